This design comes from an exercise in tuning for a short achievable clock period and few clock cycles per item on the open sky130 flow, not from production work. In this exercise RTL edits were held to simulation tests only and were not proved equivalent to the original. Runs are listed by start time; runs that overlapped did not see each other's results, and the first one shown may already differ from the original design. Not every run is shown, and edits may drop behaviour that the tests do not exercise. In runs 2 to 11 the design's own scripts or RTL, not TritonCTS, make the clock network. The flow treats the clock pin as an ideal source. Dropping or thinning the clock tree relies on that and would not hold on a real chip. Power figures rest on the tool's default switching activity, not on a simulated workload.

==> design.v <==
package core_pkg;
  typedef logic [31:0] word_t;
  typedef logic [4:0]  reg_idx_t;
  typedef enum logic [6:0] {
    OP_IMM = 7'b0010011,   
    OP_REG = 7'b0110011    
  } opcode_e;
  typedef enum logic [2:0] {
    F3_ADD = 3'b000,
    F3_SLL = 3'b001,
    F3_SLT = 3'b010,
    F3_XOR = 3'b100,
    F3_SR  = 3'b101,   
    F3_OR  = 3'b110,
    F3_AND = 3'b111
  } funct3_e;
  typedef enum logic [3:0] {
    ALU_ADD,
    ALU_SUB,
    ALU_AND,
    ALU_OR,
    ALU_XOR,
    ALU_SLT,
    ALU_SLL,
    ALU_SRL
  } alu_op_e;
  typedef struct packed {
    logic [6:0] funct7;
    reg_idx_t   rs2;
    reg_idx_t   rs1;
    logic [2:0] funct3;
    reg_idx_t   rd;
    logic [6:0] opcode;
  } inst_fmt_t;
  typedef struct packed {
    alu_op_e  alu_op;
    logic     src2_is_imm;
    logic     wr_en;
    reg_idx_t rd;
    reg_idx_t rs1;
    reg_idx_t rs2;
    word_t    imm;
  } ctrl_t;
  typedef struct packed {
    logic     valid;
    reg_idx_t rd;
    word_t    data;
  } retire_t;
endpackage
module fetch_sequencer (
  input  logic        clk,
  input  logic        rst_q,    
  input  logic [31:0] inst,
  output logic [31:0] pc,
  output logic [31:0] ir,       
  output logic        ir_v      
);
  logic [29:0] pcw;
  always_ff @(posedge clk) begin
    if (!rst_q) begin
      pcw <= 30'h2000_0000;
    end else begin
      pcw <= pcw + 30'd1;
    end
  end
  assign pc = {pcw, 2'b00};
  always_ff @(posedge clk) begin
    ir   <= inst;
    ir_v <= rst_q;
  end
endmodule
module decode_unit (
  input  logic [31:0] inst,
  output logic        exec,       
  output logic        is_reg,     
  output logic [4:0]  rd,
  output logic [4:0]  rs1,
  output logic [4:0]  rs2,
  output logic [31:0] imm,        
  output logic        sub,        
  output logic [6:0]  sel         
);
  logic [6:0] opcode;
  logic [2:0] f3;
  logic       alt;
  logic       is_imm;
  logic       legal;
  assign opcode = inst[6:0];
  assign f3     = inst[14:12];
  assign alt    = inst[30];
  assign rd     = inst[11:7];
  assign rs1    = inst[19:15];
  assign rs2    = inst[24:20];
  assign is_reg = (opcode == 7'b0110011);
  assign is_imm = (opcode == 7'b0010011);
  assign legal = (f3 != 3'b011) && !(f3 == 3'b101 && alt);
  assign exec  = (is_reg || is_imm) && legal;
  assign imm = (f3 == 3'b001 || f3 == 3'b101) ? {27'd0, inst[24:20]}
                                              : {{20{inst[31]}}, inst[31:20]};
  assign sub = (f3 == 3'b010) || (f3 == 3'b000 && is_reg && alt);
  assign sel[0] = (f3 == 3'b000);
  assign sel[1] = (f3 == 3'b010);
  assign sel[2] = (f3 == 3'b001);
  assign sel[3] = (f3 == 3'b101);
  assign sel[4] = (f3 == 3'b100);
  assign sel[5] = (f3 == 3'b110);
  assign sel[6] = (f3 == 3'b111);
endmodule
module reg_file (
  input  logic        clk,
  input  logic        rst_q,
  input  logic        we,
  input  logic [4:0]  wa,
  input  logic [31:0] wd,
  input  logic [4:0]  ra1,
  input  logic [4:0]  ra2,
  output logic [31:0] rd1,
  output logic [31:0] rd2
);
  logic [31:0] regs [1:32-1];
  logic [32-1:0][31:0] rv;    
  assign rv[0] = 32'd0;
  genvar i;
  generate
    for (i = 1; i < 32; i++) begin : g_reg
      always_ff @(posedge clk) begin
        if (!rst_q) begin
          regs[i] <= '0;
        end else if (we && wa == i) begin
          regs[i] <= wd;
        end
      end
      assign rv[i] = regs[i];
    end
  endgenerate
  assign rd1 = rv[ra1];
  assign rd2 = rv[ra2];
endmodule
module execute_unit (
  input  logic [31:0] op_a,      
  input  logic [31:0] op_b,      
  input  logic [31:0] op_bx,     
  input  logic [31:0] fwd,       
  input  logic        fwd_a,
  input  logic        fwd_b,
  input  logic        sub,
  input  logic [6:0]  sel,
  output logic [31:0] result
);
  logic [31:0] a;
  logic [31:0] b;
  logic [31:0] bx;
  logic [31:0] sum;
  logic        lt;
  logic [31:0] sll;
  logic [31:0] srl;
  assign a  = fwd_a ? fwd : op_a;
  assign b  = fwd_b ? fwd : op_b;
  assign bx = fwd_b ? (fwd ^ {32{sub}}) : op_bx;
  logic [31:0] g [0:5];
  logic [31:0] p [0:5];
  logic [31:0] hp;
  assign hp   = a ^ bx;
  assign g[0] = (a & bx) | {31'd0, hp[0] & sub};
  assign p[0] = hp;
  genvar l, i;
  generate
    for (l = 0; l < 5; l++) begin : g_lvl
      for (i = 0; i < 32; i++) begin : g_bit
        if (i >= (1 << l)) begin : g_op
          assign g[l+1][i] = g[l][i] | (p[l][i] & g[l][i - (1 << l)]);
          assign p[l+1][i] = p[l][i] & p[l][i - (1 << l)];
        end else begin : g_pass
          assign g[l+1][i] = g[l][i];
          assign p[l+1][i] = p[l][i];
        end
      end
    end
  endgenerate
  assign sum = hp ^ {g[5][30:0], sub};
  assign lt = (a[31] ^ b[31]) ? a[31] : sum[31];
  assign sll = a << b[4:0];
  assign srl = a >> b[4:0];
  assign result = ({32{sel[0]}} & sum)
                | {31'd0, sel[1] & lt}
                | ({32{sel[2]}} & sll)
                | ({32{sel[3]}} & srl)
                | ({32{sel[4]}} & (a ^ b))
                | ({32{sel[5]}} & (a | b))
                | ({32{sel[6]}} & (a & b));
endmodule
module core_top (
  input  logic    clk,
  input  logic    rst_n,
  input  logic [31:0]       inst,
  output logic [31:0]       pc,
  output logic              retire_valid,
  output logic [4:0]        retire_rd,
  output logic [31:0]       retire_data
);
  logic rst_q;
  always_ff @(posedge clk) begin
    rst_q <= rst_n;
  end
  logic [31:0] ir;
  logic        ir_v;
  fetch_sequencer u_seq (
    .clk   (clk),
    .rst_q (rst_q),
    .inst  (inst),
    .pc    (pc),
    .ir    (ir),
    .ir_v  (ir_v)
  );
  logic        d_exec;
  logic        d_is_reg;
  logic [4:0]  d_rd;
  logic [4:0]  d_rs1;
  logic [4:0]  d_rs2;
  logic [31:0] d_imm;
  logic        d_sub;
  logic [6:0]  d_sel;
  decode_unit u_dec (
    .inst   (ir),
    .exec   (d_exec),
    .is_reg (d_is_reg),
    .rd     (d_rd),
    .rs1    (d_rs1),
    .rs2    (d_rs2),
    .imm    (d_imm),
    .sub    (d_sub),
    .sel    (d_sel)
  );
  logic        e_v;       
  logic        e_we;      
  logic [4:0]  e_rd;
  logic [31:0] e_a;
  logic [31:0] e_b;
  logic [31:0] e_bx;
  logic        e_fwd_a;
  logic        e_fwd_b;
  logic        e_sub;
  logic [6:0]  e_sel;
  logic        w_v;
  logic        w_we;
  logic [4:0]  w_rd;
  logic [31:0] w_data;    
  logic [31:0] r_data;    
  logic [31:0] f_data;    
  logic [31:0] rf_a;
  logic [31:0] rf_b;
  reg_file u_rf (
    .clk   (clk),
    .rst_q (rst_q),
    .we    (w_we),
    .wa    (w_rd),
    .wd    (w_data),
    .ra1   (d_rs1),
    .ra2   (d_rs2),
    .rd1   (rf_a),
    .rd2   (rf_b)
  );
  logic        d_v;
  logic [31:0] d_a;
  logic [31:0] d_b;
  assign d_v = ir_v && rst_q && d_exec;
  assign d_a = (w_we && w_rd == d_rs1) ? w_data : rf_a;
  assign d_b = !d_is_reg ? d_imm
             : (w_we && w_rd == d_rs2) ? w_data : rf_b;
  always_ff @(posedge clk) begin
    e_v     <= d_v;
    e_we    <= d_v && (d_rd != 5'd0);
    e_rd    <= d_rd;
    e_a     <= d_a;
    e_b     <= d_b;
    e_bx    <= d_b ^ {32{d_sub}};
    e_fwd_a <= e_we && e_rd == d_rs1;
    e_fwd_b <= d_is_reg && e_we && e_rd == d_rs2;
    e_sub   <= d_sub;
    e_sel   <= d_sel;
  end
  logic [31:0] e_res;
  execute_unit u_exe (
    .op_a   (e_a),
    .op_b   (e_b),
    .op_bx  (e_bx),
    .fwd    (f_data),
    .fwd_a  (e_fwd_a),
    .fwd_b  (e_fwd_b),
    .sub    (e_sub),
    .sel    (e_sel),
    .result (e_res)
  );
  always_ff @(posedge clk) begin
    w_v    <= e_v && rst_q && rst_n;
    w_we   <= e_we && rst_q;
    w_rd   <= e_rd;
    f_data <= e_res;
    if (e_v) begin
      r_data <= e_res;
    end
    if (e_we) begin
      w_data <= e_res;
    end
  end
  assign retire_valid = w_v;
  assign retire_rd    = w_rd;
  assign retire_data  = r_data;
endmodule
==> run.sh <==
#!/bin/bash
# synth_recipe.tcl (not shown) runs the flow's synth.tcl, then flattens the netlist and writes it again
# the make line also repeats each setting of config.mk as NAME=value (left out here)
make -C /OpenROAD-flow-scripts/flow DESIGN_CONFIG=/design/flow/config.mk WORK_HOME=/design/flow/orfs CLKGATE_MAP_FILE= SYNTH_SCRIPT=/design/flow/synth_recipe.tcl finish
==> config.mk <==
export PLATFORM = sky130hd
export DESIGN_NAME = core_top
export DESIGN_NICKNAME = core_top
export VERILOG_FILES = /design/flow/design.v
export SDC_FILE = /design/flow/constraint.sdc
export NUM_CORES = 4
export LEC_CHECK = 0
export CAP_MARGIN = 20
export CORE_MARGIN = 2
export CORE_UTILIZATION = 40
export SLEW_MARGIN = 20
==> constraint.sdc <==
create_clock -name core_clock -period 12.0 [get_ports {clk}]
set_input_delay 2.4000 -clock core_clock [delete_from_list [all_inputs] [get_ports {clk}]]
set_output_delay 2.4000 -clock core_clock [all_outputs]
set_load 0.01 [all_outputs]
==> flow_summary.ini, run 1 <==
[clock_tree]
cts_buffers = 143
clock_latency_ps = 820
clk_pin_slew_ps = 60
cts_resized = 0
ctsHoldBuffers = 0
clk_path_buf_depth = 3
cts-root-buf = clkbuf_16
htree_levels = 4
cts_tree = built
cts_sinks = 1272
postCtsSetupRepairBufs = 0

[placed_design]
dpl.hpwl_mm = 161.1
place_congestion = 0.9845
placed_area_um2 = 71740
dp_slack_ps = 6687
dp_cells = 9132
port_buffers = 101

[sta]
min_period_ps = 5259
report.final.slew_viol_count = 0
finalClockSkew_ps = 25.82
slew_headroom_pct = 14.91
fmax_ghz = 0.1902
fin_ws_ps = 6741
setup_viol = 0
worstMarginPinSlew_ps = 1276
grt_setup_unrepaired = false
fin_crit_sh_pct = 43.82
hold_slack_ps = 345.1
setup_tns_ps = 0
finalHoldViolations = 0

[min_path]
hold_path.class = reg -> reg
hp-start = u_seq.ir[9]
min_delay_worst_endpoint = e_rd[2]
hold_depth = 0

[status]
status = no timing/DRC/antenna violations

[global_route]
overflow = 0
antenna_found_initial = 8
grt_pass1_wl_mm = 394.6
grt_max_degree = 241
gr-usage-all-layers_pct = 30.82
grt_pass1_vias = 55150

[synth]
synthesis.area_um2 = 69070
synth-edff-count = 64
synth-async-reset-ratio_pct = 0
synth_flop_cell = dfxtp_1
yosysWarnings = 7
syn_inst = 7278
synth_cell_types = 83
ys_seq_area_share_pct = 37.80
ys_seq_elements = 1272
postSynthAreaPerCell_um2 = 9.490

[power_and_ir_drop]
p_per_area_nw_per_um2 = 124.5
leakage_nw = 25.85
ir_drop_v = 0.0001437

[detailed_routing]
drtAntennaViolNets = 0
wirelength_mm = 277.3
drt_iter0_markers = 7858
wire_per_inst_um = 29.51
dr.pass1.iters = 8
drc_errors = 0
vias = 58070
vias_per_cell = 6.181

[layout]
fin_area_um2 = 76610
drive_gt1_share_pct = 16.48
final_common_cell = nand2_1
fin_cells = 9395
fin_nets = 7101
syn2layout_area_growth_pct = 10.92
mostFrequentLayoutCells = 2152 x nand2_1, 1193 x dfxtp_1, 1001 x a21boi_0

[worst_setup_path]
crit_arrival_ps = 5910
critPathMaxFanout = 43
worst-setup-path-type = reg -> reg
rr_startpoint = u_seq.ir[20]
r2r_cells = 9
start_kind = register
required_ps = 12650
r2r_end = e_bx[25]
r2r_setup_slack_ps = 6740
worst_setup_path_end_kind = register

[die]
start_util_pct = 40.26
core-area_um2 = 171500
fp.dieH_um = 419.5
rows = 152
ios = 104
die_x_um = 419.5
die-area_um2 = 176000

[job]
cap_violations = 0
==> flip-flops by register name (all words and copies together) (netlist names), 7 cells and up <==
name	cells
e_b	32
f_data	32
u_seq.pcw	30
u_seq.ir	32
u_rf.regs	992
e_bx	32
e_a	32
e_sel	7
w_data	32
r_data	32
==> layout make-up <==
class | instances | area, um2
flip-flops and latches | 1272 | 26150
multi-input cells | 5220 | 40210
inverters | 76 | 285.3
clock buffers | 201 | 4143
well taps | 2310 | 2890
clock inverters | 57 | 673.1
fillers | 16190 | 94930
repair buffers | 256 | 2255
diodes | 3 | 7.507
==> stage by stage <==
stage	utilization (%)	total power, mW
after floorplan	-	4.850
after global placement	41.80	5.049
after detailed placement	41.82	5.050
after CTS	44.63	9.566
after global routing	44.66	9.765
final	44.66	9.536
==> synth_stat cells (all sizes together) (5+ instances only) <==
| library cell | number | area (um2) |
|---|---|---|
| nor4 | 7 | 50.05 |
| nand2 | 2175 | 8164 |
| and3 | 15 | 93.84 |
| nor3 | 21 | 105.1 |
| mux2i | 217 | 2231 |
| nand3 | 33 | 165.2 |
| o311ai | 6 | 52.56 |
| o21a | 9 | 67.56 |
| ha | 96 | 1201 |
| mux4 | 578 | 13020 |
| edfxtp | 64 | 1922 |
| nor2 | 199 | 747.0 |
| and2 | 28 | 175.2 |
| a22oi | 7 | 52.55 |
| o21ai | 132 | 664.4 |
| xnor2 | 67 | 586.8 |
| a22o | 64 | 560.5 |
| a31oi | 14 | 102.6 |
| a21boi | 1003 | 7530 |
| nor2b | 11 | 68.82 |
| a21o | 34 | 255.2 |
| a211o | 10 | 87.58 |
| a221o | 12 | 120.1 |
| o221ai | 12 | 105.1 |
| dfxtp | 1208 | 24180 |
| a21oi | 163 | 815.8 |
| o31ai | 5 | 42.54 |
| a211oi | 28 | 215.2 |
| buf | 139 | 747.0 |
| or3 | 9 | 56.30 |
| o22ai | 9 | 56.30 |
| clkbuf | 572 | 2180 |
| o211ai | 38 | 309.0 |
| nand4 | 12 | 75.07 |
| inv | 76 | 285.3 |
| xor2 | 60 | 525.5 |
| nand2b | 16 | 100.1 |
| mux2 | 79 | 889.6 |
==> logic make-up (layout without fill, tap and decap cells) <==
group,after synthesis,in the layout,synth area share [%]
flip-flops,1272,1272,37.80
adder cells (fa/ha/maj),98,98,1.797
multiplexers,874,874,23.36
XOR/XNOR,127,127,1.610
other,1,5,0.005429
AND/OR/NAND/NOR,2542,2542,14.37
AO/OA/AOI/OAI,1577,1577,16.41
buffers and inverters,787,590,4.650
==> metal layers <==
layer | routed length (um) | global-route usage [%] | share of wire [%]
met4 | 16370 | 16.67 | 5.9
met3 | 29830 | 7.409 | 11
met5 | 24 | 0 | 0.0087
met1 | 106400 | 39.46 | 38
met2 | 124600 | 47.97 | 45
==> worst max-delay path, stage by stage, from the launching register on <==
cell and delay [ps]:
dfxtp_4 850, buf_4 820, buf_4 770, buf_4 720, mux4_2 580, mux4_2 540, mux2i_1 180, o21ai_1 80
a21o_1 240, xor2_1 140
==> worst max path at each step <==
stage,startpoint,end,slack (ps)
CTS,u_seq.ir[20],e_bx[25],6640
detailed placement,u_seq.ir[20],e_bx[25],6690
floorplan,e_fwd_b,r_data[25],7990
global placement,u_seq.ir[20],e_bx[29],6650
finish,u_seq.ir[20],e_bx[25],6740
global route,u_seq.ir[20],e_bx[25],6310
==> power by group <==
| group | internal (mW) | switching (mW) | total, mW |
|---|---|---|---|
| sequential | 4.30 | 0.0576 | 4.35 |
| clock | 2.64 | 1.93 | 4.57 |
| combinational | 0.237 | 0.379 | 0.615 |
Testbench counts, summed over its fixed seeds: cycles 16,032, items 16,000.
==> run 2, diff against run 1 <==
--- a/design.v
+++ b/design.v
@@ -55,3 +55,5 @@
   output logic [31:0] ir,       
-  output logic        ir_v      
+  output logic        ir_v,     
+  output logic [31:1] oh1,      
+  output logic [31:1] oh2       
 );
@@ -69,2 +71,6 @@
     ir_v <= rst_q;
+    for (int i = 1; i < 32; i++) begin
+      oh1[i] <= (inst[19:15] == 5'(i));
+      oh2[i] <= (inst[24:20] == 5'(i));
+    end
   end
@@ -111,7 +117,6 @@
   input  logic        rst_q,
-  input  logic        we,
-  input  logic [4:0]  wa,
+  input  logic [31:1] wsel,     
   input  logic [31:0] wd,
-  input  logic [4:0]  ra1,
-  input  logic [4:0]  ra2,
+  input  logic [31:1] rsel1,
+  input  logic [31:1] rsel2,
   output logic [31:0] rd1,
@@ -120,4 +125,2 @@
   logic [31:0] regs [1:32-1];
-  logic [32-1:0][31:0] rv;    
-  assign rv[0] = 32'd0;
   genvar i;
@@ -128,3 +131,3 @@
           regs[i] <= '0;
-        end else if (we && wa == i) begin
+        end else if (wsel[i]) begin
           regs[i] <= wd;
@@ -132,7 +135,12 @@
       end
-      assign rv[i] = regs[i];
     end
   endgenerate
-  assign rd1 = rv[ra1];
-  assign rd2 = rv[ra2];
+  always_comb begin
+    rd1 = '0;
+    rd2 = '0;
+    for (int k = 1; k < 32; k++) begin
+      rd1 = rd1 | ({32{rsel1[k]}} & regs[k]);
+      rd2 = rd2 | ({32{rsel2[k]}} & regs[k]);
+    end
+  end
 endmodule
@@ -143,4 +151,6 @@
   input  logic [31:0] fwd,       
-  input  logic        fwd_a,
-  input  logic        fwd_b,
+  input  logic [3:0]  fa,        
+  input  logic [3:0]  fb,        
+  input  logic [3:0]  fbp,       
+  input  logic [3:0]  fbn,       
   input  logic        sub,
@@ -156,5 +166,10 @@
   logic [31:0] srl;
-  assign a  = fwd_a ? fwd : op_a;
-  assign b  = fwd_b ? fwd : op_b;
-  assign bx = fwd_b ? (fwd ^ {32{sub}}) : op_bx;
+  genvar i, l;
+  generate
+    for (i = 0; i < 32; i++) begin : g_op
+      assign a[i]  = op_a[i]  | (fwd[i] & fa[i/8]);
+      assign b[i]  = op_b[i]  | (fwd[i] & fb[i/8]);
+      assign bx[i] = op_bx[i] | (fwd[i] & fbp[i/8]) | (~fwd[i] & fbn[i/8]);
+    end
+  endgenerate
   logic [31:0] g [0:5];
@@ -165,3 +180,2 @@
   assign p[0] = hp;
-  genvar l, i;
   generate
@@ -206,2 +220,4 @@
   logic        ir_v;
+  logic [31:1] oh1;
+  logic [31:1] oh2;
   fetch_sequencer u_seq (
@@ -212,3 +228,5 @@
     .ir    (ir),
-    .ir_v  (ir_v)
+    .ir_v  (ir_v),
+    .oh1   (oh1),
+    .oh2   (oh2)
   );
@@ -235,2 +253,3 @@
   logic        e_we;      
+  logic [31:1] e_wsel;    
   logic [4:0]  e_rd;
@@ -239,4 +258,6 @@
   logic [31:0] e_bx;
-  logic        e_fwd_a;
-  logic        e_fwd_b;
+  logic [3:0]  e_fa;      
+  logic [3:0]  e_fb;
+  logic [3:0]  e_fbp;
+  logic [3:0]  e_fbn;
   logic        e_sub;
@@ -245,6 +266,8 @@
   logic        w_we;
+  logic [31:1] w_wsel;
   logic [4:0]  w_rd;
   logic [31:0] w_data;    
-  logic [31:0] r_data;    
   logic [31:0] f_data;    
+  logic [4:0]  r_rd;      
+  logic [31:0] r_data;
   logic [31:0] rf_a;
@@ -254,7 +277,6 @@
     .rst_q (rst_q),
-    .we    (w_we),
-    .wa    (w_rd),
+    .wsel  (w_wsel),
     .wd    (w_data),
-    .ra1   (d_rs1),
-    .ra2   (d_rs2),
+    .rsel1 (oh1),
+    .rsel2 (oh2),
     .rd1   (rf_a),
@@ -263,5 +285,7 @@
   logic        d_v;
+  logic        d_we;
   logic [31:0] d_a;
   logic [31:0] d_b;
-  assign d_v = ir_v && rst_q && d_exec;
+  assign d_v  = ir_v && rst_q && d_exec;
+  assign d_we = d_v && (d_rd != 5'd0);
   assign d_a = (w_we && w_rd == d_rs1) ? w_data : rf_a;
@@ -269,11 +293,40 @@
              : (w_we && w_rd == d_rs2) ? w_data : rf_b;
+  logic [31:1] d_wsel;
+  logic [31:0] oh1_x;
+  logic [31:0] oh2_x;
+  logic [3:0]  d_fa;
+  logic [3:0]  d_fb;
+  logic        p_a2;
+  logic        p_b2;
+  always_comb begin
+    for (int i = 1; i < 32; i++) begin
+      d_wsel[i] = d_we && (d_rd == 5'(i));
+    end
+  end
+  always_ff @(posedge clk) begin
+    p_a2 <= d_we && (d_rd == inst[19:15]);
+    p_b2 <= d_we && (d_rd == inst[24:20]);
+  end
+  assign oh1_x = {oh1, 1'b0};
+  assign oh2_x = {oh2, 1'b0};
+  assign d_fa[0] = e_we && (e_rd == d_rs1);
+  assign d_fa[1] = |(e_wsel & oh1);
+  assign d_fa[2] = p_a2;
+  assign d_fa[3] = e_we && oh1_x[e_rd];
+  assign d_fb[0] = d_is_reg && e_we && (e_rd == d_rs2);
+  assign d_fb[1] = d_is_reg && |(e_wsel & oh2);
+  assign d_fb[2] = d_is_reg && p_b2;
+  assign d_fb[3] = d_is_reg && e_we && oh2_x[e_rd];
   always_ff @(posedge clk) begin
     e_v     <= d_v;
-    e_we    <= d_v && (d_rd != 5'd0);
+    e_we    <= d_we;
+    e_wsel  <= d_wsel;
     e_rd    <= d_rd;
-    e_a     <= d_a;
-    e_b     <= d_b;
-    e_bx    <= d_b ^ {32{d_sub}};
-    e_fwd_a <= e_we && e_rd == d_rs1;
-    e_fwd_b <= d_is_reg && e_we && e_rd == d_rs2;
+    e_a     <= d_fa[0] ? 32'd0 : d_a;
+    e_b     <= d_fb[0] ? 32'd0 : d_b;
+    e_bx    <= d_fb[0] ? 32'd0 : (d_b ^ {32{d_sub}});
+    e_fa    <= d_fa;
+    e_fb    <= d_fb;
+    e_fbp   <= d_fb & {4{!d_sub}};
+    e_fbn   <= d_fb & {4{d_sub}};
     e_sub   <= d_sub;
@@ -287,4 +340,6 @@
     .fwd    (f_data),
-    .fwd_a  (e_fwd_a),
-    .fwd_b  (e_fwd_b),
+    .fa     (e_fa),
+    .fb     (e_fb),
+    .fbp    (e_fbp),
+    .fbn    (e_fbn),
     .sub    (e_sub),
@@ -296,7 +351,7 @@
     w_we   <= e_we && rst_q;
+    w_wsel <= e_wsel & {31{rst_q}};
     w_rd   <= e_rd;
     f_data <= e_res;
-    if (e_v) begin
-      r_data <= e_res;
-    end
+    r_rd   <= e_rd & {5{e_v}};
+    r_data <= e_res & {32{e_v}};
     if (e_we) begin
@@ -306,3 +361,3 @@
   assign retire_valid = w_v;
-  assign retire_rd    = w_rd;
+  assign retire_rd    = r_rd;
   assign retire_data  = r_data;
==> flow/run.sh (new file) <==
#!/bin/bash
# Standard ORFS layout with two changes:
#  - repair_timing aims below the clock period (setup margin), so the layout
#    is pushed past merely meeting 12 ns;
#  - after the standard CTS stage, the clock tree is rebuilt by mytree.tcl:
#    the clock port drives four root buffers (one per quadrant of the
#    flip-flops), each driving the leaf buffers of its quadrant. The tree is
#    balanced for all flip-flops alike; timing repair (setup and hold) then
#    runs as usual in the global-route stage.
# Each tool's output goes to its own log file in this folder.
set -uo pipefail
VARS="SETUP_SLACK_MARGIN=8.6"
RES=orfs/results/sky130hd/core_top/base

bash standard.sh $VARS cts > make_cts.log 2>&1 || exit 1

IN_ODB=$RES/4_cts.odb IN_SDC=$RES/4_cts.sdc OUT_ODB=$RES/4_cts_tree.odb NLEAF=56 \
  openroad -no_init -exit flow/mytree.tcl > mytree.log 2>&1 || exit 1
cp $RES/4_cts_tree.odb $RES/4_cts.odb
touch $RES/4_cts.sdc

bash standard.sh $VARS finish > make_finish.log 2>&1
==> flow/mytree.tcl (new file) <==
# Rebuild the clock tree: the clock port drives 4 clkbuf_16 buffers, one per
# quadrant of the sinks; each drives the leaf clkbuf_16 buffers of its
# quadrant; each leaf drives a compact group of flip-flops. Groups come from
# recursive bisection of the sink positions, so they are equal in size.
# Env: IN_ODB IN_SDC OUT_ODB NLEAF
set plat /OpenROAD-flow-scripts/flow/platforms/sky130hd
read_liberty $plat/lib/sky130_fd_sc_hd__tt_025C_1v80.lib
read_db $::env(IN_ODB)
read_sdc $::env(IN_SDC)
source $plat/setRC.tcl
set_propagated_clock [all_clocks]
estimate_parasitics -placement
puts "before:"; report_clock_latency

set block [ord::get_db_block]
set db [ord::get_db]
set clk [$block findNet clk]

# remove the existing tree
set bufs {}
foreach inst [$block getInsts] {
  set n [$inst getName]
  if {[string match "clkbuf_*" $n] || [string match "clkload*" $n]} { lappend bufs $inst }
}
set sinks {}
set oldnets {}
foreach inst $bufs {
  foreach it [$inst getITerms] {
    set net [$it getNet]
    if {$net == "NULL" || [$net getName] == "clk"} { continue }
    lappend oldnets $net
    if {[$it isOutputSignal]} {
      foreach s [$net getITerms] {
        if {[$s getInst] != $inst && ![string match "clkbuf_*" [[$s getInst] getName]] && ![string match "clkload*" [[$s getInst] getName]]} { lappend sinks $s }
      }
    }
  }
}
foreach s [$clk getITerms] {
  set n [[$s getInst] getName]
  if {![string match "clkbuf_*" $n]} { lappend sinks $s }
}
puts "removing [llength $bufs] buffers, [llength $sinks] sinks"
foreach s $sinks { $s disconnect }
foreach it [$clk getITerms] { $it disconnect }
foreach inst $bufs { odb::dbInst_destroy $inst }
foreach net [lsort -unique $oldnets] { odb::dbNet_destroy $net }

proc pos {it} { set b [[$it getInst] getBBox]; return [list [expr {([$b xMin]+[$b xMax])/2}] [expr {([$b yMin]+[$b yMax])/2}]] }
# split items into n groups of near-equal size, alternating the cut axis
proc bisect {items n axis} {
  if {$n <= 1} { return [list $items] }
  set keyed {}
  foreach i $items { lappend keyed [list [lindex [pos $i] $axis] $i] }
  set sorted {}
  foreach k [lsort -real -index 0 $keyed] { lappend sorted [lindex $k 1] }
  set na [expr {$n / 2}]
  set h [expr {int(round(double([llength $sorted]) * $na / $n))}]
  set a [lrange $sorted 0 [expr {$h-1}]]
  set b [lrange $sorted $h end]
  return [concat [bisect $a $na [expr {1-$axis}]] [bisect $b [expr {$n-$na}] [expr {1-$axis}]]]
}
proc centroid {its} {
  set sx 0.0; set sy 0.0
  foreach i $its { set p [pos $i]; set sx [expr {$sx + [lindex $p 0]}]; set sy [expr {$sy + [lindex $p 1]}] }
  return [list [expr {int($sx / [llength $its])}] [expr {int($sy / [llength $its])}]]
}
set master [$db findMaster sky130_fd_sc_hd__clkbuf_16]
set mw [$master getWidth]
proc add_buf {name c inet onet} {
  global block master mw
  set b [odb::dbInst_create $block $master $name]
  $b setLocation [expr {[lindex $c 0] - $mw/2}] [lindex $c 1]
  $b setPlacementStatus PLACED
  [$b findITerm A] connect $inet
  [$b findITerm X] connect $onet
  return $b
}
set nleaf [expr {[info exists ::env(NLEAF)] ? $::env(NLEAF) : 56}]
set quads [bisect $sinks 4 0]
set q 0
set li 0
foreach quad $quads {
  set rnet [odb::dbNet_create $block "clknet_root_$q"]
  $rnet setSigType CLOCK
  set rb [add_buf "clkbuf_root_$q" [centroid $quad] $clk $rnet]
  set groups [bisect $quad [expr {$nleaf / 4}] 0]
  foreach g $groups {
    set lnet [odb::dbNet_create $block "clknet_leaf_$li"]
    $lnet setSigType CLOCK
    set lb [add_buf "clkbuf_leaf_$li" [centroid $g] $rnet $lnet]
    foreach s $g { $s connect $lnet }
    incr li
  }
  puts "quadrant $q: [llength $quad] sinks, [llength $groups] leaves"
  incr q
}
detailed_placement
check_placement
estimate_parasitics -placement
puts "after:"; report_clock_latency
report_checks -to [all_outputs] -format end
report_checks -from [all_inputs] -format end
report_check_types -max_slew -max_capacitance -violators
# worst clock pin slew
set worst 0
foreach p [get_pins -hierarchical */CLK] {
  set s [get_property $p slew_max]
  if {$s > $worst} { set worst $s }
}
puts "worst clk pin slew $worst"
set worst 0
foreach p [get_pins clkbuf_leaf_*/A] {
  set s [get_property $p slew_max]
  if {$s > $worst} { set worst $s }
}
puts "worst leaf input slew $worst"
write_db $::env(OUT_ODB)
==> standard.sh (new file) <==
#!/bin/bash
# synth_recipe.tcl (not shown) runs the flow's synth.tcl, then flattens the netlist and writes it again
# the make line also repeats each setting of config.mk as NAME=value (left out here)
make -C /OpenROAD-flow-scripts/flow DESIGN_CONFIG=/design/flow/config.mk WORK_HOME=/design/flow/orfs CLKGATE_MAP_FILE= SYNTH_SCRIPT=/design/flow/synth_recipe.tcl "${@:-finish}"
--- a/config.mk
+++ b/config.mk
@@ -7,3 +7,6 @@
 export LEC_CHECK = 0
+export ABC_CLOCK_PERIOD_IN_PS = 3000
 export CAP_MARGIN = 20
+export CELL_PAD_IN_SITES_DETAIL_PLACEMENT = 1
+export CELL_PAD_IN_SITES_GLOBAL_PLACEMENT = 2
 export CORE_MARGIN = 2
removed: run.sh
==> flow_summary.ini, run 2 <==
[die]
fp.dieH_um = 422.3
start_util_pct = 40.27
core-area_um2 = 173800
die_x_um = 422.3
ios = 104
rows = 153
die-area_um2 = 178300

[placed_design]
port_buffers = 101
place_congestion = 0.9318
dpl.hpwl_mm = 236.2

[clock_tree]
cts_sinks = 1417
ctsHoldBuffers = 0
clk_pin_slew_ps = 110
clock_latency_ps = 540

[synth]
ys_seq_area_share_pct = 40.99
postSynthAreaPerCell_um2 = 9.826
synthTopCellsByArea = dfxtp_1 40%, mux2i_1 15%, nor2b_1 9.2%
synthTopCellsByCount = 1385 x dfxtp_1, 1030 x nor2b_1, 1026 x mux2i_1, 606 x clkbuf_1, 380 x a221oi_1
synth_flop_cell = dfxtp_1
yosys.cell_count.top_type = dfxtp_1
yosysWarnings = 7
yosysTopAreaCell = dfxtp_1
synth_cell_types = 83
synthSimpleGateAreaFrac_pct = 16.48
ys_seq_elements = 1417
synth_fa_ha_area_share_pct = 1.773
synth_top_area_share_pct = 39.61
synth_mux_area_share_pct = 17.43
syn_inst = 7123
synth_compound_area_share_pct = 17.26
synth_comb_area_leader = multiplexers
synth-edff-count = 32
synth-async-reset-ratio_pct = 0
synth_xor_area_share_pct = 1.264
synthesis.area_um2 = 69990

[layout]
fin_nets = 6907
mostFrequentLayoutCells = 1222 x dfxtp_1, 1029 x nor2b_1, 1024 x mux2i_1
drive_gt1_share_pct = 10.79
syn2layout_area_growth_pct = 7.826
fin_util_pct = 43.42
top_register = u_rf.regs
largest_reg_flops = 992
final_common_cell = dfxtp_1

[worst_setup_path]
crit_cells = 1
r2r_end = e_bx[11]
critPathBufInv = 1
path_cells = buf_6
worst-setup-path-type = reg -> out
cp_top_family = flip-flops
crit_path_max_incr_delay_ps = 460
start_kind = register
r2r_setup_slack_ps = 8510
endpoint = retire_data[19]
critPathMaxFanout = 1
crit_arrival_ps = 1110
rr_startpoint = u_seq.oh2[9]
required_ps = 9600
r2r_cells = 8
crit_start = r_data[19]
critPathSlowestCell = dfxtp_4
worst_setup_path_end_kind = output pin

[detailed_routing]
wire_per_inst_um = 42.48
vias = 62790
drc_errors = 0
dr.pass1.iters = 9
vias_per_cell = 6.891
drtAntennaViolNets = 0
wirelength_mm = 387.1
drt_iter0_markers = 8206

[power_and_ir_drop]
p_per_area_nw_per_um2 = 103.6
ir_drop_v = 0.0001317
power_switching_mw = 2.003
clkPwrFrac_pct = 31.7
combPwrFrac_pct = 6.6
switching_share_pct = 25.63
leakage_nw = 24.22
pwr-share-seq_pct = 61.7
intPower_mw = 5.813
power_mw = 7.816

[status]
status = no timing/DRC/antenna violations

[global_route]
use_met2_pct = 63.89
gr-usage-all-layers_pct = 41.77
gr-usage-met3_pct = 9.687
overflow = 0
busiest_layer = met2
grt_pass1_wl_mm = 525.4
grt_max_degree = 271
met1_usage_pct = 53.87
antenna_found_initial = 27
grt_pass1_vias = 61080

[sta]
setup_tns_ps = 0
finalClockSkew_ps = 42.79
min_period_ps = 3514
setup_viol = 0
finalHoldViolations = 0
fin_crit_sh_pct = 29.29
worstMarginPinSlew_ps = 1316
fmax_ghz = 0.2846
report.final.slew_viol_count = 0
slew_headroom_pct = 12.27
grt_setup_unrepaired = true

[job]
cap_violations = 0

[min_path]
hold_path.class = reg -> reg
[run 2: cell count changes in the layout (fill, tap and decap cells not counted), moves of 88 or more]
cell / delta
a21oi_1: -88
clkbuf_16: -88
buf_4: +90
nand2_1: -1991
a21boi_0: -995
nor2b_1: +1020
nand4_1: +143
a22o_1: +310
a22oi_1: +182
mux4_2: -510
nor2_1: +114
mux2i_1: +820
a221oi_1: +375
[run 2: metal layers]
layer,up-vias,part of all wire [%]
li1,25360,-
met1,32380,40
met2,3956,44
met3,1083,9.6
met4,16,6.6
met5,-,0.071
[run 2: cell type report]
type | instances | area [um2]
timing repair buffer | 353 | 3080
buffer | 60 | 1501
tap | 2325 | 2909
fill | 19280 | 98350
inverter | 80 | 321.6
antenna | 14 | 35.03
multi-input combinational | 4863 | 38510
sequential | 1417 | 29110
[run 2: repair_timing]
action                                  in CTS  in global routing
pin swaps                                    4                 15
endpoints found under the setup margin     173                385
gates resized for setup                    500                 67
gates cloned                                 0                  0
setup buffers                               38                 16
[run 2: per-stage QoR]
stage	hold WS (ps)	setup slack, ps	cell area, um2	cells
2_1_floorplan	309.6	8808	70000	7124
3_3_place_gp	445.5	7309	72750	8984
3_5_place_dp	462.7	7222	72760	8984
4_1_cts	474.5	8164	79100	9326
5_1_grt	487.9	8470	75430	9098
6_report	464.0	8486	75470	9112
[run 2: power groups by stage]
stage	registers (mW)	logic, mW	clock network [mW]
3_5_place_dp	4.93	0.473	0
3_3_place_gp	4.93	0.470	0
2_1_floorplan	4.89	0.306	0
6_report	4.82	0.512	2.48
5_1_grt	4.82	0.527	2.66
4_1_cts	4.82	0.487	5.33
[run 2: worst min path at each step]
stage	startpoint	end	depth (start not counted)
after global routing	p_a2	e_fa[2]	0
after floorplan	p_a2	e_fa[2]	0
after CTS	u_seq.ir[11]	e_rd[4]	0
after detailed placement	u_seq.ir[11]	e_rd[4]	0
final	u_seq.ir[11]	e_rd[4]	0
after global placement	u_seq.pcw[0]	u_seq.pcw[0]	1
[run 2: kinds of logic after synthesis]
group / after synthesis
DFF: 1417
AOI/OAI and AO/OA: 1503
other: 1
adders and majority gates: 98
and+or+nand+nor: 2048
muxes: 1111
buffers and inverters: 844
xor gates and xnor gates: 101
Testbench counts for the RTL of run 2, summed over its fixed seeds: cycles 16,032, items 16,000.
==> run 3, diff against run 2 <==
--- a/design.v
+++ b/design.v
@@ -157,3 +157,7 @@
   input  logic [6:0]  sel,
-  output logic [31:0] result
+  input  logic [6:0]  sel_r,     
+  input  logic [6:0]  sel_w,     
+  output logic [31:0] result,
+  output logic [31:0] result_r,  
+  output logic [31:0] result_w   
 );
@@ -204,2 +208,16 @@
                 | ({32{sel[6]}} & (a & b));
+  assign result_r = ({32{sel_r[0]}} & sum)
+                  | {31'd0, sel_r[1] & lt}
+                  | ({32{sel_r[2]}} & sll)
+                  | ({32{sel_r[3]}} & srl)
+                  | ({32{sel_r[4]}} & (a ^ b))
+                  | ({32{sel_r[5]}} & (a | b))
+                  | ({32{sel_r[6]}} & (a & b));
+  assign result_w = ({32{sel_w[0]}} & sum)
+                  | {31'd0, sel_w[1] & lt}
+                  | ({32{sel_w[2]}} & sll)
+                  | ({32{sel_w[3]}} & srl)
+                  | ({32{sel_w[4]}} & (a ^ b))
+                  | ({32{sel_w[5]}} & (a | b))
+                  | ({32{sel_w[6]}} & (a & b));
 endmodule
@@ -264,2 +282,4 @@
   logic [6:0]  e_sel;
+  logic [6:0]  e_sel_r;   
+  logic [6:0]  e_sel_w;   
   logic        w_v;
@@ -333,4 +353,8 @@
     e_sel   <= d_sel;
+    e_sel_r <= d_sel & {7{d_v}};
+    e_sel_w <= d_sel & {7{d_we}};
   end
   logic [31:0] e_res;
+  logic [31:0] e_res_r;
+  logic [31:0] e_res_w;
   execute_unit u_exe (
@@ -345,4 +369,8 @@
     .sub    (e_sub),
-    .sel    (e_sel),
-    .result (e_res)
+    .sel      (e_sel),
+    .sel_r    (e_sel_r),
+    .sel_w    (e_sel_w),
+    .result   (e_res),
+    .result_r (e_res_r),
+    .result_w (e_res_w)
   );
@@ -355,6 +383,4 @@
     r_rd   <= e_rd & {5{e_v}};
-    r_data <= e_res & {32{e_v}};
-    if (e_we) begin
-      w_data <= e_res;
-    end
+    r_data <= e_res_r;
+    w_data <= e_res_w;
   end
==> flow/run.sh (replaced) <==
#!/bin/bash
# Standard ORFS layout with two changes:
#  - repair_timing aims below the clock period (setup margin), so the layout
#    is pushed past merely meeting 12 ns;
#  - after the standard CTS stage, the clock tree is rebuilt by mytree.tcl:
#    the clock port drives four root buffers, each feeds three buffers, each
#    of those feeds six leaf buffers, and each leaf drives an equal, compact
#    group of flip-flops (recursive bisection of their positions). The tree
#    is balanced for all flip-flops alike; timing repair (setup and hold)
#    then runs as usual in the global-route stage.
# Each tool's output goes to its own log file in this folder.
set -uo pipefail
VARS="SETUP_SLACK_MARGIN=8.6"
RES=orfs/results/sky130hd/core_top/base

bash standard.sh $VARS cts > make_cts.log 2>&1 || exit 1

IN_ODB=$RES/4_cts.odb IN_SDC=$RES/4_cts.sdc OUT_ODB=$RES/4_cts_tree.odb \
  FANOUT="4 3 6" ROOT_AT_PORT=1 ROOT_PULL=0.5 \
  openroad -no_init -exit flow/mytree.tcl > mytree.log 2>&1 || exit 1
cp $RES/4_cts_tree.odb $RES/4_cts.odb
touch $RES/4_cts.sdc

bash standard.sh $VARS finish > make_finish.log 2>&1
--- a/flow/mytree.tcl
+++ b/flow/mytree.tcl
@@ -18,25 +18,54 @@
 
-# remove the existing tree
+# optionally move each flip-flop that drives an output port's buffer next to
+# that buffer, so the clock-to-output path has no long wire
+if {[info exists ::env(MOVE_OUT)] && $::env(MOVE_OUT)} {
+  set moved 0
+  foreach bt [$block getBTerms] {
+    if {[$bt getIoType] != "OUTPUT"} { continue }
+    set net [$bt getNet]
+    if {$net == "NULL"} { continue }
+    set drv ""
+    foreach it [$net getITerms] { if {[$it isOutputSignal]} { set drv [$it getInst] } }
+    if {$drv == ""} { continue }
+    set inet ""
+    foreach it [$drv getITerms] { if {[$it isInputSignal]} { set inet [$it getNet] } }
+    if {$inet == "" || $inet == "NULL"} { continue }
+    set ff ""
+    foreach it [$inet getITerms] { if {[$it isOutputSignal]} { set ff [$it getInst] } }
+    if {$ff == "" || ![string match "*df*" [[$ff getMaster] getName]]} { continue }
+    # only when the flip-flop drives nothing but this buffer
+    set qn 0
+    foreach it [$ff getITerms] { if {[$it isOutputSignal] && [$it getNet] != "NULL"} { incr qn [llength [[$it getNet] getITerms]] } }
+    if {$qn != 2} { continue }
+    set loc [$drv getLocation]
+    $ff setLocation [lindex $loc 0] [lindex $loc 1]
+    incr moved
+  }
+  puts "moved $moved output flip-flops"
+  detailed_placement
+}
+
+# remove the existing tree: every buffer/inverter reachable from the clock
+# port through clock-tree cells (named clkbuf_* / clkload* by TritonCTS)
 set bufs {}
-foreach inst [$block getInsts] {
-  set n [$inst getName]
-  if {[string match "clkbuf_*" $n] || [string match "clkload*" $n]} { lappend bufs $inst }
-}
 set sinks {}
 set oldnets {}
-foreach inst $bufs {
-  foreach it [$inst getITerms] {
-    set net [$it getNet]
-    if {$net == "NULL" || [$net getName] == "clk"} { continue }
-    lappend oldnets $net
-    if {[$it isOutputSignal]} {
-      foreach s [$net getITerms] {
-        if {[$s getInst] != $inst && ![string match "clkbuf_*" [[$s getInst] getName]] && ![string match "clkload*" [[$s getInst] getName]]} { lappend sinks $s }
+set todo [list $clk]
+while {[llength $todo]} {
+  set net [lindex $todo 0]
+  set todo [lrange $todo 1 end]
+  if {$net != $clk} { lappend oldnets $net }
+  foreach it [$net getITerms] {
+    if {![$it isInputSignal]} { continue }
+    set inst [$it getInst]
+    set n [$inst getName]
+    if {[string match "clkbuf_*" $n] || [string match "clkload*" $n]} {
+      lappend bufs $inst
+      foreach o [$inst getITerms] {
+        if {[$o isOutputSignal] && [$o getNet] != "NULL"} { lappend todo [$o getNet] }
       }
+    } else {
+      lappend sinks $it
     }
   }
-}
-foreach s [$clk getITerms] {
-  set n [[$s getInst] getName]
-  if {![string match "clkbuf_*" $n]} { lappend sinks $s }
 }
@@ -78,21 +107,42 @@
 }
-set nleaf [expr {[info exists ::env(NLEAF)] ? $::env(NLEAF) : 56}]
-set quads [bisect $sinks 4 0]
-set q 0
-set li 0
-foreach quad $quads {
-  set rnet [odb::dbNet_create $block "clknet_root_$q"]
-  $rnet setSigType CLOCK
-  set rb [add_buf "clkbuf_root_$q" [centroid $quad] $clk $rnet]
-  set groups [bisect $quad [expr {$nleaf / 4}] 0]
+# FANOUT lists the fanout of the port and of each buffer level above the
+# leaves, e.g. "4 14": the port drives 4 buffers, each drives 14 leaf
+# buffers, and each leaf drives an equal share of the flip-flops.
+set fanout [expr {[info exists ::env(FANOUT)] ? $::env(FANOUT) : "4 14"}]
+set nb 0
+# With ROOT_AT_PORT the first level sits at the clock pin, so the port's own
+# net stays short.
+set port_xy ""
+set pf [expr {[info exists ::env(ROOT_PULL)] ? $::env(ROOT_PULL) : 0.5}]
+if {[info exists ::env(ROOT_AT_PORT)] && $::env(ROOT_AT_PORT)} {
+  set bt [$block findBTerm clk]
+  set bb [$bt getBBox]
+  set core [$block getCoreArea]
+  set px [expr {max([$core xMin] + 20000, min([$core xMax] - 20000, ([$bb xMin] + [$bb xMax]) / 2))}]
+  set py [expr {max([$core yMin] + 20000, min([$core yMax] - 20000, ([$bb yMin] + [$bb yMax]) / 2))}]
+  set port_xy [list $px $py]
+}
+proc build {inet items fans} {
+  global block nb port_xy
+  set f [lindex $fans 0]
+  set groups [bisect $items $f 0]
   foreach g $groups {
-    set lnet [odb::dbNet_create $block "clknet_leaf_$li"]
-    $lnet setSigType CLOCK
-    set lb [add_buf "clkbuf_leaf_$li" [centroid $g] $rnet $lnet]
-    foreach s $g { $s connect $lnet }
-    incr li
+    set onet [odb::dbNet_create $block "clknet_t_$nb"]
+    $onet setSigType CLOCK
+    set c [centroid $g]
+    if {$inet eq [$block findNet clk] && $port_xy ne ""} {
+      # a quarter of the way from the pin towards the group
+      set c [list [expr {int($::pf * [lindex $port_xy 0] + (1.0 - $::pf) * [lindex $c 0])}] [expr {int($::pf * [lindex $port_xy 1] + (1.0 - $::pf) * [lindex $c 1])}]]
+    }
+    add_buf "clkbuf_t_$nb" $c $inet $onet
+    incr nb
+    if {[llength $fans] > 1} {
+      build $onet $g [lrange $fans 1 end]
+    } else {
+      foreach s $g { $s connect $onet }
+    }
   }
-  puts "quadrant $q: [llength $quad] sinks, [llength $groups] leaves"
-  incr q
 }
+build $clk $sinks $fanout
+puts "built $nb clock buffers, fanout $fanout"
 detailed_placement
@@ -112,3 +162,3 @@
 set worst 0
-foreach p [get_pins clkbuf_leaf_*/A] {
+foreach p [get_pins clkbuf_t_*/A] {
   set s [get_property $p slew_max]
==> flow_summary.ini, run 3 <==
[die]
start_util_pct = 40.33
die_x_um = 425.9
core-area_um2 = 176500
ios = 104
fp.dieH_um = 425.9
die-area_um2 = 181400
rows = 154

[detailed_routing]
dr.pass1.iters = 9
wire_per_inst_um = 41.68
drc_errors = 0
wirelength_mm = 392.6
vias_per_cell = 6.944
vias = 65420
drtAntennaViolNets = 0
drt_iter0_markers = 10170

[layout]
fin_util_pct = 43.75
mostFrequentLayoutCells = 1261 x dfxtp_1, 1051 x mux2i_1, 1030 x nor2b_1
top_register = u_rf.regs
drive_gt1_share_pct = 10.47
final_common_cell = dfxtp_1
fin_nets = 7204
syn2layout_area_growth_pct = 8.461
largest_reg_flops = 992

[sta]
setup_viol = 0
fin_crit_sh_pct = 29.10
min_period_ps = 3492
hold_slack_ps = 500.7
grt_setup_unrepaired = true
setup_tns_ps = 0
slew_headroom_pct = 14.62
report.final.slew_viol_count = 0
worstMarginPinSlew_ps = 1271
finalHoldViolations = 0
fmax_ghz = 0.2864
finalClockSkew_ps = 90.74

[synth]
syn_inst = 7425
ys_seq_area_share_pct = 40.24
synthTopCellsByArea = dfxtp_1 40%, mux2i_1 15%, nor2b_1 9.1%
synth-edff-count = 0
postSynthAreaPerCell_um2 = 9.588
synthTopCellsByCount = 1431 x dfxtp_1, 1054 x mux2i_1, 1032 x nor2b_1, 655 x clkbuf_1, 381 x a22oi_1
yosysWarnings = 7
yosysTopAreaCell = dfxtp_1
synth_flop_cell = dfxtp_1
synth-async-reset-ratio_pct = 0
synthesis.area_um2 = 71190
synth_cell_types = 78
ys_seq_elements = 1431
synth_top_area_share_pct = 40.24
yosys.cell_count.top_type = dfxtp_1

[worst_setup_path]
crit_cells = 1
critPathBufInv = 1
worst-setup-path-type = reg -> out
r2r_setup_slack_ps = 8520
r2r_cells = 12
cp_top_family = flip-flops
crit_path_max_incr_delay_ps = 400
critPathSlowestCell = dfxtp_4
critPathMaxFanout = 1
path_cells = buf_6
start_kind = register
worst_setup_path_end_kind = output pin
crit_arrival_ps = 1090
required_ps = 9600

[power_and_ir_drop]
power_switching_mw = 2.179
clkPwrFrac_pct = 36.3
switching_share_pct = 25.79
combPwrFrac_pct = 6.4
p_per_area_nw_per_um2 = 109.4
ir_drop_v = 0.0001791
power_mw = 8.450
pwr-share-seq_pct = 57.3
intPower_mw = 6.271
leakage_nw = 25.23

[placed_design]
dpl.hpwl_mm = 236.8
port_buffers = 101
place_congestion = 0.9318

[global_route]
grt_max_degree = 132
grt_pass1_vias = 63690
antenna_found_initial = 25
gr-usage-all-layers_pct = 41.57
grt_pass1_wl_mm = 533.0
overflow = 0

[min_path]
hold_depth = 1
hold_path.class = reg -> reg

[clock_tree]
clk_pin_slew_ps = 90
cts_sinks = 1431
clock_latency_ps = 600
ctsHoldBuffers = 0

[job]
cap_violations = 0

[status]
status = no timing/DRC/antenna violations
## run 3: stage by stage
stage,worst slack (ps),std cells,cell area (um2)
after floorplan,8664,7426,71190
after global placement,7241,9269,73840
after global routing,8428,9410,77190
final,8508,9420,77210
after detailed placement,7718,9269,73850
after CTS,8205,9604,80270
## run 3: area by class of cell
| type | count | area [um2] |
|---|---|---|
| fill | 19420 | 99290 |
| multi-input combinational | 5067 | 39420 |
| sequential | 1431 | 29050 |
| timing repair buffer | 354 | 3067 |
| tap | 2340 | 2928 |
| buffer | 88 | 2202 |
| inverter | 129 | 513.0 |
| antenna | 10 | 25.02 |
| timing repair inverter | 1 | 11.26 |
## run 3: repair_timing
| action | CTS | global route |
|---|---|---|
| resized for setup | 494 | 46 |
| pin swaps | 14 | 13 |
| gates cloned | 3 | 1 |
| setup buffers | 34 | 15 |
| endpoints found under the setup margin | 368 | 252 |
## run 3: power by group through the flow
stage | clock network, mW | logic [mW] | registers, mW
2_1_floorplan | 0 | 0.323 | 4.92
3_3_place_gp | 0 | 0.488 | 4.96
3_5_place_dp | 0 | 0.492 | 4.96
4_1_cts | 5.41 | 0.509 | 4.85
5_1_grt | 3.26 | 0.554 | 4.85
6_report | 3.07 | 0.541 | 4.84
## run 3: per-layer routing
metal	global-route usage, %	wire, um	vias up
met5	0	44	-
met4	20.50	23070	6
met3	10.86	43660	1015
met2	60.78	163100	4433
met1	56.41	162700	33500
li1	-	-	26460
## run 3: cells by family (layout without fill, tap and decap cells)
group	count (synthesis)	count (layout)	synth area share, %
compound gates	1688	1690	18.94
buf+inv	930	572	5.188
other cells	1	12	0.005268
fa+ha+maj	98	98	1.744
mux	1115	1115	16.59
xor+xnor	109	109	1.341
simple gates	2053	2053	15.95
flops	1431	1431	40.24
## run 3: path summary, 6_finish.rpt
| kind | startpoint | to |
|---|---|---|
| worst min register to register | e_wsel[26] | w_wsel[26] |
| worst min-delay path | e_wsel[26] | w_wsel[26] |
| worst max-delay path | r_data[17] | retire_data[17] |
| worst max register to register | e_fbn[1] | r_data[26] |
Testbench counts for the RTL of run 3, summed over its fixed seeds: cycles 16,032, items 16,000.
==> run 4, diff against run 3 <==
--- a/config.mk
+++ b/config.mk
@@ -12,3 +12,3 @@
 export CORE_MARGIN = 2
-export CORE_UTILIZATION = 40
+export CORE_UTILIZATION = 55
 export SLEW_MARGIN = 20
==> flow_summary.ini, run 4 <==
[status]
status = no timing/DRC/antenna violations

[clock_tree]
cts_sinks = 1431
clock_latency_ps = 570
clk_pin_slew_ps = 90
ctsHoldBuffers = 0

[layout]
fin_area_um2 = 76460
fin_cells = 8813
mostFrequentLayoutCells = 1253 x dfxtp_1, 1050 x mux2i_1, 1030 x nor2b_1
top_register = u_rf.regs
drive_gt1_share_pct = 10.58
largest_reg_flops = 992
fin_util_pct = 59.28
syn2layout_area_growth_pct = 7.405
final_common_cell = dfxtp_1
fin_nets = 7185

[min_path]
hold_path.class = reg -> reg
hold_depth = 1
min_delay_worst_endpoint = w_wsel[11]
hp-start = e_wsel[11]

[synth]
synth_flop_cell = dfxtp_1
synthesis.area_um2 = 71190
yosysTopAreaCell = dfxtp_1
yosys.cell_count.top_type = dfxtp_1
synth-edff-count = 0
synth_cell_types = 78
synthSimpleGateAreaFrac_pct = 15.95
synth-async-reset-ratio_pct = 0
ys_seq_elements = 1431
synth_comb_area_leader = compound AO/OA/AOI/OAI gates
synth_top_area_share_pct = 40.24
synthTopCellsByCount = 1431 x dfxtp_1, 1054 x mux2i_1, 1032 x nor2b_1, 655 x clkbuf_1, 381 x a22oi_1
synth_fa_ha_area_share_pct = 1.744
synth_xor_area_share_pct = 1.341
ys_seq_area_share_pct = 40.24
yosysWarnings = 7
synth_compound_area_share_pct = 18.94
synthTopCellsByArea = dfxtp_1 40%, mux2i_1 15%, nor2b_1 9.1%
postSynthAreaPerCell_um2 = 9.588
synth_mux_area_share_pct = 16.59
syn_inst = 7425

[power_and_ir_drop]
power_switching_mw = 2.097
p_per_area_nw_per_um2 = 109.5
combPwrFrac_pct = 6.3
clkPwrFrac_pct = 35.8
leakage_nw = 25.18
ir_drop_v = 0.0001566
pwr-share-seq_pct = 58.0
intPower_mw = 6.273
switching_share_pct = 25.06

[detailed_routing]
wl_met3_mm = 56.59
wirelength_mm = 362.7
vias = 68270
vias_per_cell = 7.746
wire_per_inst_um = 41.16
dr.max_layer_used = met5
drt_iter0_markers = 12670
met1_length_mm = 128.7
met2_length_mm = 142.4
dr.pass1.iters = 15
drc_errors = 0
drtAntennaViolNets = 0

[global_route]
gr-usage-all-layers_pct = 52.41
grt_pass1_vias = 66840
overflow = 0
grt_max_degree = 280
grt_pass1_wl_mm = 500.6
antenna_found_initial = 26

[placed_design]
dp_cells = 8643
placed_area_um2 = 72830
port_buffers = 101
place_congestion = 1.012
dpl.hpwl_mm = 208.3

[job]
cap_violations = 0

[die]
start_util_pct = 55.19
core-area_um2 = 129000
rows = 132
ios = 104
die_x_um = 363.8
fp.dieH_um = 363.8
die-area_um2 = 132300

[worst_setup_path]
start_kind = register
r2r_end = w_data[30]
crit_arrival_ps = 3970
cp_top_family = compound AO/OA/AOI/OAI gates
worst-setup-path-type = reg -> reg
crit_path_max_incr_delay_ps = 530
timing.critical_path.mode_cell = a21o_1
r2r_setup_slack_ps = 8500
r2r_cells = 11
critPathSlowestCell = dfxtp_1
required_ps = 12470
rr_startpoint = e_fa[2]
path_cells = a21o_1 > ha_1 > a21o_1 > a21o_1 > a21o_1 > a21oi_1 > a31oi_1 > a2111oi_4 > a211oi_2 > buf_4 > o21ai_1
worst_setup_path_end_kind = register
critPathMaxFanout = 8
critPathBufInv = 1

[sta]
setup_viol = 0
finalClockSkew_ps = 75.40
min_period_ps = 3501
finalHoldViolations = 0
fmax_ghz = 0.2857
worstMarginPinSlew_ps = 1342
report.final.slew_viol_count = 0
hold_slack_ps = 488.8
slew_headroom_pct = 10.56
setup_tns_ps = 0
grt_setup_unrepaired = true
fin_crit_sh_pct = 29.17
==> run 4: cell count changes in the layout (fill, tap and decap cells not counted), sizes merged <==
cell | previous run | this run
buf | 318 | 299
inv | 128 | 127
nand3 | 111 | 112
bufbuf | 1 | 0
diode | 10 | 20
clkbuf | 90 | 91
==> run 4: cell families (layout without fill, tap and decap cells) <==
family	Yosys count	in the layout
AND/OR/NAND/NOR	2053	2054
adder cells (fa/ha/maj)	98	98
other	1	22
multiplexers	1115	1115
buffers and inverters	930	552
flip-flops	1431	1431
AO/OA/AOI/OAI	1688	1690
XOR/XNOR	109	109
==> run 4: area by class of cell <==
type / instances / area, um2
antenna: 20 / 50.05
buffer: 88 / 2202
fill: 13860 / 52530
inverter: 129 / 510.5
multi-input combinational: 5068 / 39540
sequential: 1431 / 28990
tap: 1742 / 2180
timing repair buffer: 335 / 2990
==> run 4: layer usage <==
metal	up-vias	global-route usage (%)
met5	-	0
met4	30	38.43
met3	2175	21.68
met2	6261	73.19
met1	33370	64.40
li1	26430	-
==> run 4: how the worst max path moves through the flow <==
stage,from,endpoint,slack (ps),cells after the start
2_1_floorplan,e_fa[0],f_data[26],8660,13
3_3_place_gp,e_fa[0],w_data[30],7410,12
3_5_place_dp,e_fa[0],w_data[30],7460,12
4_1_cts,u_seq.pcw[6],pc[8],8270,1
5_1_grt,e_fa[2],w_data[30],8430,11
6_report,e_fa[2],w_data[30],8500,11
==> run 4: power by group through the flow <==
stage | sequential [mW] | clock (mW) | combinational, mW
3_3_place_gp | 4.96 | 0 | 0.458
4_1_cts | 4.85 | 4.77 | 0.481
6_report | 4.85 | 2.99 | 0.523
3_5_place_dp | 4.96 | 0 | 0.465
5_1_grt | 4.86 | 3.13 | 0.534
2_1_floorplan | 4.92 | 0 | 0.323
==> run 4: worst reg2reg max path, cell delays in order, from the launching register on <==
cell       delay (ps)
dfxtp_1           530
a21o_1            430
ha_1              420
a21o_1            260
a21o_1            180
a21o_1            230
a21oi_1           330
a31oi_1           260
a2111oi_4         410
a211oi_2           80
buf_4             160
o21ai_1           140
==> run 4: timing repair <==
action                                  4_1_cts  5_1_grt
endpoints found under the setup margin      511      480
resized for setup                           469       97
pin swaps                                    16       19
cloned                                        3        1
setup buffers                                40       16
==> run 4: per-stage QoR <==
step | power, mW | worst slack (ps)
global route | 8.514 | 8431
detailed placement | 5.425 | 7463
global placement | 5.417 | 7407
floorplan | 5.238 | 8664
finish | 8.371 | 8499
CTS | 10.11 | 8268
==> run 5, diff against run 4 <==
--- a/flow/run.sh
+++ b/flow/run.sh
@@ -1,5 +1,8 @@
 #!/bin/bash
-# Standard ORFS layout with two changes:
+# Standard ORFS layout with these changes:
+#  - synthesis leaves adders to ABC (no full/half-adder cell extraction);
+#    the registers are the standard synthesis's, unchanged;
 #  - repair_timing aims below the clock period (setup margin), so the layout
 #    is pushed past merely meeting 12 ns;
+#  - each output port's buffer is placed next to the flip-flop driving it;
 #  - after the standard CTS stage, the clock tree is rebuilt by mytree.tcl:
@@ -12,3 +15,3 @@
 set -uo pipefail
-VARS="SETUP_SLACK_MARGIN=8.6"
+VARS="SETUP_SLACK_MARGIN=8.6 ADDER_MAP_FILE="
 RES=orfs/results/sky130hd/core_top/base
@@ -18,3 +21,3 @@
 IN_ODB=$RES/4_cts.odb IN_SDC=$RES/4_cts.sdc OUT_ODB=$RES/4_cts_tree.odb \
-  FANOUT="4 3 6" ROOT_AT_PORT=1 ROOT_PULL=0.5 \
+  FANOUT="4 3 6" ROOT_AT_PORT=1 ROOT_PULL=0.5 MOVE_OBUF=1 \
   openroad -no_init -exit flow/mytree.tcl > mytree.log 2>&1 || exit 1
--- a/flow/mytree.tcl
+++ b/flow/mytree.tcl
@@ -20,3 +20,3 @@
 # that buffer, so the clock-to-output path has no long wire
-if {[info exists ::env(MOVE_OUT)] && $::env(MOVE_OUT)} {
+if {([info exists ::env(MOVE_OUT)] && $::env(MOVE_OUT)) || ([info exists ::env(MOVE_OBUF)] && $::env(MOVE_OBUF))} {
   set moved 0
@@ -39,4 +39,10 @@
     if {$qn != 2} { continue }
-    set loc [$drv getLocation]
-    $ff setLocation [lindex $loc 0] [lindex $loc 1]
+    if {[info exists ::env(MOVE_OBUF)] && $::env(MOVE_OBUF)} {
+      # the output buffer goes next to its flip-flop and drives the wire to the pin
+      set loc [$ff getLocation]
+      $drv setLocation [lindex $loc 0] [lindex $loc 1]
+    } else {
+      set loc [$drv getLocation]
+      $ff setLocation [lindex $loc 0] [lindex $loc 1]
+    }
     incr moved
--- a/config.mk
+++ b/config.mk
@@ -12,3 +12,3 @@
 export CORE_MARGIN = 2
-export CORE_UTILIZATION = 55
+export CORE_UTILIZATION = 40
 export SLEW_MARGIN = 20
==> flow_summary.ini, run 5 <==
[status]
status = no timing/DRC/antenna violations

[synth]
synth_top_area_share_pct = 40.35
syn_inst = 7704
ys_seq_elements = 1431
ys_seq_area_share_pct = 40.35
yosys.cell_count.top_type = dfxtp_1
synthTopCellsByArea = dfxtp_1 40%, mux2i_1 14%, nor2b_1 9.7%
synth_cell_types = 80
synth-async-reset-ratio_pct = 0
synthesis.area_um2 = 71000
postSynthAreaPerCell_um2 = 9.216
synth-edff-count = 0
yosysTopAreaCell = dfxtp_1
synth_flop_cell = dfxtp_1
synthTopCellsByCount = 1431 x dfxtp_1, 1098 x nor2b_1, 1016 x mux2i_1, 701 x clkbuf_1, 402 x nor2_1
yosysWarnings = 7

[detailed_routing]
wire_per_inst_um = 39.93
drt_iter0_markers = 8793
wirelength_mm = 389.9
dr.pass1.iters = 9
vias_per_cell = 6.819
drc_errors = 0
vias = 66590
drtAntennaViolNets = 0

[layout]
fin_nets = 7447
final_common_cell = dfxtp_1
mostFrequentLayoutCells = 1228 x dfxtp_1, 1097 x nor2b_1, 1015 x mux2i_1
largest_reg_flops = 992
top_register = u_rf.regs
fin_util_pct = 44.31
nFillCells = 19740
drive_gt1_share_pct = 12.16
syn2layout_area_growth_pct = 10.04

[placed_design]
place_congestion = 0.9069
dpl.hpwl_mm = 233.8
port_buffers = 101

[global_route]
antenna_found_initial = 35
grt_max_degree = 121
gr-usage-all-layers_pct = 41.17
grt_pass1_vias = 64350
grt_pass1_wl_mm = 531.1
overflow = 0

[worst_setup_path]
crit_arrival_ps = 4060
r2r_cells = 16
rr_startpoint = e_fbn[1]
worst_setup_path_end_kind = register
crit_start = e_fbn[1]
r2r_end = f_data[31]
worst-setup-path-type = reg -> reg
required_ps = 12480
endpoint = f_data[31]
start_kind = register
critPathMaxFanout = 8
r2r_setup_slack_ps = 8430

[sta]
setup_viol = 0
grt_setup_unrepaired = true
fmax_ghz = 0.2799
min_period_ps = 3573
fin_crit_sh_pct = 29.77
hold_slack_ps = 512.8
report.final.slew_viol_count = 0
setup_tns_ps = 0
slew_headroom_pct = 19.63
finalClockSkew_ps = 67.23
worstMarginPinSlew_ps = 1196
finalHoldViolations = 0

[clock_tree]
cts_sinks = 1431
clk_pin_slew_ps = 110
ctsHoldBuffers = 0
clock_latency_ps = 580

[die]
die-area_um2 = 180900
core-area_um2 = 176300
die_x_um = 425.3
start_util_pct = 40.27
fp.dieH_um = 425.3
rows = 154
ios = 104

[job]
cap_violations = 0

[power_and_ir_drop]
leakage_nw = 25.11
power_mw = 8.556
p_per_area_nw_per_um2 = 109.5
ir_drop_v = 0.0001756

[min_path]
hold_depth = 2
hold_path.class = reg -> reg
run 5: cell types whose count changed after synthesis, sizes merged, moves of 58 or more:
cell | previous run | this run
a21oi | 120 | 238
o21ai | 96 | 211
nor2 | 300 | 402
inv | 128 | 31
ha | 96 | 0
nor2b | 1032 | 1098
a211oi | 41 | 106
nand2 | 215 | 273
run 5: report_power, final:
group	switching [mW]	internal (mW)	leakage, nW	total, mW
clock network	1.75	1.32	1.08	3.07
registers	0.0826	4.78	11.7	4.86
logic	0.412	0.216	12.3	0.628
total	2.24	6.31	25.1	8.56
run 5: worst min path at each step:
stage                        from            end  slack [ps]
finish                 e_sel_w[1]      w_data[0]         510
global route              e_rd[4]        w_rd[4]         540
CTS                   u_seq.ir[9]        e_rd[2]         510
detailed placement  u_seq.pcw[29]  u_seq.pcw[29]         490
global placement    u_seq.pcw[29]  u_seq.pcw[29]         480
floorplan                    p_a2        e_fa[2]         310
run 5: logic make-up (layout without fill, tap and decap cells):
| kind of cell | after synthesis | after routing | share of synthesized area (%) |
|---|---|---|---|
| other | 1 | 16 | 0.005282 |
| DFF | 1431 | 1431 | 40.35 |
| and+or+nand+nor | 2330 | 2330 | 17.91 |
| adders and majority gates | 15 | 15 | 0.2115 |
| buffers and inverters | 856 | 562 | 4.633 |
| xor gates and xnor gates | 126 | 126 | 1.554 |
| muxes | 1060 | 1060 | 15.33 |
| AOI/OAI and AO/OA | 1885 | 1885 | 20.01 |
run 5: metrics by stage:
step	setup slack (ps)	cells	cell area, um2
2_1_floorplan	8808	7705	71000
3_3_place_gp	6901	9542	73800
3_5_place_dp	6839	9542	73800
4_1_cts	8249	9915	80640
5_1_grt	8319	9751	78090
6_report	8427	9765	78130
run 5: timing repair:
action,in CTS,in global routing
endpoints found under the setup margin,360,360
pin swaps,34,35
cloned,0,2
resized for setup,506,154
setup buffers,69,50
run 5: area by class of cell:
| class | instances | area (um2) | share of cell area [%] |
|---|---|---|---|
| antenna | 14 | 35.03 | 0.04484 |
| buffer | 88 | 2202 | 2.819 |
| inverter | 32 | 120.1 | 0.1537 |
| multi-input combinational | 5418 | 39930 | 51.11 |
| sequential | 1431 | 29040 | 37.17 |
| tap | 2340 | 2928 | 3.747 |
| timing repair buffer | 442 | 3871 | 4.955 |
run 5: layer usage:
metal	vias to the layer above	global-route usage [%]	part of all wire (%)
met5	-	0	0.038
met3	1289	10.19	9.6
met1	33810	51.15	39
met2	4008	63.98	44
met4	20	25.42	7.2
li1	27470	-	-
run 5: critical path, cell delays in order (launching register included):
cell      delay [ps]
dfxtp_4          390
buf_12           130
clkbuf_4         180
nor2b_1          180
a211oi_2          80
o31ai_2          360
a21oi_1          120
o31ai_2          330
a41oi_2           80
buf_6            170
a21oi_4          180
o21ai_2           80
o31a_1           340
xor2_2           190
buf_4            180
xnor2_2          140
a221o_1          340
==> run 6, diff against run 5 <==
--- a/design.v
+++ b/design.v
@@ -57,3 +57,5 @@
   output logic [31:1] oh1,      
-  output logic [31:1] oh2       
+  output logic [31:1] oh2,      
+  output logic [31:1] oh1h,     
+  output logic [31:1] oh2h      
 );
@@ -74,2 +76,4 @@
       oh2[i] <= (inst[24:20] == 5'(i));
+      oh1h[i] <= (inst[19:18] == 2'(i >> 3)) && (inst[17:15] == 3'(i & 7));
+      oh2h[i] <= (inst[24:23] == 2'(i >> 3)) && (inst[22:20] == 3'(i & 7));
     end
@@ -119,4 +123,6 @@
   input  logic [31:0] wd,
-  input  logic [31:1] rsel1,
+  input  logic [31:1] rsel1,    
   input  logic [31:1] rsel2,
+  input  logic [31:1] rsel1h,   
+  input  logic [31:1] rsel2h,
   output logic [31:0] rd1,
@@ -141,4 +147,4 @@
     for (int k = 1; k < 32; k++) begin
-      rd1 = rd1 | ({32{rsel1[k]}} & regs[k]);
-      rd2 = rd2 | ({32{rsel2[k]}} & regs[k]);
+      rd1 = rd1 | ({{16{rsel1h[k]}}, {16{rsel1[k]}}} & regs[k]);
+      rd2 = rd2 | ({{16{rsel2h[k]}}, {16{rsel2[k]}}} & regs[k]);
     end
@@ -240,2 +246,4 @@
   logic [31:1] oh2;
+  logic [31:1] oh1h;
+  logic [31:1] oh2h;
   fetch_sequencer u_seq (
@@ -248,3 +256,5 @@
     .oh1   (oh1),
-    .oh2   (oh2)
+    .oh2   (oh2),
+    .oh1h  (oh1h),
+    .oh2h  (oh2h)
   );
@@ -301,2 +311,4 @@
     .rsel2 (oh2),
+    .rsel1h(oh1h),
+    .rsel2h(oh2h),
     .rd1   (rf_a),
==> flow/run.sh (replaced) <==
#!/bin/bash
# Standard ORFS layout with two changes:
#  - repair_timing aims below the clock period (setup margin), so the layout
#    is pushed past merely meeting 12 ns;
#  - after the standard CTS stage, the clock tree is rebuilt by mytree.tcl:
#    the clock port drives four root buffers, each feeds three buffers, each
#    of those feeds six leaf buffers, and each leaf drives an equal, compact
#    group of flip-flops (recursive bisection of their positions). The tree
#    is balanced for all flip-flops alike. mytree.tcl then runs a setup
#    repair on placement parasitics; timing repair (setup and hold) runs
#    again as usual in the global-route stage.
# Each tool's output goes to its own log file in this folder.
set -uo pipefail
VARS="SETUP_SLACK_MARGIN=8.6"
RES=orfs/results/sky130hd/core_top/base

bash standard.sh $VARS cts > make_cts.log 2>&1 || exit 1

IN_ODB=$RES/4_cts.odb IN_SDC=$RES/4_cts.sdc OUT_ODB=$RES/4_cts_tree.odb \
  FANOUT="4 3 6" ROOT_AT_PORT=1 ROOT_PULL=0.5 REPAIR_MARGIN=8.8 \
  openroad -no_init -exit flow/mytree.tcl > mytree.log 2>&1 || exit 1
cp $RES/4_cts_tree.odb $RES/4_cts.odb
touch $RES/4_cts.sdc

bash standard.sh $VARS finish > make_finish.log 2>&1
--- a/flow/mytree.tcl
+++ b/flow/mytree.tcl
@@ -157,2 +157,13 @@
 puts "after:"; report_clock_latency
+# with the new tree in place, a first setup repair on placement parasitics
+# (the global-route stage repairs setup and hold again afterwards)
+if {[info exists ::env(REPAIR_MARGIN)]} {
+  set_dont_use [list sky130_fd_sc_hd__probe_p_8 sky130_fd_sc_hd__probec_p_8 sky130_fd_sc_hd__lpflow_* sky130_fd_sc_hd__clkbuf_* sky130_fd_sc_hd__clkdlybuf* sky130_fd_sc_hd__dlygate* sky130_fd_sc_hd__dlymetal*]
+  puts "before repair: wns [worst_slack -max]"
+  repair_timing -setup -setup_margin $::env(REPAIR_MARGIN) -repair_tns 100 -verbose
+  puts "after repair: wns [worst_slack -max]"
+  detailed_placement
+  check_placement
+  estimate_parasitics -placement
+}
 report_checks -to [all_outputs] -format end
==> flow_summary.ini, run 6 <==
[sta]
finalHoldViolations = 0
grt_setup_unrepaired = true
finalClockSkew_ps = 84.76
slew_headroom_pct = 8.470
fmax_ghz = 0.2838
min_period_ps = 3523
setup_viol = 0
setup_tns_ps = 0
worstMarginPinSlew_ps = 1373
report.final.slew_viol_count = 0
fin_crit_sh_pct = 29.36
hold_slack_ps = 500.5

[layout]
fin_nets = 7428
mostFrequentLayoutCells = 1337 x dfxtp_1, 1071 x mux2i_1, 1040 x nor2b_1
nFillCells = 19980
drive_gt1_share_pct = 10.94
top_register = u_rf.regs
largest_reg_flops = 992
final_common_cell = dfxtp_1
regArea_um2 = 30230
syn2layout_area_growth_pct = 9.083
multi_input_area_um2 = 40270

[worst_setup_path]
critPathMaxFanout = 1
cp_top_family = flip-flops
required_ps = 9600
worst_setup_path_end_kind = output pin
crit_path_max_incr_delay_ps = 390
start_kind = register
path_cells = buf_6
worst-setup-path-type = reg -> out
critPathSlowestCell = dfxtp_2
critPathBufInv = 1
crit_arrival_ps = 1120

[power_and_ir_drop]
p_per_area_nw_per_um2 = 109.8
leakage_nw = 26.08
ir_drop_v = 0.0001462

[synth]
synth_top_area_share_pct = 40.92
synth_fa_ha_area_share_pct = 1.699
synth_mux_area_share_pct = 16.41
synthTopCellsByArea = dfxtp_1 41%, mux2i_1 15%, nor2b_1 8.9%
synth_flop_cell = dfxtp_1
synth-async-reset-ratio_pct = 0
synth-edff-count = 0
synth_comb_area_leader = compound AO/OA/AOI/OAI gates
synth_compound_area_share_pct = 18.52
synth_xor_area_share_pct = 1.247
syn_inst = 7609
ys_seq_area_share_pct = 40.92
yosys.cell_count.top_type = dfxtp_1
synth_cell_types = 78
yosysWarnings = 7
yosysTopAreaCell = dfxtp_1
synthTopCellsByCount = 1493 x dfxtp_1, 1074 x mux2i_1, 1043 x nor2b_1, 653 x clkbuf_1, 416 x a22oi_1
ys_seq_elements = 1493
synthesis.area_um2 = 73040
synthSimpleGateAreaFrac_pct = 16.13
postSynthAreaPerCell_um2 = 9.599

[global_route]
overflow = 0
use_met2_pct = 63.01
gr-usage-all-layers_pct = 40.49
grt_pass1_wl_mm = 535.3
grt_pass1_vias = 64770
grt_max_degree = 247
gr-usage-met3_pct = 8.903
busiest_layer = met2
antenna_found_initial = 14
met1_usage_pct = 52.02

[placed_design]
dpl.hpwl_mm = 229.1
place_congestion = 0.9241
port_buffers = 101

[clock_tree]
ctsHoldBuffers = 0
clock_latency_ps = 620
cts_sinks = 1493
clk_pin_slew_ps = 120

[detailed_routing]
drt_iter0_markers = 8979
drc_errors = 0
drtAntennaViolNets = 0
wirelength_mm = 392.1
dr.pass1.iters = 10
wire_per_inst_um = 40.56
vias = 65610
vias_per_cell = 6.786

[die]
rows = 156
core-area_um2 = 181100
die_x_um = 431.3
start_util_pct = 40.32
ios = 104
fp.dieH_um = 431.3
die-area_um2 = 186000

[job]
cap_violations = 0

[min_path]
hold_path.class = reg -> reg

[status]
status = no timing/DRC/antenna violations
run 6: cell types whose count changed after synthesis, sizes merged, moves of 54 or more:
cell,before,now
inv,31,116
buf,122,176
mux2i,1016,1074
ha,0,96
nand2,273,188
o21ai,211,114
a211oi,106,44
nor2b,1098,1043
a21oi,238,112
dfxtp,1431,1493
nor2,402,345
a22oi,360,416
run 6: repair_timing:
action,CTS,global route
pin swaps,19,27
gates resized for setup,505,31
setup endpoints to repair,326,109
setup buffers,40,11
run 6: path summary, 6_finish.rpt:
| kind | end | start | cells after the start | slack (ps) |
|---|---|---|---|---|
| min reg2reg | u_seq.pcw[29] | u_seq.pcw[29] | 2 | 500 |
| min | u_seq.pcw[29] | u_seq.pcw[29] | 2 | 500 |
| max | retire_data[28] | r_data[28] | 1 | 8480 |
| max reg2reg | r_data[30] | e_fbn[0] | 14 | 8520 |
run 6: cells by family after synthesis:
family          Yosys count
compound gates         1699
xor+xnor                104
fa+ha+maj                98
buf+inv                 947
flops                  1493
mux                    1135
other cells               1
simple gates           2132
run 6: area by class of cell:
class	count	share of cell area, %
multi-input combinational	5171	50.55
tap	2370	3.722
inverter	118	0.5701
buffer	88	2.764
antenna	5	0.01570
sequential	1493	37.94
timing repair buffer	424	4.443
run 6: power breakdown:
part           internal [mW]  switching, mW
clock network           1.32           1.81
registers               4.98         0.0655
logic                  0.191          0.377
run 6: per-stage QoR:
step           total power, mW  setup WS [ps]  cells  util (%)  area [um2]
3_5_place_dp             5.679           7611   9462     41.76       75640
2_1_floorplan            5.463           8619   7610         -       73040
6_report                 8.750           8477   9669     43.98       79670
4_1_cts                  11.07           8194   9817     45.38       82210
3_3_place_gp             5.675           7630   9462     41.76       75630
5_1_grt                  8.962           8412   9664     43.98       79660
run 6: worst min-delay path, delay by kind of cell (launching register included):
family	cells	cell delay [ps]
XOR/XNOR	1	70
AND/OR/NAND/NOR	1	50
flip-flops	1	350
run 6: per-layer routing:
metal / vias to the layer above / share of wire, %
li1: 27160 / -
met1: 33520 / 40
met2: 3833 / 44
met3: 1088 / 9.3
met4: 16 / 6.9
met5: - / 0.029
Testbench counts for the RTL of run 6, summed over its fixed seeds: cycles 16,032, items 16,000.
==> run 7, diff against run 6 <==
--- a/design.v
+++ b/design.v
@@ -57,5 +57,3 @@
   output logic [31:1] oh1,      
-  output logic [31:1] oh2,      
-  output logic [31:1] oh1h,     
-  output logic [31:1] oh2h      
+  output logic [31:1] oh2       
 );
@@ -76,4 +74,2 @@
       oh2[i] <= (inst[24:20] == 5'(i));
-      oh1h[i] <= (inst[19:18] == 2'(i >> 3)) && (inst[17:15] == 3'(i & 7));
-      oh2h[i] <= (inst[24:23] == 2'(i >> 3)) && (inst[22:20] == 3'(i & 7));
     end
@@ -123,6 +119,4 @@
   input  logic [31:0] wd,
-  input  logic [31:1] rsel1,    
+  input  logic [31:1] rsel1,
   input  logic [31:1] rsel2,
-  input  logic [31:1] rsel1h,   
-  input  logic [31:1] rsel2h,
   output logic [31:0] rd1,
@@ -147,4 +141,4 @@
     for (int k = 1; k < 32; k++) begin
-      rd1 = rd1 | ({{16{rsel1h[k]}}, {16{rsel1[k]}}} & regs[k]);
-      rd2 = rd2 | ({{16{rsel2h[k]}}, {16{rsel2[k]}}} & regs[k]);
+      rd1 = rd1 | ({32{rsel1[k]}} & regs[k]);
+      rd2 = rd2 | ({32{rsel2[k]}} & regs[k]);
     end
@@ -246,4 +240,2 @@
   logic [31:1] oh2;
-  logic [31:1] oh1h;
-  logic [31:1] oh2h;
   fetch_sequencer u_seq (
@@ -256,5 +248,3 @@
     .oh1   (oh1),
-    .oh2   (oh2),
-    .oh1h  (oh1h),
-    .oh2h  (oh2h)
+    .oh2   (oh2)
   );
@@ -311,4 +301,2 @@
     .rsel2 (oh2),
-    .rsel1h(oh1h),
-    .rsel2h(oh2h),
     .rd1   (rf_a),
==> flow_summary.ini, run 7 <==
[status]
status = no timing/DRC/antenna violations

[worst_setup_path]
path_cells = buf_6
worst-setup-path-type = reg -> out
rr_startpoint = e_fb[0]
critPathBufInv = 1
worst_setup_path_end_kind = output pin
required_ps = 9600
critPathSlowestCell = dfxtp_4
start_kind = register
crit_start = r_data[17]
crit_arrival_ps = 1090
cp_top_family = flip-flops
crit_path_max_incr_delay_ps = 400
critPathMaxFanout = 1

[detailed_routing]
vias_per_cell = 6.908
drt_iter0_markers = 10140
drtAntennaViolNets = 0
drc_errors = 0
vias = 65370
wirelength_mm = 393.6
dr.pass1.iters = 9
wire_per_inst_um = 41.60

[synth]
synth_flop_cell = dfxtp_1
synthTopCellsByArea = dfxtp_1 40%, mux2i_1 15%, nor2b_1 9.1%
ys_seq_elements = 1431
ys_seq_area_share_pct = 40.24
synth-async-reset-ratio_pct = 0
postSynthAreaPerCell_um2 = 9.588
syn_inst = 7425
yosysWarnings = 7
yosys.cell_count.top_type = dfxtp_1
synthTopCellsByCount = 1431 x dfxtp_1, 1054 x mux2i_1, 1032 x nor2b_1, 655 x clkbuf_1, 381 x a22oi_1
yosysTopAreaCell = dfxtp_1
synth-edff-count = 0
synthesis.area_um2 = 71190
synth_cell_types = 78
synth_top_area_share_pct = 40.24

[sta]
min_period_ps = 3495
setup_viol = 0
hold_slack_ps = 499.3
slew_headroom_pct = 12.60
fmax_ghz = 0.2861
finalClockSkew_ps = 87.86
finalHoldViolations = 0
report.final.slew_viol_count = 0
setup_tns_ps = 0
worstMarginPinSlew_ps = 1301
fin_crit_sh_pct = 29.12
grt_setup_unrepaired = true

[global_route]
grt_pass1_wl_mm = 535.6
grt_max_degree = 132
gr-usage-all-layers_pct = 41.78
grt_pass1_vias = 64160
antenna_found_initial = 28
overflow = 0

[clock_tree]
cts_sinks = 1431
clock_latency_ps = 590
ctsHoldBuffers = 0
clk_pin_slew_ps = 90

[power_and_ir_drop]
leakage_nw = 25.34
p_per_area_nw_per_um2 = 109.0
ir_drop_v = 0.0001798
power_mw = 8.466

[die]
rows = 154
die_x_um = 425.9
ios = 104
die-area_um2 = 181400
start_util_pct = 40.33
core-area_um2 = 176500
fp.dieH_um = 425.9

[placed_design]
port_buffers = 101
place_congestion = 0.9318
dp_cells = 9269
dpl.hpwl_mm = 236.8

[layout]
regArea_um2 = 29050
largest_reg_flops = 992
top_register = u_rf.regs
fin_nets = 7249
nFillCells = 19430
mostFrequentLayoutCells = 1256 x dfxtp_1, 1052 x mux2i_1, 1030 x nor2b_1
fin_cells = 9463
final_common_cell = dfxtp_1
drive_gt1_share_pct = 11.00
syn2layout_area_growth_pct = 9.113
multi_input_area_um2 = 39620

[min_path]
hp-start = e_wsel[26]
hold_path.class = reg -> reg

[job]
cap_violations = 0
==> run 7: path summary, 6_finish.rpt <==
| kind | endpoint | slack, ps | depth (start not counted) |
|---|---|---|---|
| max | retire_data[17] | 8510 | 1 |
| min reg2reg | w_wsel[26] | 500 | 1 |
| max reg2reg | f_data[2] | 8580 | 10 |
| min | w_wsel[26] | 500 | 1 |
==> run 7: report_power, final <==
group / leakage (nW) / internal, mW / switching, mW
Combinational: 12.6 / 0.187 / 0.369
Clock: 1.08 / 1.32 / 1.75
Sequential: 11.7 / 4.77 / 0.0714
Total: 25.3 / 6.28 / 2.19
==> run 7: final cells by class <==
type / instances / share of cell area (%)
flip-flops and latches: 1431 / 37.40
multi-input cells: 5067 / 51.00
repair inverters: 1 / 0.01450
repair buffers: 399 / 4.291
plain buffers: 88 / 2.835
diodes: 8 / 0.02577
well taps: 2340 / 3.769
inverters: 129 / 0.6604
==> run 7: per-stage QoR <==
stage	util [%]	setup WS (ps)	cell area, um2
global placement	41.83	7241	73840
CTS	45.48	8205	80270
detailed placement	41.84	7718	73850
finish	44.01	8505	77680
floorplan	-	8664	71190
global route	44.00	8490	77660
==> run 7: cell families (layout without fill, tap and decap cells) <==
group	count (synthesis)	in the layout	share of synthesized area (%)
AO/OA/AOI/OAI	1688	1690	18.94
flip-flops	1431	1431	40.24
buffers and inverters	930	617	5.188
adder cells (fa/ha/maj)	98	98	1.744
multiplexers	1115	1115	16.59
AND/OR/NAND/NOR	2053	2053	15.95
XOR/XNOR	109	109	1.341
other	1	10	0.005268
==> run 7: timing repair <==
| item | in CTS | in global routing |
|---|---|---|
| pin swaps | 14 | 6 |
| gates resized for setup | 494 | 24 |
| cloned | 3 | 0 |
| setup buffers | 34 | 2 |
| setup endpoints to repair | 368 | 84 |
==> run 7: metal layers <==
metal | wire (um) | GRT usage [%] | part of all wire (%)
met1 | 164000 | 56.20 | 42
met2 | 163300 | 61.17 | 41
met3 | 43060 | 11.54 | 11
met4 | 23150 | 20.68 | 5.9
met5 | 104 | 0 | 0.026
==> run 7: worst register-to-register path: stages, from the launching register on <==
cell     delay (ps)
dfxtp_4         380
buf_6           140
a21o_4          230
inv_2            70
buf_8           370
mux2i_1         440
or3_1           160
o21ai_0         140
o21ai_1         710
o21ai_1         320
a221o_1         360
Testbench counts for the RTL of run 7, summed over its fixed seeds: cycles 16,032, items 16,000.
==> run 8, diff against run 7 <==
--- a/config.mk
+++ b/config.mk
@@ -8,3 +8,3 @@
 export ABC_CLOCK_PERIOD_IN_PS = 3000
-export CAP_MARGIN = 20
+export CAP_MARGIN = 50
 export CELL_PAD_IN_SITES_DETAIL_PLACEMENT = 1
@@ -13,2 +13,2 @@
 export CORE_UTILIZATION = 40
-export SLEW_MARGIN = 20
+export SLEW_MARGIN = 70
==> flow_summary.ini, run 8 <==
[synth]
syn_inst = 7425
synthesis.area_um2 = 71190
synthTopCellsByArea = dfxtp_1 40%, mux2i_1 15%, nor2b_1 9.1%
postSynthAreaPerCell_um2 = 9.588
synth_cell_types = 78
synth_comb_area_leader = compound AO/OA/AOI/OAI gates
synth_top_area_share_pct = 40.24
yosys.cell_count.top_type = dfxtp_1
synth_xor_area_share_pct = 1.341
synth_compound_area_share_pct = 18.94
synth_fa_ha_area_share_pct = 1.744
synthSimpleGateAreaFrac_pct = 15.95
ys_seq_area_share_pct = 40.24
ys_seq_elements = 1431
synth_flop_cell = dfxtp_1
synthTopCellsByCount = 1431 x dfxtp_1, 1054 x mux2i_1, 1032 x nor2b_1, 655 x clkbuf_1, 381 x a22oi_1
yosysWarnings = 7
yosysTopAreaCell = dfxtp_1
synth-edff-count = 0
synth-async-reset-ratio_pct = 0
synth_mux_area_share_pct = 16.59

[placed_design]
port_buffers = 101
dpl.hpwl_mm = 260.4
place_congestion = 0.9318

[layout]
multi_input_area_um2 = 40260
syn2layout_area_growth_pct = 16.73
fin_nets = 7432
largest_reg_flops = 992
drive_gt1_share_pct = 14.84
mostFrequentLayoutCells = 1249 x dfxtp_1, 1047 x mux2i_1, 1030 x nor2b_1
regArea_um2 = 29120
top_register = u_rf.regs
fin_util_pct = 47.08
final_common_cell = dfxtp_1
nFillCells = 19120

[worst_setup_path]
crit_arrival_ps = 1090
cp_top_family = flip-flops
critPathSlowestCell = dfxtp_4
required_ps = 9600
crit_path_max_incr_delay_ps = 400
r2r_setup_slack_ps = 8520
path_cells = buf_6
worst_setup_path_end_kind = output pin
start_kind = register
worst-setup-path-type = reg -> out
critPathBufInv = 1
critPathMaxFanout = 1

[global_route]
grt_pass1_wl_mm = 540.6
grt_max_degree = 88
grt_pass1_vias = 65340
gr-usage-all-layers_pct = 42.00
overflow = 0
antenna_found_initial = 16

[sta]
setup_tns_ps = 0
finalClockSkew_ps = 96.07
setup_viol = 0
fin_crit_sh_pct = 29.12
slew_headroom_pct = 65.02
min_period_ps = 3495
worstMarginPinSlew_ps = 524.8
finalHoldViolations = 0
report.final.slew_viol_count = 0
grt_setup_unrepaired = true
fmax_ghz = 0.2861

[die]
die_x_um = 425.9
core-area_um2 = 176500
rows = 154
die-area_um2 = 181400
fp.dieH_um = 425.9
start_util_pct = 40.33
ios = 104

[min_path]
hold_path.class = reg -> reg

[status]
status = no timing/DRC/antenna violations

[power_and_ir_drop]
leakage_nw = 27.35
p_per_area_nw_per_um2 = 102.5
ir_drop_v = 0.0001306

[clock_tree]
clk_pin_slew_ps = 100
cts_sinks = 1431
clock_latency_ps = 600

[detailed_routing]
wirelength_mm = 395.2
wire_per_inst_um = 40.98
drc_errors = 0
drt_iter0_markers = 10050
vias = 66280
vias_per_cell = 6.871
drtAntennaViolNets = 0
dr.pass1.iters = 9

[job]
cap_violations = 0
-- run 8: cell counts after synthesis --
Identical to the previous run, type by type.
-- run 8: stage by stage --
step | area [um2] | worst slack [ps] | total power [mW] | cells | hold WS, ps
after floorplan | 71190 | 8664 | 5.238 | 7426 | 309.6
after global placement | 73840 | 7241 | 5.444 | 9269 | 481.7
after detailed placement | 78810 | 7748 | 5.493 | 9437 | 476.0
after CTS | 85050 | 8221 | 10.82 | 9759 | 484.1
after global routing | 83080 | 8410 | 8.725 | 9638 | 434.8
final | 83100 | 8505 | 8.517 | 9645 | 419.8
-- run 8: cells by family after synthesis --
family / Yosys count
XOR/XNOR: 109
adder cells (fa/ha/maj): 98
flip-flops: 1431
AO/OA/AOI/OAI: 1688
multiplexers: 1115
buffers and inverters: 930
AND/OR/NAND/NOR: 2053
other: 1
-- run 8: where the power goes --
part	leakage [nW]	internal [mW]	switching [mW]
combinational	14.6	0.225	0.396
sequential	11.7	4.77	0.0554
clock	1.08	1.32	1.75
-- run 8: repair_timing --
item | CTS | global route
resized for setup | 470 | 17
cloned | 0 | 0
hold buffers | 0 | 0
setup buffers | 26 | 6
pin swaps | 22 | 16
setup endpoints to repair | 122 | 102
-- run 8: worst reg2reg max path, stage by stage, from the launching register on --
cell and delay, ps:
dfxtp_4 360, nor2b_4 120, a211o_1 250, fa_2 380, inv_2 80, fa_2 240
nor2b_4 60, o2111ai_4 240, a2111oi_4 120, buf_4 170, buf_6 120, o31ai_4 320
buf_6 190, o2111ai_4 140, a2111oi_4 380, a211oi_2 110, o21ai_1 170
-- run 8: area by class of cell --
cell class	instances	area share, %
Antenna cell	7	0.02108
Sequential cell	1431	35.04
Timing Repair inverter	1	0.01355
Timing Repair Buffer	584	9.686
Multi-Input combinational cell	5065	48.45
Tap cell	2340	3.523
Inverter	129	0.6143
Buffer	88	2.650
-- run 8: worst paths after layout --
path | endpoint | cells after the start | from
worst max-delay path | retire_data[17] | 1 | r_data[17]
worst min-delay path | e_fa[2] | 0 | p_a2
worst max register to register | r_data[30] | 16 | e_fbn[0]
worst min register to register | e_fa[2] | 0 | p_a2
-- run 8: metal layers --
metal  part of all wire [%]  wire length [um]  up-vias  GRT usage (%)
li1                       -                 -    26960              -
met1                     41            163900    33800          56.96
met2                     42            164100     4421          61.49
met3                     11             43500     1085          11.11
met4                    5.9             23510       10          20.48
met5                  0.058               230        -              0
==> run 9, diff against run 8 <==
--- a/design.v
+++ b/design.v
@@ -57,3 +57,5 @@
   output logic [31:1] oh1,      
-  output logic [31:1] oh2       
+  output logic [31:1] oh2,      
+  output logic [31:1] oh1h,     
+  output logic [31:1] oh2h      
 );
@@ -74,2 +76,4 @@
       oh2[i] <= (inst[24:20] == 5'(i));
+      oh1h[i] <= (inst[19:18] == 2'(i >> 3)) && (inst[17:15] == 3'(i & 7));
+      oh2h[i] <= (inst[24:23] == 2'(i >> 3)) && (inst[22:20] == 3'(i & 7));
     end
@@ -119,4 +123,6 @@
   input  logic [31:0] wd,
-  input  logic [31:1] rsel1,
+  input  logic [31:1] rsel1,    
   input  logic [31:1] rsel2,
+  input  logic [31:1] rsel1h,   
+  input  logic [31:1] rsel2h,
   output logic [31:0] rd1,
@@ -141,4 +147,4 @@
     for (int k = 1; k < 32; k++) begin
-      rd1 = rd1 | ({32{rsel1[k]}} & regs[k]);
-      rd2 = rd2 | ({32{rsel2[k]}} & regs[k]);
+      rd1 = rd1 | ({{16{rsel1h[k]}}, {16{rsel1[k]}}} & regs[k]);
+      rd2 = rd2 | ({{16{rsel2h[k]}}, {16{rsel2[k]}}} & regs[k]);
     end
@@ -240,2 +246,4 @@
   logic [31:1] oh2;
+  logic [31:1] oh1h;
+  logic [31:1] oh2h;
   fetch_sequencer u_seq (
@@ -248,3 +256,5 @@
     .oh1   (oh1),
-    .oh2   (oh2)
+    .oh2   (oh2),
+    .oh1h  (oh1h),
+    .oh2h  (oh2h)
   );
@@ -301,2 +311,4 @@
     .rsel2 (oh2),
+    .rsel1h(oh1h),
+    .rsel2h(oh2h),
     .rd1   (rf_a),
==> flow_summary.ini, run 9 <==
[synth]
yosys.cell_count.top_type = dfxtp_1
synthTopCellsByCount = 1493 x dfxtp_1, 1074 x mux2i_1, 1043 x nor2b_1, 653 x clkbuf_1, 416 x a22oi_1
synth_cell_types = 78
synthTopCellsByArea = dfxtp_1 41%, mux2i_1 15%, nor2b_1 8.9%
yosysTopAreaCell = dfxtp_1
synthesis.area_um2 = 73040
synth-async-reset-ratio_pct = 0
synth_flop_cell = dfxtp_1
synth-edff-count = 0
postSynthAreaPerCell_um2 = 9.599
synth_top_area_share_pct = 40.92
ys_seq_elements = 1493
syn_inst = 7609
yosysWarnings = 7
ys_seq_area_share_pct = 40.92

[sta]
setup_tns_ps = 0
report.final.slew_viol_count = 0
worstMarginPinSlew_ps = 522.3
fin_ws_ps = 8471
grt_setup_unrepaired = true
min_period_ps = 3529
fin_crit_sh_pct = 29.41
finalClockSkew_ps = 82.35
fmax_ghz = 0.2833
finalHoldViolations = 0
slew_headroom_pct = 65.18
setup_viol = 0

[die]
ios = 104
rows = 156
core-area_um2 = 181100
die-area_um2 = 186000
die_x_um = 431.3
start_util_pct = 40.32
fp.dieH_um = 431.3

[placed_design]
place_congestion = 0.9241
port_buffers = 101
dpl.hpwl_mm = 251.6
dp_slack_ps = 7791

[clock_tree]
clock_latency_ps = 620
ctsHoldBuffers = 0
cts_sinks = 1493
clk_pin_slew_ps = 100

[detailed_routing]
vias_per_cell = 6.793
drc_errors = 0
wirelength_mm = 393.2
drt_iter0_markers = 8885
drtAntennaViolNets = 0
vias = 66680
dr.pass1.iters = 7
wire_per_inst_um = 40.06

[power_and_ir_drop]
power_switching_mw = 2.261
pwr-share-seq_pct = 57.3
combPwrFrac_pct = 7.1
leakage_nw = 27.86
clkPwrFrac_pct = 35.7
switching_share_pct = 25.75
intPower_mw = 6.519
p_per_area_nw_per_um2 = 103.6
ir_drop_v = 0.0001487

[layout]
syn2layout_area_growth_pct = 16.02
top_register = u_rf.regs
drive_gt1_share_pct = 14.69
final_common_cell = dfxtp_1
regArea_um2 = 30340
nFillCells = 19550
fin_util_pct = 46.78
fin_nets = 7575
multi_input_area_um2 = 40860
mostFrequentLayoutCells = 1316 x dfxtp_1, 1064 x mux2i_1, 1040 x nor2b_1
largest_reg_flops = 992

[global_route]
grt_max_degree = 87
antenna_found_initial = 20
grt_pass1_vias = 65910
overflow = 0
grt_pass1_wl_mm = 539.3
gr-usage-all-layers_pct = 40.63

[status]
status = no timing/DRC/antenna violations

[worst_setup_path]
required_ps = 9600
critPathMaxFanout = 1
start_kind = register
cp_top_family = flip-flops
crit_arrival_ps = 1130
critPathBufInv = 1
crit_path_max_incr_delay_ps = 410
worst-setup-path-type = reg -> out
critPathSlowestCell = dfxtp_4
path_cells = buf_6
worst_setup_path_end_kind = output pin

[job]
cap_violations = 0

[min_path]
hold_path.class = reg -> reg
run 9: power by group through the flow:
| stage | registers, mW | clock network [mW] | logic [mW] |
|---|---|---|---|
| floorplan | 5.13 | 0 | 0.333 |
| global placement | 5.17 | 0 | 0.508 |
| detailed placement | 5.15 | 0 | 0.574 |
| CTS | 5.03 | 5.57 | 0.584 |
| global route | 5.03 | 3.32 | 0.637 |
| finish | 5.03 | 3.13 | 0.621 |
run 9: repair_timing:
action                     in CTS  in global routing
setup endpoints to repair     133                108
resized for setup             467                 28
hold endpoints to repair        0                  0
pin swaps                      20                 16
setup buffers                  35                 12
cloned                          0                  1
run 9: layout make-up:
cell class                      count  area share [%]
Multi-Input combinational cell   5170           48.21
Timing Repair Buffer              572           9.323
Buffer                             88           2.599
Antenna cell                        4         0.01181
Tap cell                         2370           3.499
Sequential cell                  1493           35.80
Inverter                          118          0.5493
run 9: logic make-up after synthesis:
group | synth area share [%]
and+or+nand+nor | 16.13
AOI/OAI and AO/OA | 18.52
DFF | 40.92
muxes | 16.41
buffers and inverters | 5.054
xor gates and xnor gates | 1.247
adders and majority gates | 1.699
other | 0.005134
run 9: layer usage:
metal  GRT usage, %  vias to the layer above  routed length, um
li1               -                    27450                  -
met5              0                        -                 55
met1          52.07                    34070             156700
met4          21.88                        8              26420
met2          63.60                     3995             172800
met3          8.980                     1149              37260
run 9: worst paths after layout:
kind | start | end | slack, ps | cells past startpoint
setup / recovery | r_data[0] | retire_data[0] | 8470 | 1
hold / removal | u_seq.ir[11] | e_rd[4] | 460 | 0
setup reg to reg | e_fbn[0] | f_data[30] | 8530 | 14
hold reg to reg | u_seq.ir[11] | e_rd[4] | 460 | 0
run 9: metrics by stage:
stage / area (um2) / instances / power (mW) / hold WS (ps)
floorplan: 73040 / 7610 / 5.463 / 309.6
global placement: 75630 / 9462 / 5.675 / 469.1
detailed placement: 80900 / 9633 / 5.721 / 463.0
CTS: 87380 / 9984 / 11.19 / 468.7
global route: 84730 / 9811 / 8.988 / 470.5
finish: 84740 / 9815 / 8.780 / 456.9
Testbench counts for the RTL of run 9, summed over its fixed seeds: cycles 16,032, items 16,000.
==> run 10, diff against run 9 <==
--- a/design.v
+++ b/design.v
@@ -57,5 +57,3 @@
   output logic [31:1] oh1,      
-  output logic [31:1] oh2,      
-  output logic [31:1] oh1h,     
-  output logic [31:1] oh2h      
+  output logic [31:1] oh2       
 );
@@ -76,4 +74,2 @@
       oh2[i] <= (inst[24:20] == 5'(i));
-      oh1h[i] <= (inst[19:18] == 2'(i >> 3)) && (inst[17:15] == 3'(i & 7));
-      oh2h[i] <= (inst[24:23] == 2'(i >> 3)) && (inst[22:20] == 3'(i & 7));
     end
@@ -123,6 +119,4 @@
   input  logic [31:0] wd,
-  input  logic [31:1] rsel1,    
+  input  logic [31:1] rsel1,
   input  logic [31:1] rsel2,
-  input  logic [31:1] rsel1h,   
-  input  logic [31:1] rsel2h,
   output logic [31:0] rd1,
@@ -147,4 +141,4 @@
     for (int k = 1; k < 32; k++) begin
-      rd1 = rd1 | ({{16{rsel1h[k]}}, {16{rsel1[k]}}} & regs[k]);
-      rd2 = rd2 | ({{16{rsel2h[k]}}, {16{rsel2[k]}}} & regs[k]);
+      rd1 = rd1 | ({32{rsel1[k]}} & regs[k]);
+      rd2 = rd2 | ({32{rsel2[k]}} & regs[k]);
     end
@@ -246,4 +240,2 @@
   logic [31:1] oh2;
-  logic [31:1] oh1h;
-  logic [31:1] oh2h;
   fetch_sequencer u_seq (
@@ -256,5 +248,3 @@
     .oh1   (oh1),
-    .oh2   (oh2),
-    .oh1h  (oh1h),
-    .oh2h  (oh2h)
+    .oh2   (oh2)
   );
@@ -311,4 +301,2 @@
     .rsel2 (oh2),
-    .rsel1h(oh1h),
-    .rsel2h(oh2h),
     .rd1   (rf_a),
--- a/flow/run.sh
+++ b/flow/run.sh
@@ -4,2 +4,3 @@
 #    is pushed past merely meeting 12 ns;
+#  - each output port's buffer is placed next to the flip-flop driving it;
 #  - after the standard CTS stage, the clock tree is rebuilt by mytree.tcl:
@@ -19,3 +20,3 @@
 IN_ODB=$RES/4_cts.odb IN_SDC=$RES/4_cts.sdc OUT_ODB=$RES/4_cts_tree.odb \
-  FANOUT="4 3 6" ROOT_AT_PORT=1 ROOT_PULL=0.5 REPAIR_MARGIN=8.8 \
+  FANOUT="4 3 6" ROOT_AT_PORT=1 ROOT_PULL=0.5 REPAIR_MARGIN=9.0 MOVE_OBUF=1 \
   openroad -no_init -exit flow/mytree.tcl > mytree.log 2>&1 || exit 1
--- a/config.mk
+++ b/config.mk
@@ -8,3 +8,3 @@
 export ABC_CLOCK_PERIOD_IN_PS = 3000
-export CAP_MARGIN = 50
+export CAP_MARGIN = 20
 export CELL_PAD_IN_SITES_DETAIL_PLACEMENT = 1
@@ -13,2 +13,2 @@
 export CORE_UTILIZATION = 40
-export SLEW_MARGIN = 70
+export SLEW_MARGIN = 20
==> flow_summary.ini, run 10 <==
[detailed_routing]
wire_per_inst_um = 41.51
vias_per_cell = 6.885
drt_iter0_markers = 9765
drtAntennaViolNets = 0
vias = 65420
dr.pass1.iters = 11
drc_errors = 0
wirelength_mm = 394.4

[die]
fp.dieH_um = 425.9
die-area_um2 = 181400
ios = 104
die_x_um = 425.9
rows = 154
core-area_um2 = 176500
start_util_pct = 40.33

[global_route]
gr-usage-all-layers_pct = 41.87
grt_max_degree = 132
grt_pass1_vias = 64500
antenna_found_initial = 24
overflow = 0
grt_pass1_wl_mm = 536.9

[sta]
min_period_ps = 3469
fin_ws_ps = 8531
fmax_ghz = 0.2883
worstMarginPinSlew_ps = 1206
setup_tns_ps = 0
hold_slack_ps = 502.1
setup_viol = 0
fin_crit_sh_pct = 28.91
finalHoldViolations = 0
finalClockSkew_ps = 82.47
slew_headroom_pct = 18.86
grt_setup_unrepaired = true
report.final.slew_viol_count = 0

[job]
cap_violations = 0

[layout]
top_register = u_rf.regs
regArea_um2 = 29070
nFillCells = 19410
largest_reg_flops = 992
mostFrequentLayoutCells = 1248 x dfxtp_1, 1051 x mux2i_1, 1030 x nor2b_1
fin_util_pct = 44.38
fin_nets = 7291
syn2layout_area_growth_pct = 10.02
multi_input_area_um2 = 39930
final_common_cell = dfxtp_1
drive_gt1_share_pct = 12.04
fin_cells = 9502

[placed_design]
dp_slack_ps = 7718
port_buffers = 101
dp_cells = 9269
place_congestion = 0.9318
dpl.hpwl_mm = 236.8

[power_and_ir_drop]
leakage_nw = 25.58
p_per_area_nw_per_um2 = 108.4
ir_drop_v = 0.0001800

[min_path]
hold_depth = 1
hold_path.class = reg -> reg
hp-start = e_wsel[26]

[worst_setup_path]
crit_path_max_incr_delay_ps = 350
r2r_cells = 16
required_ps = 9600
crit_start = r_data[17]
cp_top_family = flip-flops
rr_startpoint = e_fbn[0]
start_kind = register
r2r_setup_slack_ps = 8620
worst_setup_path_end_kind = output pin
path_cells = buf_6
crit_arrival_ps = 1070
crit_cells = 1
worst-setup-path-type = reg -> out
critPathBufInv = 1
critPathMaxFanout = 1
critPathSlowestCell = dfxtp_4

[synth]
yosysWarnings = 7
ys_seq_area_share_pct = 40.24
synthTopCellsByArea = dfxtp_1 40%, mux2i_1 15%, nor2b_1 9.1%
synth_cell_types = 78
ys_seq_elements = 1431
yosys.cell_count.top_type = dfxtp_1
synth-edff-count = 0
synth-async-reset-ratio_pct = 0
synth_top_area_share_pct = 40.24
yosysTopAreaCell = dfxtp_1
synthesis.area_um2 = 71190
synth_flop_cell = dfxtp_1
synthTopCellsByCount = 1431 x dfxtp_1, 1054 x mux2i_1, 1032 x nor2b_1, 655 x clkbuf_1, 381 x a22oi_1
postSynthAreaPerCell_um2 = 9.588
syn_inst = 7425

[status]
status = no timing/DRC/antenna violations

[clock_tree]
clock_latency_ps = 590
ctsHoldBuffers = 0
cts_sinks = 1431
clk_pin_slew_ps = 90
[run 10: kinds of logic (layout without fill, tap and decap cells)]
family                     Yosys count  count (layout)  share of synthesized area [%]
AOI/OAI and AO/OA                 1688            1691                          18.94
xor gates and xnor gates           109             109                          1.341
adders and majority gates           98              98                          1.744
buffers and inverters              930             658                          5.188
DFF                               1431            1431                          40.24
muxes                             1115            1115                          16.59
other                                1               7                       0.005268
and+or+nand+nor                   2053            2053                          15.95
[run 10: timing repair]
| item | in CTS | in global routing |
|---|---|---|
| pin swaps | 14 | 4 |
| setup buffers | 34 | 4 |
| resized for setup | 494 | 9 |
| cloned | 3 | 0 |
| endpoints found under the setup margin | 368 | 81 |
[run 10: path summary, 6_finish.rpt]
check,endpoint
setup / recovery,retire_data[17]
setup reg to reg,r_data[26]
hold / removal,w_wsel[26]
hold reg to reg,w_wsel[26]
[run 10: layout make-up]
| cell class | count | share of cell area (%) |
|---|---|---|
| flip-flops and latches | 1431 | 37.12 |
| well taps | 2340 | 3.738 |
| plain buffers | 88 | 2.811 |
| multi-input cells | 5068 | 50.99 |
| repair buffers | 440 | 4.663 |
| diodes | 5 | 0.01597 |
| inverters | 129 | 0.6550 |
| repair inverters | 1 | 0.01438 |
[run 10: through the flow]
stage	power, mW	cell area [um2]
2_1_floorplan	5.238	71190
3_3_place_gp	5.444	73840
3_5_place_dp	5.447	73850
4_1_cts	10.76	80270
5_1_grt	8.689	78310
6_report	8.490	78330
[run 10: routing by layer]
layer | vias up | global-route usage (%) | wire (um)
met5 | - | 0 | 95
met4 | 14 | 21.73 | 24190
met3 | 1050 | 12.05 | 45100
met2 | 4314 | 61.04 | 162500
met1 | 33400 | 55.87 | 162500
li1 | 26650 | - | -
[run 10: power by group]
group          switching [mW]  internal (mW)
clock                    1.75           1.32
combinational           0.375          0.196
sequential             0.0718           4.77
Testbench counts for the RTL of run 10, summed over its fixed seeds: cycles 16,032, items 16,000.
==> run 11, diff against run 10 <==
--- a/flow/run.sh
+++ b/flow/run.sh
@@ -20,3 +20,3 @@
 IN_ODB=$RES/4_cts.odb IN_SDC=$RES/4_cts.sdc OUT_ODB=$RES/4_cts_tree.odb \
-  FANOUT="4 3 6" ROOT_AT_PORT=1 ROOT_PULL=0.5 REPAIR_MARGIN=9.0 MOVE_OBUF=1 \
+  FANOUT="4 3 6" ROOT_AT_PORT=1 ROOT_PULL=0.5 REPAIR_MARGIN=9.2 MOVE_OBUF=1 \
   openroad -no_init -exit flow/mytree.tcl > mytree.log 2>&1 || exit 1
==> flow_summary.ini, run 11 <==
[global_route]
grt_pass1_wl_mm = 538.4
overflow = 0
antenna_found_initial = 25
grt_pass1_vias = 64660
gr-usage-all-layers_pct = 41.97
grt_max_degree = 132

[layout]
drive_gt1_share_pct = 13.01
regArea_um2 = 29080
fin_nets = 7308
top_register = u_rf.regs
final_common_cell = dfxtp_1
mostFrequentLayoutCells = 1248 x dfxtp_1, 1051 x mux2i_1, 1030 x nor2b_1
syn2layout_area_growth_pct = 11.15
nFillCells = 19360
largest_reg_flops = 992
fin_util_pct = 44.83
multi_input_area_um2 = 40320

[synth]
syn_inst = 7425
synth_flop_cell = dfxtp_1
yosys.cell_count.top_type = dfxtp_1
synth_top_area_share_pct = 40.24
postSynthAreaPerCell_um2 = 9.588
synthTopCellsByArea = dfxtp_1 40%, mux2i_1 15%, nor2b_1 9.1%
synthesis.area_um2 = 71190
synthTopCellsByCount = 1431 x dfxtp_1, 1054 x mux2i_1, 1032 x nor2b_1, 655 x clkbuf_1, 381 x a22oi_1
synth_cell_types = 78
yosysWarnings = 7
yosysTopAreaCell = dfxtp_1
synth-async-reset-ratio_pct = 0
ys_seq_area_share_pct = 40.24
ys_seq_elements = 1431
synth-edff-count = 0

[placed_design]
dp_slack_ps = 7718
dpl.hpwl_mm = 236.8
place_congestion = 0.9318
port_buffers = 101

[sta]
grt_setup_unrepaired = true
fmax_ghz = 0.2877
setup_tns_ps = 0
worstMarginPinSlew_ps = 1150
finalHoldViolations = 0
min_period_ps = 3475
report.final.slew_viol_count = 0
fin_ws_ps = 8525
slew_headroom_pct = 23.33
fin_crit_sh_pct = 28.96
setup_viol = 0
finalClockSkew_ps = 89.38

[detailed_routing]
met1_length_mm = 163.7
drtAntennaViolNets = 0
drt_iter0_markers = 9805
dr.pass1.iters = 10
wire_per_inst_um = 41.55
wl_met3_mm = 44.04
wirelength_mm = 395.6
met2_length_mm = 163.3
dr.max_layer_used = met5
drc_errors = 0
vias_per_cell = 6.907
vias = 65760

[power_and_ir_drop]
power_mw = 8.503
ir_drop_v = 0.0001934
leakage_nw = 25.90
p_per_area_nw_per_um2 = 107.5

[worst_setup_path]
cp_top_family = flip-flops
crit_path_max_incr_delay_ps = 350
r2r_setup_slack_ps = 8630
critPathBufInv = 1
critPathSlowestCell = dfxtp_4
start_kind = register
required_ps = 9600
r2r_cells = 16
path_cells = buf_6
endpoint = retire_data[17]
crit_arrival_ps = 1080
r2r_end = r_data[26]
critPathMaxFanout = 1
crit_cells = 1
rr_startpoint = e_fbn[0]
worst-setup-path-type = reg -> out
crit_start = r_data[17]
worst_setup_path_end_kind = output pin

[die]
start_util_pct = 40.33
rows = 154
die-area_um2 = 181400
ios = 104
fp.dieH_um = 425.9
die_x_um = 425.9
core-area_um2 = 176500

[status]
status = no timing/DRC/antenna violations

[clock_tree]
ctsHoldBuffers = 0
clk_pin_slew_ps = 90
clock_latency_ps = 600
cts_sinks = 1431

[job]
cap_violations = 0

[min_path]
hold_path.class = reg -> reg
run 11: cell types whose count changed in the layout (fill, tap and decap cells not counted), moves of 6 or more:
cell,delta
nor3_4,+9
nand2b_4,+6
nor2_2,+6
buf_4,-23
buf_6,+23
nor3_2,+11
nor3_1,-20
nor2_1,-7
buf_8,+9
run 11: layout make-up:
type	count	area share, %
Multi-Input combinational cell	5068	50.96
Timing Repair Buffer	457	5.112
Inverter	129	0.6483
Sequential cell	1431	36.76
Buffer	88	2.783
Tap cell	2340	3.700
Timing Repair inverter	1	0.01423
Antenna cell	7	0.02214
run 11: worst min-delay path by stage:
| stage | from | endpoint | depth (start not counted) | slack, ps |
|---|---|---|---|---|
| 2_1_floorplan | p_a2 | e_fa[2] | 0 | 310 |
| 3_3_place_gp | u_seq.pcw[0] | u_seq.pcw[0] | 1 | 480 |
| 3_5_place_dp | u_seq.pcw[29] | u_seq.pcw[29] | 2 | 480 |
| 4_1_cts | e_wsel[31] | w_wsel[31] | 1 | 510 |
| 5_1_grt | e_wsel[28] | w_wsel[28] | 1 | 520 |
| 6_report | e_wsel[26] | w_wsel[26] | 1 | 490 |
run 11: stage by stage:
step	std cells	hold WS, ps	instance area [um2]
finish	9521	494.0	79130
CTS	9604	508.7	80270
floorplan	7426	309.6	71190
global route	9514	515.6	79110
global placement	9269	481.7	73840
detailed placement	9269	482.0	73850
run 11: logic make-up (layout without fill, tap and decap cells):
family | after synthesis | in the layout | synth area share (%)
muxes | 1115 | 1115 | 16.59
AOI/OAI and AO/OA | 1688 | 1691 | 18.94
adders and majority gates | 98 | 98 | 1.744
other | 1 | 9 | 0.005268
buffers and inverters | 930 | 675 | 5.188
and+or+nand+nor | 2053 | 2053 | 15.95
xor gates and xnor gates | 109 | 109 | 1.341
DFF | 1431 | 1431 | 40.24
run 11: timing repair:
item	CTS	global route
endpoints found under the hold margin	0	0
resized for setup	494	7
setup buffers	34	2
cloned	3	0
endpoints found under the setup margin	368	89
pin swaps	14	5
run 11: per-layer routing:
metal	global-route usage, %	up-vias
li1	-	26670
met1	56.39	33690
met2	61.24	4288
met3	11.60	1088
met4	21.44	20
met5	0	-
run 11: power by group:
| group | switching [mW] | internal (mW) |
|---|---|---|
| registers | 0.0716 | 4.77 |
| logic | 0.385 | 0.208 |
| clock network | 1.75 | 1.32 |

-- port drivers added, routing unchanged --
No port has a modelled driver above. Below, the same layouts with a new extraction and two added sets of constraints. Step 1, drivers: a clkbuf_16 drives clk and a buf_2 each remaining input, both assumed. Step 2 also shifts input and output timing later by t, the mid clock arrival at the registers, as if the neighbouring blocks saw the same clock. Slacks: no drivers / after step 1 / after step 2; pairs: no drivers / after step 1.
run	shift t [ns]	setup slack, ns	hold WS [ns]	worst setup path at the end	latest minus earliest clock arrival (ns)
run 1	0.899	6.741 / 6.741 / 6.741	0.345 / 0.345 / 0.345	register to register	0.034 / 0.034
run 2	0.718	8.486 / 8.287 / 8.131	0.464 / 0.464 / 0.464	input to register	0.046 / 0.046
run 3	0.676	8.508 / 8.382 / 8.140	0.501 / 0.501 / 0.501	input to register	0.091 / 0.091
run 4	0.658	8.499 / 8.430 / 8.158	0.489 / 0.489 / 0.489	input to register	0.076 / 0.076
run 5	0.683	8.427 / 8.389 / 8.173	0.513 / 0.513 / 0.513	input to register	0.083 / 0.083
run 6	0.705	8.477 / 8.350 / 8.066	0.501 / 0.501 / 0.501	input to register	0.086 / 0.086
run 7	0.677	8.505 / 8.379 / 8.144	0.499 / 0.499 / 0.499	input to register	0.088 / 0.089
run 8	0.661	8.505 / 8.399 / 8.177	0.420 / 0.421 / 0.421	input to register	0.098 / 0.096
run 9	0.708	8.471 / 8.339 / 8.501	0.457 / 0.457 / 0.457	input to register	0.083 / 0.083
run 10	0.680	8.531 / 8.400 / 8.289	0.502 / 0.502 / 0.502	input to register	0.084 / 0.083
run 11	0.678	8.525 / 8.397 / 8.301	0.494 / 0.494 / 0.494	input to register	0.090 / 0.090
After both steps setup and hold are still met in every run listed. The setup slack of run 6, which loses most, moves by -0.127 ns with the drivers and by -0.411 ns with both steps.
